Context: an optimization exercise on an open-source flow, tuned for small area. The choices shown serve that exercise and are no tape-out recipe.
RTL that was checked went through simulation tests only; none was proved equivalent to the original.
Runs are listed by start time; runs that overlapped did not see each other's results, and the first one shown may already differ from the original design.
The series may have gaps, and a smaller design here may also do less where the tests do not look.
Only the layout flow was run in runs 1 to 3; the RTL was not checked for function there.
Power is estimated from default activity; no workload was simulated.

--- design/flow/design.v ---
package dsp_xor_pkg;
    localparam int lane_count     = 4;                        
    localparam int simd_ways      = 2;                        
    localparam int word_width     = 24;                       
    localparam int apb_addr_width = 8;
    localparam int apb_data_width = 32;
    localparam int result_count   = lane_count * simd_ways;   
    localparam int operand_count  = result_count * 2;         
    typedef logic [word_width-1:0]           word_t;       
    typedef logic [simd_ways*word_width-1:0] dsp_word_t;   
    typedef logic [3:0]                      alumode_t;    
    typedef logic [apb_addr_width-1:0]       apb_addr_t;
    typedef logic [apb_data_width-1:0]       apb_data_t;
    localparam alumode_t alumode_xor  = 4'b0100;   
    localparam alumode_t alumode_xnor = 4'b0101;   
    localparam alumode_t alumode_and  = 4'b1100;   
    localparam alumode_t alumode_or   = 4'b1000;   
    localparam apb_addr_t addr_operand_base = 8'h00;   
    localparam apb_addr_t addr_result_base  = 8'h40;   
    localparam apb_addr_t addr_ctrl         = 8'h80;   
    localparam apb_addr_t addr_mode         = 8'h84;   
    localparam apb_addr_t addr_status       = 8'h88;   
    typedef logic [1:0] collector_state_t;
    localparam collector_state_t coll_idle = 2'd0;
    localparam collector_state_t coll_busy = 2'd1;
    localparam collector_state_t coll_done = 2'd2;
endpackage
`timescale 1ns/1ps
module dsp_xor_bank_top (
    input  logic        clock,
    input  logic        arst_n,
    input  logic [7:0]  paddr,
    input  logic        psel,
    input  logic        penable,
    input  logic        pwrite,
    input  logic [31:0] pwdata,
    output logic [31:0] prdata,
    output logic        pready,
    output logic        pslverr
);
    logic [23:0] opnd [16];    
    logic [23:0] res  [8];     
    logic [3:0]  mode;
    logic        clr;          
    logic        launch;       
    logic        busy;         
    logic        done;         
    logic access, wr;
    logic is_operand, is_result, is_ctrl, is_mode, is_status, mapped;
    logic go_ok, mode_ok, err;
    assign access     = psel & penable;
    assign wr         = access & pwrite & ~clr;
    assign is_operand = (paddr[7:6] == 2'b00) && (paddr[1:0] == 2'b00);
    assign is_result  = (paddr[7:5] == 3'b010) && (paddr[1:0] == 2'b00);
    assign is_ctrl    = (paddr == 8'h80);
    assign is_mode    = (paddr == 8'h84);
    assign is_status  = (paddr == 8'h88);
    assign mapped     = is_operand | is_result | is_ctrl | is_mode | is_status;
    assign err = !mapped
               || (pwrite && (is_result || is_status))
               || (busy && pwrite && ((is_ctrl && pwdata[0]) || is_mode));
    assign go_ok   = wr & is_ctrl & pwdata[0] & ~busy;
    assign mode_ok = wr & is_mode & ~busy;
    always_ff @(posedge clock or negedge arst_n) begin
        if (!arst_n) begin
            clr    <= 1'b1;
            launch <= 1'b0;
            busy   <= 1'b0;
            done   <= 1'b0;
            mode   <= 4'b0100;
        end else begin
            clr    <= 1'b0;
            launch <= go_ok;
            busy   <= launch;
            done   <= (done | busy) & ~launch;
            if (mode_ok) mode <= pwdata[3:0];
        end
    end
    for (genvar i = 0; i < 16; i++) begin : g_opnd
        logic we, keep;
        assign we   = wr & is_operand & (paddr[5:2] == i);
        assign keep = ~we & ~clr;
        always_ff @(posedge clock) begin
            opnd[i] <= (pwdata[23:0] & {24{we}}) | (opnd[i] & {24{keep}});
        end
    end
    logic e1, e2, inv, res_inv;
    assign e1  = (mode != 4'b1000);                        
    assign e2  = (mode != 4'b1100);                        
    assign inv = (mode != 4'b0101) & (mode != 4'b1100);    
    always_ff @(posedge clock) begin
        if (launch) res_inv <= inv;
    end
    for (genvar k = 0; k < 8; k++) begin : g_res
        logic [23:0] a, b, w;
        assign a = opnd[2*k];        
        assign b = opnd[2*k + 1];    
        assign w = (a & b & {24{e1}}) | (~(a | b) & {24{e2}});
        always_ff @(posedge clock) begin
            if (launch) res[k] <= w;
        end
    end
    logic [23:0] rd, rd_op, rd_res;
    logic [7:0]  zf;
    always_comb begin
        rd_op  = '0;
        rd_res = '0;
        for (int i = 0; i < 16; i++)
            if (paddr[5:2] == i) rd_op = rd_op | opnd[i];
        for (int k = 0; k < 8; k++)
            if (paddr[4:2] == k) rd_res = rd_res | res[k];
        for (int k = 0; k < 8; k++)
            zf[k] = done & (res_inv ? (&res[k]) : ~(|res[k]));
        rd = '0;
        if (is_operand)        rd = rd_op;
        if (is_result && done) rd = rd_res ^ {24{res_inv}};
        if (is_mode)   rd[3:0]  = mode;
        if (is_status) begin
            rd[0]    = done;
            rd[1]    = busy;
            rd[15:8] = zf;
        end
    end
    assign prdata  = {8'h00, rd};
    assign pready  = 1'b1;
    assign pslverr = err;
endmodule
--- design/flow/run.sh ---
#!/bin/bash
# synth_recipe.tcl (not shown) runs the flow's synth.tcl, then flattens the netlist and writes it again
# the make line also repeats each setting of config.mk as NAME=value (left out here)
make -C /OpenROAD-flow-scripts/flow DESIGN_CONFIG=/design/flow/config.mk WORK_HOME=/design/flow/orfs CLKGATE_MAP_FILE= SYNTH_SCRIPT=/design/flow/synth_recipe.tcl finish
--- design/flow/config.mk ---
export PLATFORM = sky130hd
export DESIGN_NAME = dsp_xor_bank_top
export DESIGN_NICKNAME = dsp_xor_bank_top
export VERILOG_FILES = /design/flow/design.v
export SDC_FILE = /design/flow/constraint.sdc
export NUM_CORES = 4
export LEC_CHECK = 0
export ABC_AREA = 1
export CAP_MARGIN = 0
export CORE_MARGIN = 2
export CORE_UTILIZATION = 40
export SLEW_MARGIN = 0
--- design/flow/constraint.sdc ---
create_clock -name core_clock -period 8.0 [get_ports {clock}]
set_input_delay 1.6000 -clock core_clock [delete_from_list [all_inputs] [get_ports {clock}]]
set_output_delay 1.6000 -clock core_clock [all_outputs]
set_load 0.01 [all_outputs]
==> results.sh, run 1 <==
export IMPL_outcome="complete, no violations"
export IMPL_initial_core_util_pct=40.4
export IMPL_die_area_um2=70100
export IMPL_yosys_warnings=3
export IMPL_ioPinCount=79
export IMPL_htreeDepth=2
export IMPL_holdPathStages=2
export IMPL_dpl_hpwl_um=75900
export IMPL_grt_max_degree=153
export IMPL_setup_worst_path_end_class="output pin"
export IMPL_critPathMaxFanout=18
export IMPL_min_path_type="reg -> reg"
export IMPL_cts_sinks=585
export IMPL_cp_cell_sequence="clkdlybuf4s50_1 -> buf_4 -> inv_2 -> nand2_1 -> nor2_2 -> nand2_1 -> nand2_1 -> nor2_1 -> nand4_1 -> nand2_1 -> nand3_1 -> clkdlybuf4s50_1"
export IMPL_critPathLaunchType="primary input"
export IMPL_yosysSeqAreaShare_pct=50.3
export IMPL_reg2reg_depth=7
export IMPL_fp_dieH_um=265
export IMPL_portBuffers=61
export IMPL_r2r_end="opnd[12][17]$_DFF_P_"
export IMPL_die_w_um=265
export IMPL_crit_arrival_ns=5.54
export IMPL_cts_made_buffers=61
export IMPL_drtPass1Iterations=6
export IMPL_final_util_pct=45.5
export IMPL_power_density_nw_per_um2=202
export IMPL_fillers=6721
export IMPL_ant_nets=0
export IMPL_r2r_slack_ns=4.59
export IMPL_required_ns=6.40
export IMPL_fmax_ghz=0.140
export IMPL_worstSetupPathType="in -> out"
export IMPL_wl_um=120000
export IMPL_core_um2=67300
export IMPL_path_clk_slew_ns=0.06
export IMPL_ir_drop_mv=0.156
export IMPL_grt_remaining_overflow=0
export IMPL_drive_gt1_share_pct=6.51
export IMPL_vias=26652
export IMPL_grt_pass1_wl_um=170000
export IMPL_p_leak_nw=10.9
export IMPL_cts_tree="done"
export IMPL_clockRootBuffer="clkbuf_16"
export IMPL_synth_distinct_cells=28
export IMPL_antenna_found_initial=6
export IMPL_drtIter0Drc=4159
export IMPL_postSynthCellCount=3412
export IMPL_setup_viol=0
export IMPL_synth_edf_count=193
export IMPL_rr_startpoint="clr$_DFF_PN1_"
export IMPL_area_growth_pct=12.6
export IMPL_synth_area_per_cell_um2=7.97
export IMPL_synth_flop_cell="dfxtp_1"
export IMPL_hold_path_end="opnd[5][16]$_DFF_P_"
export IMPL_period_minus_slack_ns=7.14
export IMPL_clk_latency_ns=0.64
export IMPL_layout_common_cells="nand3_1 (567), nand2_1 (551), dfxtp_1 (384)"
export IMPL_post_cts_setup_buffers=0
export IMPL_wl_per_cell_um=27.8
export IMPL_final_common_cell="nand3_1"
export IMPL_worst_slew_pin_slew_ns=1.44
export IMPL_cts_resized=0
export IMPL_cap_violations=0
export IMPL_grt_pass1_vias=23514
export IMPL_syn_area_um2=27200
export IMPL_vias_per_cell=6.17
export IMPL_hold_viol_final=0
export IMPL_critPathMaxStageDelay_ns=1.17
export IMPL_rows=95
export IMPL_crit_top_cell="nand2_1"
export IMPL_slowest_stage="nor2_2"
export IMPL_place_congestion=1.01
export IMPL_skew_ns=0.0150
export IMPL_async_flop_share_pct=1.37
export IMPL_drc=0
export IMPL_slew_headroom_pct=3.79
export IMPL_synth_seq_cells=585
export IMPL_grt_total_usage_pct=33.5
export IMPL_tns_ns=0
export IMPL_rsz0062_at_grt="false"
export IMPL_min_from="opnd[5][16]$_DFF_P_"
export IMPL_hold_buffers=0
export IMPL_timing_final_crit_share_pct=89.3
export IMPL_cts_buffer_depth=3
export IMPL_fin_nets=3436
export IMPL_slew_viol_final=0
-- registers in the layout, indices dropped and copies added (netlist names) --
register / flops
opnd: 384
res: 192
mode: 4
busy: 1
clr: 1
done: 1
launch: 1
res_inv: 1
-- per-stage QoR --
step / setup slack (ns) / instances / hold slack (ns) / area [µm²] / power [W]
after floorplan: 3.21 / 3420 / 0.471 / 27200 / 0.00322
after global placement: 0.938 / 4201 / 0.482 / 28600 / 0.00335
after detailed placement: 1.00 / 4201 / 0.490 / 28600 / 0.00335
after CTS: 0.998 / 4316 / 0.500 / 30600 / 0.00617
after global routing: 0.778 / 4316 / 0.521 / 30600 / 0.00630
final: 0.857 / 4318 / 0.501 / 30600 / 0.00617
-- cells by family after synthesis --
logic type,share of synthesized area (%)
simple gates,24.3
compound gates,17.4
flops,50.3
buf+inv,7.91
other cells,0.0276
-- cell usage after synthesis (all sizes together), types with 4 or more instances --
| cell | n | area (µm²) |
|---|---|---|
| nand3 | 567 | 2840 |
| nand3b | 4 | 30.0 |
| nor2 | 249 | 987 |
| nand4 | 70 | 438 |
| clkbuf | 137 | 514 |
| buf | 89 | 445 |
| o21ai | 376 | 1880 |
| dfxtp | 384 | 7690 |
| o31ai | 193 | 1450 |
| o22ai | 220 | 1380 |
| nand2 | 568 | 2150 |
| edfxtp | 193 | 5800 |
| inv | 317 | 1190 |
| dfrtp | 6 | 150 |
| nor3 | 30 | 155 |
-- worst max path at each step --
stage                           endpoint             start  cells after the start  slack, ns
after floorplan           busy$_DFF_PN0_  launch$_DFF_PN0_                      0       3.21
after global placement        prdata[14]          paddr[4]                     12       0.94
after detailed placement       prdata[6]          paddr[4]                     13       1.00
after CTS                     prdata[13]          paddr[4]                     12        1.0
after global routing          prdata[15]          paddr[4]                     12       0.78
final                         prdata[15]          paddr[4]                     12       0.86
-- worst max-delay path: cells and delay by family --
kind / cells / cell delay [ns]
buf+inv: 4 / 1.58
simple gates: 8 / 2.34
-- area by class of cell --
cell class / instances / area (µm²) / area share, %
antenna: 2 / 5.00 / 0.0164
clock buffer: 88 / 1760 / 5.75
clock inverter: 27 / 230 / 0.752
inverter: 317 / 1200 / 3.93
multi-input combinational: 2292 / 11400 / 37.3
sequential: 585 / 13700 / 44.7
tap: 873 / 1090 / 3.57
timing repair buffer: 134 / 1210 / 3.95
-- per-layer routing --
metal | track usage [%] | wire length (µm) | up-vias
li1 | - | - | 11965
met1 | 47.0 | 48300 | 12554
met2 | 49.1 | 50400 | 1794
met3 | 7.48 | 15000 | 337
met4 | 15.4 | 6430 | 2
met5 | 0 | 12 | -
-- where the power goes --
part	total [W]	internal, W	switching [W]
Combinational	0.000245	0.0000403	0.000204
Clock	0.00288	0.00163	0.00125
Sequential	0.00305	0.00305	0.00000147
==> run 2: changes to the inputs <==
--- a/design/flow/design.v
+++ b/design/flow/design.v
@@ -95,9 +95,9 @@
         logic [23:0] a, b, w;
         assign a = opnd[2*k];        
         assign b = opnd[2*k + 1];    
-        assign w = (a & b & {24{e1}}) | (~(a | b) & {24{e2}});
+        assign w = (a & b & {24{e1 & launch}}) | (~(a | b) & {24{e2 & launch}});
         always_ff @(posedge clock) begin
-            if (launch) res[k] <= w;
+            res[k] <= w | (res[k] & {24{~launch}});
         end
     end
     logic [23:0] rd, rd_op, rd_res;
--- a/design/flow/config.mk
+++ b/design/flow/config.mk
@@ -9,4 +9,5 @@
 export CAP_MARGIN = 0
 export CORE_MARGIN = 2
 export CORE_UTILIZATION = 40
+export CTS_BUF_LIST = sky130_fd_sc_hd__clkbuf_4
 export SLEW_MARGIN = 0
==> run 2 against run 1 <==
Net effect:
- count of clock-buffer cells in the layout grew 143
- design area is 2.5% lower
- synthesized area shrank 2.4%
- synthesized cell count up 6.8%
- clock power is essentially flat
- clock skew grew 0.037 ns
- final cell count grew 8.5%
- sequential cell count did not move
- wire length rose by 6.5%
- critical endpoint is now prdata[11]
- largest cell class unchanged
==> results.sh, run 2 <==
export IMPL_timing_final_crit_share_pct=90.6
export IMPL_yosysTopAreaCellShare_pct=43.4
export IMPL_drc=0
export IMPL_p_total_w=0.00617
export IMPL_synth_comb_area_leader="simple AND/OR/NAND/NOR gates"
export IMPL_fmax_ghz=0.138
export IMPL_synth_edf_count=1
export IMPL_critPathMaxFanout=13
export IMPL_grt_pass1_vias=26203
export IMPL_synthMuxAreaShare_pct=0
export IMPL_finish_instance_area_um2=29800
export IMPL_die_area_um2=68400
export IMPL_antenna_found_initial=7
export IMPL_timing_hold_ws_ns=0.474
export IMPL_top_register="opnd"
export IMPL_drive_gt1_share_pct=9.77
export IMPL_p_comb_share_pct=5.3
export IMPL_synth_area_per_cell_um2=7.28
export IMPL_post_dp_cell_area_um2=27700
export IMPL_worst_slew_pin_slew_ns=1.22
export IMPL_clk_latency_ns=1.04
export IMPL_synthSimpleGateAreaFrac_pct=26.2
export IMPL_cts_buffer_depth=3
export IMPL_rows=94
export IMPL_ioPinCount=79
export IMPL_outcome="complete, no violations"
export IMPL_vias=29169
export IMPL_grt_total_usage_pct=36.7
export IMPL_hold_buffers=0
export IMPL_synth_top_area_cell="dfxtp_1"
export IMPL_core_um2=65700
export IMPL_worstSetupPathType="in -> out"
export IMPL_yosys_top_cells_count="nand3_1 (609), dfxtp_1 (576), inv_1 (550), nand2_1 (536), o22ai_1 (446)"
export IMPL_fin_nets=3753
export IMPL_yosysSeqAreaShare_pct=44.3
export IMPL_synth_xor_area_share_pct=0
export IMPL_area_growth_pct=12.4
export IMPL_wl_per_cell_um=27.3
export IMPL_layout_common_cells="nand3_1 (609), dfxtp_1 (576), inv_1 (549)"
export IMPL_cts_made_buffers=155
export IMPL_power_switching_w=0.00161
export IMPL_htreeDepth=4
export IMPL_dpl_hpwl_um=79500
export IMPL_cellInternalPower_w=0.00456
export IMPL_synth_compound_area_share_pct=17.5
export IMPL_top_regs="opnd: 384 flops, res: 192 flops, mode: 4 flops"
export IMPL_rsz0062_at_grt="false"
export IMPL_syn_area_um2=26500
export IMPL_yosys_warnings=3
export IMPL_vias_per_cell=6.22
export IMPL_seq_power_share_pct=47.5
export IMPL_die_w_um=262
export IMPL_fp_dieH_um=262
export IMPL_slew_viol_final=0
export IMPL_synth_flop_cell="dfxtp_1"
export IMPL_grt_max_degree=117
export IMPL_drtPass1Iterations=7
export IMPL_yosys_top_cells_area="dfxtp_1 (43%), nand3_1 (11%), o22ai_1 (11%)"
export IMPL_crit_arrival_ns=5.65
export IMPL_portBuffers=61
export IMPL_clockRootBuffer="clkbuf_4"
export IMPL_cap_violations=0
export IMPL_place_congestion=1.07
export IMPL_cts_tree="done"
export IMPL_wl_um=128000
export IMPL_slew_headroom_pct=18.4
export IMPL_largest_register_ffs=384
export IMPL_path_clk_slew_ns=0.06
export IMPL_setup_worst_path_end_class="output pin"
export IMPL_power_density_nw_per_um2=207
export IMPL_p_leak_nw=11.7
export IMPL_fillers=6788
export IMPL_critPathLaunchType="primary input"
export IMPL_p_clk_share_pct=47.2
export IMPL_skew_ns=0.0523
export IMPL_yosysMostFrequentCell="nand3_1"
export IMPL_postSynthCellCount=3644
export IMPL_initial_core_util_pct=40.4
export IMPL_drtIter0Drc=4267
export IMPL_synth_distinct_cells=35
export IMPL_hold_viol_final=0
export IMPL_setup_viol=0
export IMPL_swShare_pct=26.1
export IMPL_synth_seq_cells=585
export IMPL_period_minus_slack_ns=7.25
export IMPL_min_path_type="reg -> reg"
export IMPL_cts_sinks=585
export IMPL_ir_drop_mv=0.0887
export IMPL_cts_resized=0
export IMPL_synthAdderAreaFrac_pct=0
export IMPL_tns_ns=0
export IMPL_async_flop_share_pct=1.37
export IMPL_ant_nets=0
export IMPL_grt_pass1_wl_um=180000
export IMPL_required_ns=6.40
export IMPL_grt_remaining_overflow=0
export IMPL_post_cts_setup_buffers=0
export IMPL_r2r_slack_ns=3.81
export IMPL_final_common_cell="nand3_1"
==> run 2: cell types whose count changed in the layout (fill, tap and decap cells not counted), sizes merged, moves of 133 or more <==
| cell | change |
|---|---|
| o21ai | -213 |
| edfxtp | -192 |
| o211ai | +133 |
| dfxtp | +192 |
| clkbuf | +143 |
| inv | +242 |
| o31ai | -192 |
| o22ai | +226 |
==> run 2: final timing paths <==
check / startpoint / endpoint / cells after the start
max: paddr[3] / prdata[11] / 10
min in group asynchronous: arst_n / mode[0]$_DFFE_PN0P_ / 1
min: opnd[11][10]$_DFF_P_ / res[5][10]$_DFF_P_ / 2
min reg2reg: opnd[11][10]$_DFF_P_ / res[5][10]$_DFF_P_ / 2
max reg2reg: clr$_DFF_PN1_ / opnd[8][10]$_DFF_P_ / 6
max in group asynchronous: arst_n / clr$_DFF_PN1_ / 1
==> run 2: worst max-delay path, cell delays in order <==
cell and delay (ns):
clkdlybuf4s50_1 0.84, inv_2 0.15, nor2_2 0.60, nand2_1 0.75
o21ai_0 0.56, nor2_1 0.12, nand3_1 0.09, nand3_1 0.08
nand3_1 0.25, clkdlybuf4s50_1 0.58
==> run 2: power groups by stage <==
stage | Sequential [W] | Combinational (W) | Clock, W
after floorplan | 0.00299 | 0.000166 | 0
after global placement | 0.00300 | 0.000309 | 0
after detailed placement | 0.00300 | 0.000309 | 0
after CTS | 0.00293 | 0.000310 | 0.00292
after global routing | 0.00293 | 0.000328 | 0.00307
final | 0.00293 | 0.000328 | 0.00291
==> run 2: per-layer routing <==
layer | wire length (µm) | part of all wire (%) | global-route usage, % | up-vias
met5 | 16 | 0.012 | 0 | -
met4 | 9550 | 7.5 | 24.4 | 2
met3 | 18100 | 14 | 10.9 | 506
met2 | 51200 | 40 | 51.3 | 2424
met1 | 49200 | 38 | 48.6 | 13582
li1 | - | - | - | 12655
==> run 2: final cells by class <==
type	instances	area [µm²]	share of cell area, %
well taps	864	1080	3.62
multi-input cells	2281	11700	39.1
repair buffers	119	1060	3.55
clock buffers	231	1730	5.81
clock inverters	35	372	1.25
flip-flops and latches	585	11800	39.5
inverters	566	2130	7.13
diodes	6	15.0	0.0503
==> run 2: logic make-up (layout without fill, tap and decap cells) <==
logic type      Yosys count  in the layout
buf+inv                 786            951
flops                   585            585
simple gates           1523           1523
compound gates          748            748
other cells               2             16
==> run 2: per-stage QoR <==
stage / util [%] / std cells / worst slack (ns)
2_1_floorplan: - / 3652 / 3.55
3_5_place_dp: 42.1 / 4415 / 0.935
5_1_grt: 45.4 / 4683 / 0.758
4_1_cts: 45.3 / 4681 / 0.930
6_report: 45.4 / 4687 / 0.755
3_3_place_gp: 42.1 / 4415 / 0.990
==> run 3: changes to the inputs <==
--- a/design/flow/design.v
+++ b/design/flow/design.v
@@ -85,19 +85,22 @@
         end
     end
     logic e1, e2, inv, res_inv;
+    logic g0, g1, g2;
     assign e1  = (mode != 4'b1000);                        
     assign e2  = (mode != 4'b1100);                        
-    assign inv = (mode != 4'b0101) & (mode != 4'b1100);    
+    assign inv = (mode == 4'b0101) | (mode == 4'b1100);    
+    assign g0  = launch & e1;
+    assign g1  = ~launch | ~e2;
+    assign g2  = launch;
     always_ff @(posedge clock) begin
         if (launch) res_inv <= inv;
     end
     for (genvar k = 0; k < 8; k++) begin : g_res
-        logic [23:0] a, b, w;
+        logic [23:0] a, b;
         assign a = opnd[2*k];        
         assign b = opnd[2*k + 1];    
-        assign w = (a & b & {24{e1 & launch}}) | (~(a | b) & {24{e2 & launch}});
         always_ff @(posedge clock) begin
-            res[k] <= w | (res[k] & {24{~launch}});
+            res[k] <= ~(a & b & {24{g0}}) & ((a | b | {24{g1}}) & (res[k] | {24{g2}}));
         end
     end
     logic [23:0] rd, rd_op, rd_res;
==> design/flow/flow/run.sh (new file) <==
#!/bin/bash
# Own flow: the standard ORFS flow, with three changes that only affect
# how the layout is built:
#  - ABC maps for area with &nf (abc_area.script here replaces ORFS's copy),
#  - ports are buffered with buf_1,
#  - CTS uses clkbuf_4 and no dummy loads.
set -euo pipefail
W=$PWD
rm -rf "$W/scripts_mod"
cp -r "$FLOW_HOME/scripts" "$W/scripts_mod"
cp "$W/flow/abc_area.script" "$W/scripts_mod/abc_area.script"
export SCRIPTS_DIR="$W/scripts_mod"
export BUFFER_PORTS_ARGS="-buffer_cell sky130_fd_sc_hd__buf_1"
export CTS_ARGS="-sink_clustering_enable -repair_clock_nets -dont_use_dummy_load -buf_list sky130_fd_sc_hd__clkbuf_4"
bash standard.sh > "$W/standard_flow.log" 2>&1
==> design/flow/flow/abc_area.script (new file) <==
&get -n
&st
&dch -f
&nf -a -p -F 8 -A 8 -C 32
&put
topo
stime -c
==> design/flow/standard.sh (new file) <==
#!/bin/bash
# synth_recipe.tcl (not shown) runs the flow's synth.tcl, then flattens the netlist and writes it again
# the make line also repeats each setting of config.mk as NAME=value (left out here)
make -C /OpenROAD-flow-scripts/flow DESIGN_CONFIG=/design/flow/config.mk WORK_HOME=/design/flow/orfs CLKGATE_MAP_FILE= SYNTH_SCRIPT=/design/flow/synth_recipe.tcl "${@:-finish}"
--- a/design/flow/config.mk
+++ b/design/flow/config.mk
@@ -9,5 +9,4 @@
 export CAP_MARGIN = 0
 export CORE_MARGIN = 2
 export CORE_UTILIZATION = 40
-export CTS_BUF_LIST = sky130_fd_sc_hd__clkbuf_4
 export SLEW_MARGIN = 0
removed: design/flow/run.sh
==> run 3 against run 2 <==
Net effect:
- clock skew up 0.022 ns
- maximum frequency up 8.5%
- clock power shrank 32%
- first-iteration DRC count is 8.8% lower
- count of clock-buffer cells in the layout fell by 79
- synthesized cell count fell by 44%
- synthesized area is 15% lower
- final cell count fell by 35%
- setup slack improved by 0.57 ns
- still clean on timing, DRC and antenna
- critical endpoint is now prdata[10]
- wire length shrank 25%
- die area fell by 15%
- critical path depth unchanged
- largest power group unchanged
==> results.sh, run 3 <==
export IMPL_tns_ns=0
export IMPL_hold_buffers=0
export IMPL_critPathLaunchType="primary input"
export IMPL_async_flop_share_pct=1.37
export IMPL_drtIter0Drc=3891
export IMPL_worstSetupPathType="in -> out"
export IMPL_area_growth_pct=13.3
export IMPL_htreeDepth=4
export IMPL_synth_flop_cell="dfxtp_1"
export IMPL_ant_nets=0
export IMPL_grt_pass1_vias=20710
export IMPL_min_path_type="reg -> reg"
export IMPL_hold_viol_final=0
export IMPL_outcome="complete, no violations"
export IMPL_synth_edf_count=1
export IMPL_drc=0
export IMPL_top_regs="opnd: 384 flops, res: 192 flops, mode: 4 flops"
export IMPL_critPathMaxStageDelay_ns=0.75
export IMPL_clockRootBuffer="clkbuf_4"
export IMPL_portBuffers=61
export IMPL_initial_core_util_pct=40.2
export IMPL_top_register="opnd"
export IMPL_dpl_hpwl_um=59400
export IMPL_skew_ns=0.0742
export IMPL_drtPass1Iterations=10
export IMPL_fillers=5347
export IMPL_cts_sinks=585
export IMPL_endpoint="prdata[10]"
export IMPL_ir_drop_mv=0.125
export IMPL_worst_slew_pin_slew_ns=1.21
export IMPL_vias_per_cell=7.46
export IMPL_wl_per_cell_um=31.3
export IMPL_path_clk_slew_ns=0.07
export IMPL_rr_startpoint="clr$_DFF_PN1_"
export IMPL_grt_max_degree=193
export IMPL_synth_area_per_cell_um2=11.1
export IMPL_seq_area_um2=11800
export IMPL_setup_viol=0
export IMPL_vias=22831
export IMPL_cts_resized=0
export IMPL_synth_distinct_cells=44
export IMPL_drive_gt1_share_pct=11.4
export IMPL_yosys_warnings=3
export IMPL_ioPinCount=79
export IMPL_postSynthCellCount=2027
export IMPL_grt_total_usage_pct=32.0
export IMPL_crit_arrival_ns=5.07
export IMPL_min_from="opnd[8][4]$_DFF_P_"
export IMPL_fin_cells=3060
export IMPL_cap_violations=0
export IMPL_synth_top_area_cell="dfxtp_1"
export IMPL_fin_nets=2348
export IMPL_cts_buffer_depth=3
export IMPL_reg2reg_depth=7
export IMPL_cp_cell_sequence="buf_1 -> and3b_1 -> buf_4 -> and2_1 -> buf_4 -> a22oi_1 -> nand3_1 -> o21ai_0 -> o211ai_1 -> buf_1"
export IMPL_core_um2=56100
export IMPL_required_ns=6.40
export IMPL_rows=87
export IMPL_syn_area_um2=22500
export IMPL_r2r_end="opnd[14][4]$_DFF_P_"
export IMPL_die_area_um2=58300
export IMPL_yosys_top_cells_area="dfxtp_1 (51%), a22o_1 (15%), o32ai_1 (7.5%)"
export IMPL_grt_remaining_overflow=0
export IMPL_antenna_found_initial=2
export IMPL_layout_common_cells="dfxtp_1 (576), a22o_1 (390), a31oi_1 (195)"
export IMPL_die_w_um=241
export IMPL_final_common_cell="dfxtp_1"
export IMPL_r2r_slack_ns=4.55
export IMPL_slowest_stage="buf_1"
export IMPL_clk_latency_ns=1.02
export IMPL_synth_seq_cells=585
export IMPL_crit_start="paddr[3]"
export IMPL_power_density_nw_per_um2=200
export IMPL_cts_made_buffers=152
export IMPL_yosysSeqAreaShare_pct=52.2
export IMPL_slew_headroom_pct=19.0
export IMPL_fp_dieH_um=241
export IMPL_fmax_ghz=0.150
export IMPL_place_congestion=0.962
export IMPL_grt_pass1_wl_um=138000
export IMPL_post_cts_setup_buffers=0
export IMPL_critPathMaxFanout=25
export IMPL_setup_worst_path_end_class="output pin"
export IMPL_largest_register_ffs=384
export IMPL_timing_final_crit_share_pct=83.4
export IMPL_yosysMostFrequentCell="dfxtp_1"
export IMPL_yosys_top_cells_count="dfxtp_1 (576), a22o_1 (390), a31oi_1 (196), o32ai_1 (192), a22oi_1 (113)"
export IMPL_period_minus_slack_ns=6.67
export IMPL_dp_cells=2905
export IMPL_slew_viol_final=0
export IMPL_cts_tree="done"
export IMPL_p_leak_nw=8.86
export IMPL_multi_input_area_um2=11000
export IMPL_wl_um=95700
export IMPL_rsz0062_at_grt="false"
export IMPL_yosysTopAreaCellShare_pct=51.1
run 3: changes by cell type in the layout (fill, tap and decap cells not counted), sizes merged, moves of 205 or more:
cell | before | now
o22ai | 446 | 4
nor2 | 235 | 30
nand2 | 568 | 68
inv | 564 | 0
nand3 | 609 | 33
a22o | 0 | 390
run 3: kinds of logic (layout without fill, tap and decap cells):
group           count (synthesis)  in the layout  synth area share [%]
xor+xnor                       24             24                 0.932
buf+inv                        11            277                 0.333
mux                             4              4                 0.200
simple gates                  342            342                  8.35
other cells                     2             13                0.0333
flops                         585            585                  52.2
compound gates               1059           1059                  38.0
run 3: stage by stage:
stage	util (%)	setup WS, ns	instance area, µm²	hold slack [ns]	power, W
after floorplan	-	1.07	22600	0.451	0.00307
after global placement	43.5	1.51	24400	0.460	0.00320
after detailed placement	43.5	1.47	24400	0.469	0.00321
after CTS	45.6	1.45	25500	0.426	0.00513
after global routing	45.6	1.28	25500	0.433	0.00530
final	45.6	1.33	25500	0.435	0.00512
run 3: report_power, final:
part           leakage [nW]  total, W  internal, W  switching [W]
registers              4.75   0.00294      0.00292      0.0000165
logic                  3.41  0.000211    0.0000421       0.000169
clock network         0.699   0.00197     0.000861        0.00111
total                  8.86   0.00512      0.00383        0.00129
run 3: worst min-delay path by stage:
stage,end,slack (ns),depth (start not counted)
after floorplan,res[0][10]$_DFF_P_,0.45,1
after global placement,res[6][21]$_DFF_P_,0.46,1
after detailed placement,res[2][13]$_DFF_P_,0.47,1
after CTS,res[4][4]$_DFF_P_,0.43,1
after global routing,res[4][4]$_DFF_P_,0.43,1
final,res[4][4]$_DFF_P_,0.44,1
run 3: worst max-delay path: cells and delay by family:
| family | cells | cell delay, ns |
|---|---|---|
| buf+inv | 4 | 1.74 |
| compound gates | 3 | 0.62 |
| simple gates | 3 | 1.06 |
run 3: layout make-up:
type | count | area share, %
inverters | 2 | 0.0294
well taps | 756 | 3.70
diodes | 3 | 0.0294
flip-flops and latches | 585 | 46.1
repair buffers | 123 | 2.77
clock buffers | 152 | 4.47
multi-input cells | 1439 | 42.9
run 3: per-layer routing:
layer | global-route usage, % | routed length [µm] | vias up
li1 | - | - | 9597
met1 | 43.9 | 38400 | 11278
met2 | 45.9 | 41000 | 1689
met3 | 9.72 | 12100 | 267
met4 | 14.8 | 4170 | 0
met5 | 0 | 0 | -
==> run 4: changes to the inputs <==
--- a/design/flow/design.v
+++ b/design/flow/design.v
@@ -103,26 +103,36 @@
             res[k] <= ~(a & b & {24{g0}}) & ((a | b | {24{g1}}) & (res[k] | {24{g2}}));
         end
     end
-    logic [23:0] rd, rd_op, rd_res;
+    logic [23:0] src [24];      
+    logic [23:0] sel;
+    logic [23:0] rd, xtra;
     logic [7:0]  zf;
+    logic        xinv;
     always_comb begin
-        rd_op  = '0;
-        rd_res = '0;
-        for (int i = 0; i < 16; i++)
-            if (paddr[5:2] == i) rd_op = rd_op | opnd[i];
-        for (int k = 0; k < 8; k++)
-            if (paddr[4:2] == k) rd_res = rd_res | res[k];
+        for (int i = 0; i < 16; i++) begin
+            src[i] = opnd[i];
+            sel[i] = is_operand & (paddr[5:2] == i);
+        end
+        for (int k = 0; k < 8; k++) begin
+            src[16 + k] = res[k];
+            sel[16 + k] = is_result & done & (paddr[4:2] == k);
+        end
         for (int k = 0; k < 8; k++)
             zf[k] = done & (res_inv ? (&res[k]) : ~(|res[k]));
-        rd = '0;
-        if (is_operand)        rd = rd_op;
-        if (is_result && done) rd = rd_res ^ {24{res_inv}};
-        if (is_mode)   rd[3:0]  = mode;
-        if (is_status) begin
-            rd[0]    = done;
-            rd[1]    = busy;
-            rd[15:8] = zf;
+        xtra = '0;
+        xtra[3:0]  = mode & {4{is_mode}};
+        xtra[0]    = xtra[0] | (done & is_status);
+        xtra[1]    = xtra[1] | (busy & is_status);
+        xtra[15:8] = zf & {8{is_status}};
+        xinv = res_inv & is_result & done;
+    end
+    for (genvar j = 0; j < 24; j++) begin : g_rd
+        logic [7:0] g;
+        for (genvar m = 0; m < 8; m++) begin : g_grp
+            assign g[m] = ~((sel[3*m] & src[3*m][j]) | (sel[3*m+1] & src[3*m+1][j])
+                            | (sel[3*m+2] & src[3*m+2][j]));
         end
+        assign rd[j] = (~(g[0] & g[1] & g[2] & g[3]) | ~(g[4] & g[5] & g[6] & g[7]) | xtra[j]) ^ xinv;
     end
     assign prdata  = {8'h00, rd};
     assign pready  = 1'b1;
--- a/design/flow/config.mk
+++ b/design/flow/config.mk
@@ -8,5 +8,5 @@
 export ABC_AREA = 1
 export CAP_MARGIN = 0
 export CORE_MARGIN = 2
-export CORE_UTILIZATION = 40
+export CORE_UTILIZATION = 60
 export SLEW_MARGIN = 0
==> run 4 against run 3 <==
Net effect:
- still clean on timing, DRC and antenna
- setup slack gained 0.070 ns
- combinational power decreased by 28%
- final cell count fell by 14%
- register-to-register slack improved by 0.10 ns
- critical path depth fell by 2
- count of clock-buffer cells in the layout fell by 4
- global-route usage grew 11 points
- synthesized area down 1.5%
- core utilization up 22 points
- critical path type unchanged
- critical endpoint unchanged
- highest routed layer unchanged
==> results.sh, run 4 <==
export IMPL_grt_total_usage_pct=42.9
export IMPL_yosys_warnings=4
export IMPL_synth_area_per_cell_um2=11.7
export IMPL_layout_common_cells="dfxtp_1 (576), a22o_1 (386), a31oi_1 (198)"
export IMPL_setup_viol=0
export IMPL_highest_layer="met4"
export IMPL_grt_pass1_wl_um=127000
export IMPL_holdPathStages=1
export IMPL_ir_drop_mv=0.112
export IMPL_initial_core_util_pct=60.8
export IMPL_cts_tree="done"
export IMPL_wl_per_cell_um=31.9
export IMPL_outcome="complete, no violations"
export IMPL_synth_top_area_cell="dfxtp_1"
export IMPL_critPathMaxFanout=18
export IMPL_die_w_um=196
export IMPL_rows=70
export IMPL_fp_dieH_um=196
export IMPL_tns_ns=0
export IMPL_postSynthCellCount=1905
export IMPL_yosys_top_cells_area="dfxtp_1 (52%), a22o_1 (15%), a222oi_1 (8.7%)"
export IMPL_grt_max_degree=193
export IMPL_vias_per_cell=8.44
export IMPL_path_clk_slew_ns=0.06
export IMPL_htreeDepth=4
export IMPL_hold_path_end="res[0][11]$_DFF_P_"
export IMPL_r2r_end="opnd[15][11]$_DFF_P_"
export IMPL_post_cts_setup_buffers=0
export IMPL_hold_buffers=0
export IMPL_yosysMostFrequentCell="dfxtp_1"
export IMPL_synth_seq_cells=585
export IMPL_cts_made_buffers=148
export IMPL_synth_edf_count=1
export IMPL_synth_distinct_cells=40
export IMPL_ant_nets=0
export IMPL_min_path_type="reg -> reg"
export IMPL_required_ns=6.40
export IMPL_yosys_top_cells_count="dfxtp_1 (576), a22o_1 (386), a31oi_1 (199), a222oi_1 (192), o32ai_1 (192)"
export IMPL_drtIter0Drc=4283
export IMPL_clk_latency_ns=0.84
export IMPL_final_util_pct=68.1
export IMPL_drive_gt1_share_pct=12.5
export IMPL_min_from="opnd[1][11]$_DFF_P_"
export IMPL_top_regs="opnd: 384 flops, res: 192 flops, mode: 4 flops"
export IMPL_wl_met2_um=37800
export IMPL_hold_viol_final=0
export IMPL_p_leak_nw=8.47
export IMPL_drc=0
export IMPL_synth_flop_cell="dfxtp_1"
export IMPL_largest_register_ffs=384
export IMPL_critPathLaunchType="primary input"
export IMPL_yosysSeqAreaShare_pct=53.0
export IMPL_cts_resized=0
export IMPL_portBuffers=61
export IMPL_ioPinCount=79
export IMPL_cap_violations=0
export IMPL_slew_viol_final=0
export IMPL_slew_headroom_pct=9.14
export IMPL_pre_cts_ws_ns=1.49
export IMPL_met1Wirelength_um=30100
export IMPL_antenna_found_initial=1
export IMPL_period_minus_slack_ns=6.60
export IMPL_reg2reg_depth=6
export IMPL_skew_ns=0.0470
export IMPL_fmax_ghz=0.151
export IMPL_drtPass1Iterations=13
export IMPL_top_register="opnd"
export IMPL_yosysTopAreaCellShare_pct=51.9
export IMPL_rr_startpoint="clr$_DFF_PN1_"
export IMPL_dpl_hpwl_um=53800
export IMPL_finish_instance_area_um2=24900
export IMPL_clockRootBuffer="clkbuf_4"
export IMPL_fin_nets=2220
export IMPL_place_congestion=0.922
export IMPL_grt_remaining_overflow=0
export IMPL_setup_worst_path_end_class="output pin"
export IMPL_r2r_slack_ns=4.65
export IMPL_wl_um=84400
export IMPL_timing_final_crit_share_pct=82.6
export IMPL_async_flop_share_pct=1.37
export IMPL_area_growth_pct=11.9
export IMPL_rsz0062_at_grt="false"
export IMPL_worstSetupPathType="in -> out"
export IMPL_fin_ws_ns=1.40
export IMPL_post_dp_cell_area_um2=23700
export IMPL_power_density_nw_per_um2=201
export IMPL_die_area_um2=38600
export IMPL_grt_pass1_vias=20546
export IMPL_core_um2=36500
export IMPL_vias=22323
export IMPL_met3_length_um=10400
export IMPL_crit_arrival_ns=5.00
export IMPL_cts_sinks=585
export IMPL_p_total_w=0.00499
export IMPL_worst_slew_pin_slew_ns=1.36
export IMPL_final_common_cell="dfxtp_1"
export IMPL_cts_buffer_depth=3
export IMPL_syn_area_um2=22200
## run 4: cell types whose count changed after synthesis, moves of 7 or more
cell      previous run  this run
o21ai_0             37         1
and2_0               8         1
xnor2_1             24         0
a222oi_1            92       192
a22oi_1            113         0
nand2_1             68        14
nand3_1             33         5
nor2_1              30        42
nor4_1              50        65
a221oi_1             9         0
nand4_1             89        98
o211ai_1            10         0
xor2_1               0        24
## run 4: worst max-delay path by stage
stage / from / to / slack [ns]
final: paddr[3] / prdata[10] / 1.40
after floorplan: launch$_DFF_PN0_ / res[0][0]$_DFF_P_ / 1.01
after detailed placement: paddr[3] / prdata[10] / 1.49
after global routing: paddr[3] / prdata[10] / 1.28
after global placement: paddr[3] / prdata[10] / 1.54
after CTS: paddr[3] / prdata[10] / 1.49
## run 4: worst max-delay path, stage by stage
cell and delay [ns]:
buf_1 0.66, nand2b_1 0.56, nor3_2 0.96, a222oi_1 0.34, nand4_1 0.26, a311oi_1 0.09, xor2_1 0.31, buf_1 0.19
## run 4: cell families after synthesis
group	Yosys count	share of synthesized area (%)
AOI/OAI and AO/OA	989	37.7
xor gates and xnor gates	24	0.947
buffers and inverters	11	0.338
DFF	585	53.0
muxes	4	0.203
other	2	0.0338
and+or+nand+nor	290	7.76
## run 4: final cells by class
| cell class | instances | area [µm²] |
|---|---|---|
| flip-flops and latches | 585 | 11800 |
| fillers | 2913 | 11700 |
| multi-input cells | 1317 | 10700 |
| clock buffers | 148 | 1110 |
| repair buffers | 121 | 704 |
| well taps | 468 | 586 |
| inverters | 2 | 7.51 |
| diodes | 3 | 7.51 |
## run 4: per-layer routing
| metal | vias to the layer above | global-route usage (%) |
|---|---|---|
| met1 | 10853 | 55.1 |
| met5 | - | 0 |
| met4 | 0 | 29.1 |
| li1 | 9315 | - |
| met3 | 295 | 9.00 |
| met2 | 1860 | 65.2 |
## run 4: power by group
part           switching, W  total [W]  internal, W
clock               0.00106    0.00190     0.000840
combinational      0.000119   0.000152    0.0000322
sequential        0.0000154    0.00294      0.00292
total               0.00120    0.00499      0.00380
## run 4: through the flow
| stage | std cells | hold slack (ns) |
|---|---|---|
| 2_1_floorplan | 1913 | 0.451 |
| 3_3_place_gp | 2493 | 0.463 |
| 3_5_place_dp | 2493 | 0.470 |
| 4_1_cts | 2641 | 0.447 |
| 5_1_grt | 2643 | 0.477 |
| 6_report | 2644 | 0.452 |
==> run 5: changes to the inputs <==
==> design/flow/flow/run.sh (replaced) <==
#!/bin/bash
# Own flow: the standard ORFS flow, with three changes that only affect
# how the layout is built:
#  - ABC maps for area with &nf (abc_area.script here replaces ORFS's copy),
#  - ports are buffered with buf_1,
#  - CTS uses clkbuf_8 with clusters of up to 16 sinks and no dummy loads.
set -euo pipefail
W=$PWD
rm -rf "$W/scripts_mod"
cp -r "$FLOW_HOME/scripts" "$W/scripts_mod"
cp "$W/flow/abc_area.script" "$W/scripts_mod/abc_area.script"
export SCRIPTS_DIR="$W/scripts_mod"
export BUFFER_PORTS_ARGS="-buffer_cell sky130_fd_sc_hd__buf_1"
export CTS_ARGS="-sink_clustering_enable -repair_clock_nets -dont_use_dummy_load -buf_list sky130_fd_sc_hd__clkbuf_8 -sink_clustering_size 16 -sink_clustering_max_diameter 50"
bash standard.sh > "$W/standard_flow.log" 2>&1
--- a/design/flow/config.mk
+++ b/design/flow/config.mk
@@ -8,5 +8,5 @@
 export ABC_AREA = 1
 export CAP_MARGIN = 0
 export CORE_MARGIN = 2
-export CORE_UTILIZATION = 60
+export CORE_UTILIZATION = 65
 export SLEW_MARGIN = 0
==> run 5 against run 4 <==
Net effect:
- clock skew shrank 0.014 ns
- global-route usage is 0.76 points higher
- total power is 9.6% lower
- synthesized area unchanged
- setup slack gained 0.00069 ns
- highest routed layer is now met5
==> results.sh, run 5 <==
export IMPL_outcome="complete, no violations"
export IMPL_cp_cell_sequence="buf_1 -> or3b_1 -> nor4b_2 -> buf_4 -> a222oi_1 -> nand4_1 -> a311oi_1 -> xor2_1 -> buf_1"
export IMPL_p_leak_nw=8.09
export IMPL_synth_flop_cell="dfxtp_1"
export IMPL_yosys_warnings=4
export IMPL_rows=67
export IMPL_crit_family="compound AO/OA/AOI/OAI gates"
export IMPL_final_common_cell="dfxtp_1"
export IMPL_cts_buffer_depth=3
export IMPL_top_register="opnd"
export IMPL_critical_path_buf_inv_count=3
export IMPL_cts_resized=0
export IMPL_min_path_type="reg -> reg"
export IMPL_rsz0062_at_grt="false"
export IMPL_die_area_um2=35700
export IMPL_fmax_ghz=0.151
export IMPL_hold_buffers=0
export IMPL_timing_final_crit_share_pct=82.6
export IMPL_setup_worst_path_end_class="output pin"
export IMPL_slew_headroom_pct=8.04
export IMPL_clockRootBuffer="clkbuf_8"
export IMPL_drc=0
export IMPL_worst_slew_pin_slew_ns=1.38
export IMPL_crit_arrival_ns=5.00
export IMPL_yosysMostFrequentCell="dfxtp_1"
export IMPL_drive_gt1_share_pct=7.94
export IMPL_core_um2=33600
export IMPL_yosys_top_cells_area="dfxtp_1 (52%), a22o_1 (15%), a222oi_1 (8.7%)"
export IMPL_grt_pass1_vias=19635
export IMPL_min_from="opnd[5][0]$_DFF_P_"
export IMPL_hold_path_end="res[2][0]$_DFF_P_"
export IMPL_initial_core_util_pct=66.0
export IMPL_area_growth_pct=9.46
export IMPL_fp_dieH_um=189
export IMPL_ir_drop_mv=0.150
export IMPL_post_cts_setup_buffers=0
export IMPL_fin_nets=2113
export IMPL_grt_max_degree=193
export IMPL_async_flop_share_pct=1.37
export IMPL_holdPathStages=1
export IMPL_slew_viol_final=0
export IMPL_vias=21822
export IMPL_synth_distinct_cells=40
export IMPL_period_minus_slack_ns=6.60
export IMPL_syn_area_um2=22200
export IMPL_tns_ns=0
export IMPL_required_ns=6.40
export IMPL_yosys_top_cells_count="dfxtp_1 (576), a22o_1 (386), a31oi_1 (199), a222oi_1 (192), o32ai_1 (192)"
export IMPL_path_clk_slew_ns=0.08
export IMPL_rr_startpoint="clr$_DFF_PN1_"
export IMPL_htreeDepth=2
export IMPL_hold_viol_final=0
export IMPL_grt_pass1_wl_um=121000
export IMPL_synth_area_per_cell_um2=11.7
export IMPL_top_regs="opnd: 384 flops, res: 192 flops, mode: 4 flops"
export IMPL_antenna_found_initial=2
export IMPL_clk_latency_ns=0.62
export IMPL_die_w_um=189
export IMPL_skew_ns=0.0332
export IMPL_fin_cells=2515
export IMPL_drtIter0Drc=4559
export IMPL_critPathLaunchType="primary input"
export IMPL_cts_sinks=585
export IMPL_cts_tree="done"
export IMPL_critPathMaxStageDelay_ns=0.72
export IMPL_dp_cells=2467
export IMPL_power_density_nw_per_um2=186
export IMPL_ant_nets=0
export IMPL_cts_made_buffers=47
export IMPL_yosysSeqAreaShare_pct=53.0
export IMPL_grt_total_usage_pct=43.6
export IMPL_vias_per_cell=8.68
export IMPL_drtPass1Iterations=14
export IMPL_cap_violations=0
export IMPL_synth_edf_count=1
export IMPL_layout_common_cells="dfxtp_1 (576), a22o_1 (386), a31oi_1 (198)"
export IMPL_worstSetupPathType="in -> out"
export IMPL_wl_per_cell_um=32.1
export IMPL_wl_um=80600
export IMPL_r2r_end="opnd[11][22]$_DFF_P_"
export IMPL_r2r_slack_ns=4.52
export IMPL_yosysTopAreaCellShare_pct=51.9
export IMPL_portBuffers=61
export IMPL_crit_top_cell="buf_1"
export IMPL_reg2reg_depth=6
export IMPL_setup_viol=0
export IMPL_slowest_stage="a311oi_1"
export IMPL_synth_seq_cells=585
export IMPL_postSynthCellCount=1905
export IMPL_place_congestion=0.952
export IMPL_final_util_pct=72.3
export IMPL_synth_top_area_cell="dfxtp_1"
export IMPL_p_total_w=0.00451
export IMPL_critPathMaxFanout=24
export IMPL_fillers=2521
export IMPL_largest_register_ffs=384
export IMPL_grt_remaining_overflow=0
export IMPL_ioPinCount=79
export IMPL_dpl_hpwl_um=53400
[run 5: worst max-delay path by stage]
stage	depth (start not counted)	start	end	slack, ns
6_report	9	paddr[5]	prdata[11]	1.40
5_1_grt	10	paddr[6]	prdata[15]	1.22
4_1_cts	9	paddr[5]	prdata[11]	1.49
3_5_place_dp	9	paddr[5]	prdata[11]	1.51
3_3_place_gp	9	paddr[5]	prdata[11]	1.49
2_1_floorplan	3	launch$_DFF_PN0_	res[0][0]$_DFF_P_	1.01
[run 5: cell families (layout without fill, tap and decap cells)]
kind of cell    Yosys count  after routing  share of synthesized area (%)
xor+xnor                 24             24                          0.947
other cells               2             11                         0.0338
mux                       4              4                          0.203
buf+inv                  11            164                          0.338
flops                   585            585                           53.0
compound gates          989            989                           37.7
simple gates            290            290                           7.76
[run 5: per-stage QoR]
step	cell area, µm²	hold WS [ns]	setup WS [ns]
5_1_grt	24300	0.496	1.22
3_5_place_dp	23700	0.468	1.51
4_1_cts	24300	0.468	1.49
3_3_place_gp	23700	0.462	1.49
6_report	24300	0.480	1.40
2_1_floorplan	22200	0.451	1.01
[run 5: cell type report]
type	count	area, µm²	area share [%]
flip-flops and latches	585	11800	48.4
diodes	1	2.50	0.0103
multi-input cells	1317	10700	43.9
well taps	448	561	2.31
clock buffers	47	647	2.66
repair buffers	115	647	2.66
inverters	2	7.51	0.0309
[run 5: worst reg2reg max path: stages, from the launching register on]
cell      delay (ns)
dfstp_2         0.93
nand4b_1        0.41
buf_4           0.35
nor4_2          0.10
buf_4           0.28
nor2_2          1.04
a22o_1          0.30
[run 5: power breakdown]
part           internal (W)  switching [W]
registers           0.00292      0.0000152
logic             0.0000296       0.000117
clock network      0.000526       0.000906
[run 5: metal layers]
| metal | vias to the layer above | GRT usage [%] | wire length [µm] |
|---|---|---|---|
| li1 | 9069 | - | - |
| met3 | 318 | 6.44 | 9840 |
| met5 | - | 0 | 13 |
| met2 | 1839 | 67.4 | 35800 |
| met1 | 10594 | 57.9 | 28600 |
| met4 | 2 | 27.0 | 6340 |
==> run 6: changes to the inputs <==
==> design/flow/flow/abc_area.script (replaced) <==
&get -n
&st
&dch -f
&nf -a -p -F 8 -A 8 -C 32 -R 1000
&put
topo
stime -c
--- a/design/flow/config.mk
+++ b/design/flow/config.mk
@@ -8,5 +8,5 @@
 export ABC_AREA = 1
 export CAP_MARGIN = 0
 export CORE_MARGIN = 2
-export CORE_UTILIZATION = 65
+export CORE_UTILIZATION = 75
 export SLEW_MARGIN = 0
==> run 6 against run 5 <==
Net effect:
- now fails the layout checks on capacitance limit, slew limit
- core utilization up 12 points
- final cell count down 2.6%
- critical path depth up 1
- register-to-register slack worse by 0.47 ns
- setup slack worse by 0.33 ns
- highest routed layer unchanged
- maximum frequency down 4.8%
- clock skew up 0.028 ns
- count of clock-buffer cells in the layout up 1
==> results.sh, run 6 <==
export IMPL_outcome="complete, but fails checks"
export IMPL_violatedChecks="capacitance limit, slew limit"
export IMPL_cap_violations=1
export IMPL_seq_area_um2=11800
export IMPL_vias_per_cell=9.57
export IMPL_final_common_cell="dfxtp_1"
export IMPL_setup_worst_path_end_class="output pin"
export IMPL_ant_nets=0
export IMPL_yosys_top_cells_count="dfxtp_1 (576), a22o_1 (386), a31oi_1 (199), a222oi_1 (192), o32ai_1 (192)"
export IMPL_area_growth_pct=9.73
export IMPL_grt_remaining_overflow=0
export IMPL_slew_headroom_pct=-4.70
export IMPL_hold_buffers=0
export IMPL_wl_per_cell_um=37.6
export IMPL_antenna_found_initial=4
export IMPL_drive_gt1_share_pct=8.38
export IMPL_portBuffers=61
export IMPL_drc=0
export IMPL_core_um2=28900
export IMPL_min_path_type="reg -> reg"
export IMPL_required_ns=6.40
export IMPL_power_density_nw_per_um2=189
export IMPL_p_leak_nw=8.13
export IMPL_critPathMaxFanout=14
export IMPL_fp_dieH_um=176
export IMPL_clk_latency_ns=0.62
export IMPL_async_flop_share_pct=1.37
export IMPL_fin_nets=2112
export IMPL_initial_core_util_pct=76.6
export IMPL_critPathLaunchType="primary input"
export IMPL_pre_cts_ws_ns=1.37
export IMPL_grt_pass1_vias=22189
export IMPL_worst_slew_pin_slew_ns=1.56
export IMPL_place_congestion=1.13
export IMPL_slew_viol_final=13
export IMPL_p_comb_share_pct=3.7
export IMPL_yosys_warnings=4
export IMPL_period_minus_slack_ns=6.94
export IMPL_p_clk_share_pct=32.1
export IMPL_wl_um=92200
export IMPL_cts_buffer_depth=3
export IMPL_top_register="opnd"
export IMPL_path_clk_slew_ns=0.10
export IMPL_ioPinCount=79
export IMPL_largest_register_ffs=384
export IMPL_cts_tree="done"
export IMPL_tns_ns=0
export IMPL_grt_max_degree=193
export IMPL_synth_seq_cells=585
export IMPL_ir_drop_mv=0.170
export IMPL_cts_made_buffers=48
export IMPL_yosysSeqAreaShare_pct=53.2
export IMPL_reg2reg_depth=5
export IMPL_power_switching_w=0.00109
export IMPL_synth_edf_count=1
export IMPL_syn_area_um2=22100
export IMPL_yosysMostFrequentCell="dfxtp_1"
export IMPL_die_area_um2=30900
export IMPL_swShare_pct=23.7
export IMPL_hold_viol_final=0
export IMPL_multi_input_area_um2=10600
export IMPL_cellInternalPower_w=0.00349
export IMPL_synth_area_per_cell_um2=11.7
export IMPL_drtIter0Drc=6643
export IMPL_synth_top_area_cell="dfxtp_1"
export IMPL_fmax_ghz=0.144
export IMPL_grt_pass1_wl_um=135000
export IMPL_clockRootBuffer="clkbuf_8"
export IMPL_post_cts_setup_buffers=0
export IMPL_yosysTopAreaCellShare_pct=52.2
export IMPL_skew_ns=0.0613
export IMPL_seq_power_share_pct=64.2
export IMPL_grt_total_usage_pct=57.9
export IMPL_layout_common_cells="dfxtp_1 (576), a22o_1 (386), a31oi_1 (198)"
export IMPL_holdPathStages=1
export IMPL_synth_distinct_cells=35
export IMPL_timing_final_crit_share_pct=86.7
export IMPL_worstSetupPathType="in -> out"
export IMPL_cts_sinks=585
export IMPL_yosys_top_cells_area="dfxtp_1 (52%), a22o_1 (15%), a222oi_1 (8.7%)"
export IMPL_top_regs="opnd: 384 flops, res: 192 flops, mode: 4 flops"
export IMPL_fillers=1627
export IMPL_vias=23451
export IMPL_rsz0062_at_grt="false"
export IMPL_htreeDepth=2
export IMPL_rows=62
export IMPL_crit_arrival_ns=5.34
export IMPL_synth_flop_cell="dfxtp_1"
export IMPL_setup_viol=0
export IMPL_dpl_hpwl_um=54100
export IMPL_fin_ws_ns=1.06
export IMPL_cts_resized=0
export IMPL_postSynthCellCount=1895
export IMPL_drtPass1Iterations=21
export IMPL_die_w_um=176
-- run 6: logic make-up after synthesis --
| kind of cell | after synthesis | share of synthesized area (%) |
|---|---|---|
| AND/OR/NAND/NOR | 278 | 7.29 |
| buffers and inverters | 11 | 0.340 |
| XOR/XNOR | 24 | 0.951 |
| other | 2 | 0.0340 |
| AO/OA/AOI/OAI | 991 | 38.0 |
| multiplexers | 4 | 0.204 |
| flip-flops | 585 | 53.2 |
-- run 6: worst max-delay path, cell delays in order --
cell      delay, ns
buf_1          0.10
or4_1          0.87
buf_4          0.32
nor3_2         1.21
buf_4          0.44
a222oi_1       0.16
nand4_1        0.15
a311oi_1       0.08
xor2_1         0.22
buf_1          0.19
-- run 6: path summary, 6_finish.rpt --
path                                        to  slack, ns                 start
setup reg to reg             res[2][9]$_DFF_P_       4.05      launch$_DFF_PN0_
min in group asynchronous       busy$_DFF_PN0_       0.88                arst_n
max in group asynchronous  mode[2]$_DFFE_PN1P_       6.75                arst_n
hold / removal              res[5][19]$_DFF_P_       0.46  opnd[11][19]$_DFF_P_
setup / recovery                    prdata[15]       1.06              paddr[7]
hold reg to reg             res[5][19]$_DFF_P_       0.46  opnd[11][19]$_DFF_P_
-- run 6: cell type report --
cell class	instances	area share [%]
diodes	1	0.0103
clock buffers	48	2.72
inverters	2	0.0310
multi-input cells	1307	43.8
flip-flops and latches	585	48.5
well taps	384	1.98
repair buffers	123	2.92
-- run 6: through the flow --
| stage | instance area (µm²) | hold WS [ns] | util, % | total power [W] | cells |
|---|---|---|---|---|---|
| after floorplan | 22100 | 0.451 | - | 0.00305 | 1903 |
| after global placement | 23600 | 0.460 | 81.7 | 0.00315 | 2401 |
| after detailed placement | 23600 | 0.469 | 81.7 | 0.00315 | 2401 |
| after CTS | 24200 | 0.449 | 84.0 | 0.00451 | 2449 |
| after global routing | 24200 | 0.469 | 84.0 | 0.00465 | 2449 |
| final | 24200 | 0.461 | 84.0 | 0.00457 | 2450 |
-- run 6: power groups by stage --
| stage | sequential (W) | clock (W) | combinational (W) |
|---|---|---|---|
| final | 0.00294 | 0.00147 | 0.000168 |
| after global routing | 0.00294 | 0.00154 | 0.000165 |
| after CTS | 0.00294 | 0.00143 | 0.000151 |
| after detailed placement | 0.00300 | 0 | 0.000150 |
| after global placement | 0.00300 | 0 | 0.000145 |
| after floorplan | 0.00300 | 0 | 0.0000562 |
-- run 6: routing by layer --
metal | part of all wire, % | GRT usage (%)
met1 | 31 | 70.3
met2 | 39 | 78.5
met3 | 20 | 27.6
met4 | 10 | 44.7
met5 | 0.065 | 1.92
==> run 7: changes to the inputs <==
--- a/design/flow/config.mk
+++ b/design/flow/config.mk
@@ -8,5 +8,5 @@
 export ABC_AREA = 1
 export CAP_MARGIN = 0
 export CORE_MARGIN = 2
-export CORE_UTILIZATION = 75
+export CORE_UTILIZATION = 70
 export SLEW_MARGIN = 0
==> run 7 against run 6 <==
Net effect:
- the run now finishes clean
- synthesized area unchanged
- combinational power about the same
- global-route usage decreased by 5.8 points
- clock skew decreased by 0.018 ns
- sequential power about the same
- non-clock buffer count increased by 7
- count of clock-buffer cells in the layout decreased by 2
- critical path depth decreased by 1
- register-to-register slack improved by 0.22 ns
- clock power about the same
- sequential cell count unchanged
- setup slack improved by 0.45 ns
==> results.sh, run 7 <==
export IMPL_outcome="complete, no violations"
export IMPL_cp_cell_sequence="buf_1 -> nand2b_1 -> nor3_2 -> buf_4 -> a222oi_1 -> nand4_1 -> a311oi_1 -> xor2_1 -> buf_1"
export IMPL_drc=0
export IMPL_slowest_stage="nor3_2"
export IMPL_ioPinCount=79
export IMPL_yosysSeqAreaShare_pct=53.2
export IMPL_post_cts_setup_buffers=0
export IMPL_cts_sinks=585
export IMPL_dpl_hpwl_um=54000
export IMPL_rsz0062_at_grt="false"
export IMPL_fin_cells=2475
export IMPL_synth_flop_cell="dfxtp_1"
export IMPL_worstSetupPathType="in -> out"
export IMPL_wl_um=89400
export IMPL_area_growth_pct=9.95
export IMPL_holdPathStages=1
export IMPL_hold_buffers=0
export IMPL_top_register="opnd"
export IMPL_die_area_um2=33000
export IMPL_hold_path_end="res[2][3]$_DFF_P_"
export IMPL_r2r_end="res[6][21]$_DFF_P_"
export IMPL_period_minus_slack_ns=6.49
export IMPL_tns_ns=0
export IMPL_min_from="opnd[5][3]$_DFF_P_"
export IMPL_final_common_cell="dfxtp_1"
export IMPL_clockRootBuffer="clkbuf_8"
export IMPL_grt_max_degree=95
export IMPL_place_congestion=1.06
export IMPL_timing_final_crit_share_pct=81.1
export IMPL_slew_viol_final=0
export IMPL_cp_depth=9
export IMPL_reg2reg_depth=7
export IMPL_initial_core_util_pct=70.6
export IMPL_largest_register_ffs=384
export IMPL_synth_edf_count=1
export IMPL_critPathMaxStageDelay_ns=1.03
export IMPL_skew_ns=0.0434
export IMPL_critPathMaxFanout=17
export IMPL_path_clk_slew_ns=0.10
export IMPL_yosysTopAreaCellShare_pct=52.2
export IMPL_ant_nets=0
export IMPL_core_um2=31300
export IMPL_fp_dieH_um=182
export IMPL_crit_family="simple AND/OR/NAND/NOR gates"
export IMPL_critical_path_buf_inv_count=3
export IMPL_r2r_slack_ns=4.27
export IMPL_cts_tree="done"
export IMPL_crit_top_cell="buf_1"
export IMPL_wl_per_cell_um=36.1
export IMPL_slew_headroom_pct=11.8
export IMPL_layout_common_cells="dfxtp_1 (576), a22o_1 (386), a31oi_1 (198)"
export IMPL_syn_area_um2=22100
export IMPL_grt_pass1_wl_um=131000
export IMPL_die_w_um=182
export IMPL_yosys_warnings=4
export IMPL_yosys_top_cells_area="dfxtp_1 (52%), a22o_1 (15%), a222oi_1 (8.7%)"
export IMPL_async_flop_share_pct=1.37
export IMPL_synth_seq_cells=585
export IMPL_clk_latency_ns=0.63
export IMPL_top_regs="opnd: 384 flops, res: 192 flops, mode: 4 flops"
export IMPL_drtIter0Drc=5516
export IMPL_critPathLaunchType="primary input"
export IMPL_dp_cells=2426
export IMPL_drtPass1Iterations=15
export IMPL_rr_startpoint="mode[1]$_DFFE_PN0P_"
export IMPL_power_density_nw_per_um2=187
export IMPL_antenna_found_initial=3
export IMPL_hold_viol_final=0
export IMPL_min_path_type="reg -> reg"
export IMPL_portBuffers=61
export IMPL_synth_top_area_cell="dfxtp_1"
export IMPL_postSynthCellCount=1895
export IMPL_cts_made_buffers=46
export IMPL_vias_per_cell=9.20
export IMPL_synth_area_per_cell_um2=11.7
export IMPL_required_ns=6.40
export IMPL_rows=65
export IMPL_grt_pass1_vias=20802
export IMPL_cap_violations=0
export IMPL_worst_slew_pin_slew_ns=1.31
export IMPL_fillers=2196
export IMPL_htreeDepth=2
export IMPL_grt_remaining_overflow=0
export IMPL_grt_total_usage_pct=52.1
export IMPL_crit_arrival_ns=4.89
export IMPL_yosys_top_cells_count="dfxtp_1 (576), a22o_1 (386), a31oi_1 (199), a222oi_1 (192), o32ai_1 (192)"
export IMPL_cts_resized=0
export IMPL_synth_distinct_cells=35
export IMPL_p_leak_nw=8.15
export IMPL_vias=22767
export IMPL_fin_nets=2117
export IMPL_cts_buffer_depth=3
export IMPL_yosysMostFrequentCell="dfxtp_1"
export IMPL_ir_drop_mv=0.167
export IMPL_setup_worst_path_end_class="output pin"
export IMPL_setup_viol=0
export IMPL_fmax_ghz=0.154
export IMPL_drive_gt1_share_pct=8.60
-- run 7: cell counts after synthesis --
Identical to the previous run, type by type.
-- run 7: how the worst max path moves through the flow --
stage | end | slack (ns) | start
floorplan | res[0][0]$_DFF_P_ | 1.01 | launch$_DFF_PN0_
global placement | prdata[8] | 1.86 | paddr[4]
detailed placement | prdata[10] | 1.73 | paddr[4]
CTS | prdata[10] | 1.72 | paddr[4]
global route | prdata[10] | 1.43 | paddr[4]
finish | prdata[10] | 1.51 | paddr[4]
-- run 7: worst reg2reg max path: stages, from the launching register on --
cell     delay (ns)
dfrtp_1        0.42
nor2_1         0.22
nand3_1        0.18
nand2_4        0.43
buf_4          0.94
buf_4          1.01
o32ai_1        0.23
a31oi_1        0.19
-- run 7: final cells by class --
class	count	area (µm²)	area share [%]
Clock buffer	46	633	2.61
Sequential cell	585	11800	48.4
Antenna cell	3	7.51	0.0309
Timing Repair Buffer	130	747	3.07
Inverter	2	7.51	0.0309
Multi-Input combinational cell	1307	10600	43.8
Tap cell	402	503	2.07
-- run 7: report_power, final --
part           switching [W]  internal [W]  total [W]
Sequential         0.0000161       0.00292    0.00294
Combinational       0.000136     0.0000300   0.000166
Clock               0.000924      0.000515    0.00144
-- run 7: through the flow --
stage	hold WS [ns]	area, µm²	setup WS [ns]	power [W]	util [%]
4_1_cts	0.468	24300	1.72	0.00450	77.6
5_1_grt	0.489	24300	1.43	0.00463	77.6
3_3_place_gp	0.460	23700	1.86	0.00315	75.6
3_5_place_dp	0.471	23700	1.73	0.00316	75.6
2_1_floorplan	0.451	22100	1.01	0.00305	-
6_report	0.478	24300	1.51	0.00454	77.6
-- run 7: logic make-up after synthesis --
| logic type | share of synthesized area, % |
|---|---|
| AOI/OAI and AO/OA | 38.0 |
| xor gates and xnor gates | 0.951 |
| buffers and inverters | 0.340 |
| DFF | 53.2 |
| muxes | 0.204 |
| other | 0.0340 |
| and+or+nand+nor | 7.29 |
-- run 7: metal layers --
metal / GRT usage [%] / wire (µm)
met1: 66.9 / 29800
met2: 72.1 / 35800
met3: 21.4 / 16600
met4: 33.8 / 7220
met5: 0 / 13
==> run 8: changes to the inputs <==
--- a/design/flow/config.mk
+++ b/design/flow/config.mk
@@ -8,5 +8,5 @@
 export ABC_AREA = 1
 export CAP_MARGIN = 0
 export CORE_MARGIN = 2
-export CORE_UTILIZATION = 70
+export CORE_UTILIZATION = 65
 export SLEW_MARGIN = 0
==> run 8 against run 7 <==
Net effect:
- still clean
- core utilization shrank 5.3 points
- synthesized cell count is the same
- sequential power is essentially flat
- clock skew grew 0.023 ns
- sequential share of layout area grew 0.13 points
- wire length shrank 8.7%
- combinational power shrank 13%
- design area shrank 0.26%
- clock power grew 3%
- largest cell class unchanged
- largest power group unchanged
==> results.sh, run 8 <==
export IMPL_setup_viol=0
export IMPL_grt_pass1_vias=19535
export IMPL_synth_top_area_cell="dfxtp_1"
export IMPL_power_density_nw_per_um2=189
export IMPL_swShare_pct=23.5
export IMPL_die_area_um2=35500
export IMPL_synth_distinct_cells=35
export IMPL_setup_worst_path_end_class="output pin"
export IMPL_drc=0
export IMPL_cts_buffer_depth=3
export IMPL_grt_pass1_wl_um=123000
export IMPL_yosys_top_cells_count="dfxtp_1 (576), a22o_1 (386), a31oi_1 (199), a222oi_1 (192), o32ai_1 (192)"
export IMPL_dpl_hpwl_um=53100
export IMPL_yosysTopAreaCellShare_pct=52.2
export IMPL_top_register="opnd"
export IMPL_worstSetupPathType="in -> out"
export IMPL_ant_nets=0
export IMPL_ioPinCount=79
export IMPL_r2r_slack_ns=4.75
export IMPL_drtIter0Drc=4578
export IMPL_ir_drop_mv=0.144
export IMPL_post_dp_cell_area_um2=23600
export IMPL_htreeDepth=2
export IMPL_r2r_end="res[2][17]$_DFF_P_"
export IMPL_fp_dieH_um=188
export IMPL_cts_made_buffers=49
export IMPL_outcome="complete, no violations"
export IMPL_async_flop_share_pct=1.37
export IMPL_seq_power_share_pct=64.2
export IMPL_largest_register_ffs=384
export IMPL_portBuffers=61
export IMPL_final_common_cell="dfxtp_1"
export IMPL_die_w_um=188
export IMPL_slew_headroom_pct=7.38
export IMPL_cts_resized=0
export IMPL_p_clk_share_pct=32.6
export IMPL_postSynthCellCount=1895
export IMPL_layout_common_cells="dfxtp_1 (576), a22o_1 (386), a31oi_1 (198)"
export IMPL_tns_ns=0
export IMPL_drive_gt1_share_pct=8.11
export IMPL_antenna_found_initial=0
export IMPL_holdPathStages=1
export IMPL_required_ns=6.40
export IMPL_timing_final_crit_share_pct=87.0
export IMPL_rsz0062_at_grt="false"
export IMPL_top_regs="opnd: 384 flops, res: 192 flops, mode: 4 flops"
export IMPL_wl_um=81600
export IMPL_rows=67
export IMPL_power_switching_w=0.00108
export IMPL_crit_arrival_ns=5.36
export IMPL_hold_buffers=0
export IMPL_pre_cts_ws_ns=1.35
export IMPL_fin_nets=2106
export IMPL_cts_tree="done"
export IMPL_worst_slew_pin_slew_ns=1.39
export IMPL_grt_max_degree=193
export IMPL_yosys_warnings=4
export IMPL_critPathLaunchType="primary input"
export IMPL_reg2reg_depth=4
export IMPL_hold_path_end="res[4][6]$_DFF_P_"
export IMPL_slew_viol_final=0
export IMPL_post_cts_setup_buffers=0
export IMPL_yosysMostFrequentCell="dfxtp_1"
export IMPL_vias_per_cell=8.79
export IMPL_rr_startpoint="launch$_DFF_PN0_"
export IMPL_hold_viol_final=0
export IMPL_area_growth_pct=9.66
export IMPL_finish_instance_area_um2=24200
export IMPL_synth_edf_count=1
export IMPL_core_um2=33500
export IMPL_cellInternalPower_w=0.00350
export IMPL_wl_per_cell_um=32.6
export IMPL_grt_remaining_overflow=0
export IMPL_syn_area_um2=22100
export IMPL_period_minus_slack_ns=6.96
export IMPL_critPathMaxFanout=15
export IMPL_fin_ws_ns=1.04
export IMPL_cap_violations=0
export IMPL_skew_ns=0.0665
export IMPL_initial_core_util_pct=65.9
export IMPL_synth_area_per_cell_um2=11.7
export IMPL_synth_seq_cells=585
export IMPL_clk_latency_ns=0.67
export IMPL_yosysSeqAreaShare_pct=53.2
export IMPL_yosys_top_cells_area="dfxtp_1 (52%), a22o_1 (15%), a222oi_1 (8.7%)"
export IMPL_grt_total_usage_pct=44.5
export IMPL_min_path_type="reg -> reg"
export IMPL_fmax_ghz=0.144
export IMPL_min_from="opnd[8][6]$_DFF_P_"
export IMPL_p_leak_nw=8.08
export IMPL_synth_flop_cell="dfxtp_1"
export IMPL_p_comb_share_pct=3.2
export IMPL_place_congestion=0.958
export IMPL_cts_sinks=585
export IMPL_path_clk_slew_ns=0.09
export IMPL_vias=22057
export IMPL_drtPass1Iterations=14
export IMPL_clockRootBuffer="clkbuf_8"
==> run 8: cell counts after synthesis <==
No cell type changed its count.
==> run 8: routing by layer <==
metal,up-vias,GRT usage [%],wire (µm)
li1,9041,-,-
met1,10674,58.8,28800
met2,1986,68.2,36100
met3,356,7.17,10100
met4,0,28.5,6580
met5,-,0,0
==> run 8: cells by family after synthesis <==
| group | count (synthesis) | share of synthesized area (%) |
|---|---|---|
| compound gates | 991 | 38.0 |
| flops | 585 | 53.2 |
| simple gates | 278 | 7.29 |
| xor+xnor | 24 | 0.951 |
| buf+inv | 11 | 0.340 |
| mux | 4 | 0.204 |
| other cells | 2 | 0.0340 |
==> run 8: worst max-delay path by stage <==
stage,startpoint,endpoint,slack (ns)
after floorplan,launch$_DFF_PN0_,res[0][0]$_DFF_P_,1.01
after global placement,paddr[5],prdata[10],1.50
after detailed placement,paddr[5],prdata[15],1.35
after CTS,paddr[5],prdata[10],1.31
after global routing,paddr[5],prdata[20],1.02
final,paddr[5],prdata[10],1.04
==> run 8: metrics by stage <==
stage	hold WS [ns]	power [W]	instances	utilization, %
after global placement	0.463	0.00314	2458	70.3
after global routing	0.475	0.00467	2507	72.3
after CTS	0.458	0.00455	2507	72.3
final	0.449	0.00457	2508	72.3
after detailed placement	0.468	0.00314	2458	70.3
after floorplan	0.451	0.00305	1903	-
==> run 8: final cells by class <==
| cell class | instances | area, µm² |
|---|---|---|
| Sequential cell | 585 | 11800 |
| Multi-Input combinational cell | 1307 | 10600 |
| Antenna cell | 1 | 2.50 |
| Inverter | 2 | 7.51 |
| Fill cell | 2530 | 9300 |
| Timing Repair Buffer | 116 | 654 |
| Clock buffer | 49 | 674 |
| Tap cell | 448 | 561 |
==> run 8: worst max-delay path, stage by stage <==
cell and delay, ns:
buf_1 0.23, nand2b_1 0.22, nor4_1 0.63, nand2_1 0.55, nor3b_2 1.06, a222oi_1 0.18
nand4_1 0.26, a311oi_1 0.09, xor2_1 0.31, buf_1 0.20
==> run 8: power groups by stage <==
| stage | logic [W] | clock network, W | registers [W] |
|---|---|---|---|
| floorplan | 0.0000562 | 0 | 0.00300 |
| global route | 0.000150 | 0.00158 | 0.00294 |
| detailed placement | 0.000138 | 0 | 0.00300 |
| CTS | 0.000138 | 0.00147 | 0.00293 |
| finish | 0.000145 | 0.00149 | 0.00294 |
| global placement | 0.000134 | 0 | 0.00300 |
==> run 9: changes to the inputs <==
--- a/design/flow/config.mk
+++ b/design/flow/config.mk
@@ -9,4 +9,5 @@
 export CAP_MARGIN = 0
 export CORE_MARGIN = 2
 export CORE_UTILIZATION = 65
+export GPL_TIMING_DRIVEN = 0
 export SLEW_MARGIN = 0
==> run 9 against run 8 <==
Net effect:
- first-iteration DRC count up 2.9%
- maximum frequency down 2.7%
- register-to-register slack worse by 0.52 ns
- largest power group unchanged
- global-route usage up 0.93 points
- critical path type unchanged
- critical path depth up 1
- still clean
- final cell count up 2.2%
- highest routed layer is now met5
==> results.sh, run 9 <==
export IMPL_required_ns=6.40
export IMPL_synthMuxAreaShare_pct=0.204
export IMPL_slew_viol_final=0
export IMPL_synth_area_per_cell_um2=11.7
export IMPL_synthSimpleGateAreaFrac_pct=7.29
export IMPL_crit_start="paddr[5]"
export IMPL_synth_seq_cells=585
export IMPL_synthAdderAreaFrac_pct=0
export IMPL_vias=22362
export IMPL_fillers=2355
export IMPL_rsz0062_at_grt="false"
export IMPL_critPathMaxFanout=12
export IMPL_wl_um=83300
export IMPL_drive_gt1_share_pct=10.6
export IMPL_vias_per_cell=8.72
export IMPL_synth_top_area_cell="dfxtp_1"
export IMPL_layout_common_cells="dfxtp_1 (576), a22o_1 (386), a31oi_1 (198)"
export IMPL_clockRootBuffer="clkbuf_8"
export IMPL_yosys_top_cells_area="dfxtp_1 (52%), a22o_1 (15%), a222oi_1 (8.7%)"
export IMPL_min_path_type="reg -> reg"
export IMPL_worstSetupPathType="in -> out"
export IMPL_synth_comb_area_leader="compound AO/OA/AOI/OAI gates"
export IMPL_min_from="opnd[5][0]$_DFF_P_"
export IMPL_setup_viol=0
export IMPL_cts_made_buffers=49
export IMPL_async_flop_share_pct=1.37
export IMPL_timing_final_crit_share_pct=89.4
export IMPL_postSynthCellCount=1895
export IMPL_seq_power_share_pct=64.1
export IMPL_post_dp_cell_area_um2=24500
export IMPL_cap_violations=0
export IMPL_cellInternalPower_w=0.00351
export IMPL_tns_ns=0
export IMPL_power_density_nw_per_um2=182
export IMPL_grt_total_usage_pct=45.4
export IMPL_initial_core_util_pct=65.9
export IMPL_timing_hold_ws_ns=0.466
export IMPL_fin_nets=2163
export IMPL_slew_headroom_pct=15.8
export IMPL_cts_resized=0
export IMPL_grt_max_degree=78
export IMPL_post_cts_setup_buffers=0
export IMPL_synth_flop_cell="dfxtp_1"
export IMPL_fp_dieH_um=188
export IMPL_antenna_found_initial=1
export IMPL_p_leak_nw=8.54
export IMPL_place_congestion=0.953
export IMPL_ir_drop_mv=0.183
export IMPL_hold_viol_final=0
export IMPL_synth_edf_count=1
export IMPL_worst_slew_pin_slew_ns=1.26
export IMPL_final_common_cell="dfxtp_1"
export IMPL_p_clk_share_pct=32.3
export IMPL_synth_compound_area_share_pct=38.0
export IMPL_portBuffers=61
export IMPL_wl_per_cell_um=32.5
export IMPL_p_comb_share_pct=3.5
export IMPL_drtIter0Drc=4709
export IMPL_htreeDepth=2
export IMPL_setup_worst_path_end_class="output pin"
export IMPL_finish_instance_area_um2=25200
export IMPL_path_clk_slew_ns=0.08
export IMPL_drc=0
export IMPL_power_switching_w=0.00107
export IMPL_crit_arrival_ns=5.55
export IMPL_clk_latency_ns=0.65
export IMPL_die_w_um=188
export IMPL_n_antenna_cell=0
export IMPL_grt_pass1_vias=20381
export IMPL_yosys_top_cells_count="dfxtp_1 (576), a22o_1 (386), a31oi_1 (199), a222oi_1 (192), o32ai_1 (192)"
export IMPL_p_total_w=0.00458
export IMPL_syn_area_um2=22100
export IMPL_top_register="opnd"
export IMPL_top_regs="opnd: 384 flops, res: 192 flops, mode: 4 flops"
export IMPL_core_um2=33500
export IMPL_area_growth_pct=13.8
export IMPL_skew_ns=0.0620
export IMPL_swShare_pct=23.4
export IMPL_cts_tree="done"
export IMPL_critPathLaunchType="primary input"
export IMPL_cts_sinks=585
export IMPL_grt_pass1_wl_um=126000
export IMPL_largest_register_ffs=384
export IMPL_die_area_um2=35500
export IMPL_yosysTopAreaCellShare_pct=52.2
export IMPL_yosys_warnings=4
export IMPL_drtPass1Iterations=13
export IMPL_cts_buffer_depth=3
export IMPL_dpl_hpwl_um=57500
export IMPL_hold_buffers=0
export IMPL_fmax_ghz=0.140
export IMPL_synth_distinct_cells=35
export IMPL_grt_remaining_overflow=0
export IMPL_period_minus_slack_ns=7.15
export IMPL_synth_xor_area_share_pct=0.951
export IMPL_outcome="complete, no violations"
export IMPL_final_util_pct=75.0
export IMPL_yosysMostFrequentCell="dfxtp_1"
export IMPL_yosysSeqAreaShare_pct=53.2
export IMPL_rr_startpoint="clr$_DFF_PN1_"
export IMPL_rows=67
export IMPL_ioPinCount=79
export IMPL_ant_nets=0
-- run 9: worst paths after layout --
check                                        to  slack (ns)  cells past startpoint
min in group asynchronous   mode[3]$_DFFE_PN0P_        0.83                      1
max reg2reg                opnd[11][22]$_DFF_P_        4.23                      5
min                           res[2][0]$_DFF_P_        0.47                      1
max in group asynchronous      launch$_DFF_PN0_        6.81                      1
max                                  prdata[11]        0.85                     11
min reg2reg                   res[2][0]$_DFF_P_        0.47                      1
-- run 9: logic make-up (layout without fill, tap and decap cells) --
logic type / after synthesis / count (layout)
AO/OA/AOI/OAI: 991 / 991
flip-flops: 585 / 585
AND/OR/NAND/NOR: 278 / 278
XOR/XNOR: 24 / 24
buffers and inverters: 11 / 224
multiplexers: 4 / 4
other: 2 / 10
-- run 9: area by class of cell --
| class | instances | area, µm² | area share [%] |
|---|---|---|---|
| plain buffers | 9 | 67.6 | 0.269 |
| clock buffers | 49 | 674 | 2.68 |
| inverters | 2 | 7.51 | 0.0298 |
| multi-input cells | 1307 | 10600 | 42.0 |
| flip-flops and latches | 585 | 11800 | 46.8 |
| well taps | 448 | 561 | 2.23 |
| repair buffers | 164 | 1510 | 5.99 |
-- run 9: critical path: stages --
cell,delay (ns)
buf_1,0.45
nand2b_1,0.19
nor4_1,0.09
nand2_1,0.42
nor4b_2,0.12
buf_4,0.22
a222oi_1,1.08
nand4_1,0.45
a311oi_1,0.56
xor2_1,0.20
buf_1,0.17
-- run 9: stage by stage --
stage / cells / setup slack (ns)
after floorplan: 1903 / 1.01
final: 2564 / 0.846
after CTS: 2564 / 1.12
after global placement: 2412 / -4.77
after detailed placement: 2515 / 1.08
after global routing: 2564 / 0.920
-- run 9: power by group through the flow --
stage,Sequential (W),Clock (W),Combinational [W]
detailed placement,0.00300,0,0.000153
global route,0.00294,0.00158,0.000166
CTS,0.00293,0.00147,0.000153
finish,0.00294,0.00148,0.000162
floorplan,0.00300,0,0.0000562
global placement,0.00300,0,0.000130
-- run 9: per-layer routing --
layer	part of all wire (%)	GRT usage, %
met3	13	8.98
met5	0.014	0
met2	44	69.8
met4	7.8	28.3
met1	35	59.1

-- port drivers added, routing unchanged --
No port has a modelled driver above. Below, the same layouts with a new extraction and two added sets of constraints.
Step 1 (the two cells are an assumption about what drives the block):
set clk [get_ports {clock}]
set_driving_cell -lib_cell sky130_fd_sc_hd__clkbuf_16 $clk
set_driving_cell -lib_cell sky130_fd_sc_hd__buf_2 [delete_from_list [all_inputs] $clk]
Step 2 also shifts input and output timing later by t, the mid clock arrival at the registers, as if the neighbouring blocks saw the same clock.
Three values: no drivers, after step 1, after step 2; two values: the first two.
| run | t, ns | slack for setup (ns) | clock arrival spread, ns | slew at the worst register clock pin (ns) |
|---|---|---|---|---|
| run 1 | 0.703 | 0.857 / 0.813 / 0.813 | 0.021 / 0.022 | 0.07 / 0.07 |
| run 2 | 1.083 | 0.755 / 0.568 / 0.568 | 0.065 / 0.064 | 0.09 / 0.09 |
| run 3 | 1.042 | 1.325 / 1.291 / 1.291 | 0.096 / 0.095 | 0.07 / 0.07 |
| run 4 | 0.867 | 1.395 / 1.366 / 1.366 | 0.059 / 0.059 | 0.07 / 0.07 |
| run 5 | 0.651 | 1.396 / 1.374 / 1.374 | 0.043 / 0.043 | 0.10 / 0.10 |
| run 6 | 0.648 | 1.063 / 1.040 / 1.040 | 0.086 / 0.086 | 0.10 / 0.10 |
| run 7 | 0.655 | 1.511 / 1.483 / 1.483 | 0.045 / 0.045 | 0.10 / 0.10 |
| run 8 | 0.693 | 1.041 / 1.021 / 1.021 | 0.070 / 0.070 | 0.11 / 0.11 |
| run 9 | 0.676 | 0.846 / 0.822 / 0.822 | 0.065 / 0.065 | 0.10 / 0.10 |
The setup slack of run 2, which loses most, moves by -0.187 ns with the drivers and by -0.187 ns with both steps.
